This design comes from an exercise in tuning for small area on the open sky130 flow, not from production work. Only simulation tests tie the RTL to the original design; equivalence was not proved. Order is by start time. A run may have started before the one above it ended, and the first run may already hold edits. Some runs may be left out. An edit can pass the tests and still lose a function that they never use. Power figures rest on the tool's default switching activity, not on a simulated workload.

==> design/flow/design.v <==
module grf_trace #(
  parameter int TRACE_DEPTH = 4,
  parameter int TRACE_AW    = 2
) (
  input  logic                clk,
  input  logic                reset,
  input  logic [4:0]          ra1,
  input  logic [4:0]          ra2,
  output logic [31:0]         rd1,
  output logic [31:0]         rd2,
  input  logic                we,
  input  logic [4:0]          wa,
  input  logic [31:0]         wd,
  input  logic [31:0]         wpc,
  output logic                trace_valid,
  input  logic                trace_ready,
  output logic [31:0]         trace_pc,
  output logic [4:0]          trace_addr,
  output logic [31:0]         trace_data,
  output logic [TRACE_AW:0]   trace_count,
  output logic                trace_overflow
);
  typedef struct packed {
    logic [31:0] pc;
    logic [4:0]  addr;
    logic [31:0] data;
  } trace_ent_t;
  logic [31:0][31:0]   regs;
  localparam int ENT_W = 32 + 5 + 32;   
  logic [TRACE_DEPTH-1:0][ENT_W-1:0] fifo;
  logic [TRACE_AW-1:0] wr_ptr, rd_ptr;
  logic [TRACE_AW:0]   count;
  logic                push, pop, full, accept;
  assign push   = we && (wa != 5'd0);
  assign full   = (count == (TRACE_AW+1)'(TRACE_DEPTH));
  assign pop    = trace_valid && trace_ready;
  assign accept = push && (!full || pop);
  assign trace_valid = (count != '0);
  assign trace_count = count;
  trace_ent_t          head;
  assign head        = fifo[rd_ptr];
  assign trace_pc    = head.pc;
  assign trace_addr  = head.addr;
  assign trace_data  = head.data;
  always_comb begin
    rd1 = regs[ra1];
    if (ra1 == 5'd0)             rd1 = '0;
    else if (we && (wa == ra1))  rd1 = wd;
  end
  always_comb begin
    rd2 = regs[ra2];
    if (ra2 == 5'd0)             rd2 = '0;
    else if (we && (wa == ra2))  rd2 = wd;
  end
  always_ff @(posedge clk or posedge reset) begin
    if (reset) begin
      regs <= '0;
    end else if (push) begin
      regs[wa] <= wd;
    end
  end
  always_ff @(posedge clk or posedge reset) begin
    if (reset) begin
      wr_ptr         <= '0;
      rd_ptr         <= '0;
      count          <= '0;
      trace_overflow <= 1'b0;
      fifo           <= '0;
    end else begin
      if (accept) begin
        fifo[wr_ptr] <= {wpc, wa, wd};
        wr_ptr       <= wr_ptr + 1'b1;
      end
      if (pop) rd_ptr <= rd_ptr + 1'b1;
      case ({accept, pop})
        2'b10:   count <= count + 1'b1;
        2'b01:   count <= count - 1'b1;
        default: count <= count;
      endcase
      if (push && full && !pop) trace_overflow <= 1'b1;
    end
  end
endmodule
==> design/flow/run.sh <==
#!/bin/bash
# synth_recipe.tcl (not shown) runs the flow's synth.tcl, then flattens the netlist and writes it again
# the make line also repeats each setting of config.mk as NAME=value (left out here)
make -C /OpenROAD-flow-scripts/flow DESIGN_CONFIG=/design/flow/config.mk WORK_HOME=/design/flow/orfs CLKGATE_MAP_FILE= SYNTH_SCRIPT=/design/flow/synth_recipe.tcl finish
==> design/flow/config.mk <==
export PLATFORM = sky130hd
export DESIGN_NAME = grf_trace
export DESIGN_NICKNAME = grf_trace
export VERILOG_FILES = /design/flow/design.v
export SDC_FILE = /design/flow/constraint.sdc
export NUM_CORES = 4
export LEC_CHECK = 0
export CAP_MARGIN = 20
export CORE_MARGIN = 2
export CORE_UTILIZATION = 40
export SLEW_MARGIN = 20
==> design/flow/constraint.sdc <==
create_clock -name core_clock -period 6.0 [get_ports {clk}]
set_input_delay 1.2000 -clock core_clock [delete_from_list [all_inputs] [get_ports {clk}]]
set_output_delay 1.2000 -clock core_clock [all_outputs]
set_load 0.01 [all_outputs]
==> results of run 1 <==
metal layers:
layer,global-route usage [%],up-vias
met5,0,-
met4,11.18,2
met3,5.496,501
met2,41.33,2030
met1,37.35,25250
li1,-,19070
registers in the layout, indices dropped and copies added, names as in the netlist:
| name | flops |
|---|---|
| fifo | 276 |
| count | 3 |
| trace_overflow | 1 |
| rd_ptr | 2 |
| wr_ptr | 2 |
| regs | 1024 |
synth_stat cells, types with 5 or more instances:
| cell | n |
|---|---|
| ha_1 | 6 |
| o22a_1 | 5 |
| nand2_1 | 219 |
| a31oi_1 | 9 |
| a221oi_1 | 42 |
| nand3_1 | 29 |
| buf_6 | 10 |
| mux2_4 | 30 |
| buf_4 | 56 |
| mux2i_1 | 180 |
| o221ai_1 | 15 |
| mux4_2 | 454 |
| a211oi_1 | 74 |
| o22ai_1 | 57 |
| o32ai_1 | 7 |
| a221o_1 | 33 |
| mux2_2 | 1020 |
| a2111oi_0 | 16 |
| clkbuf_1 | 272 |
| xnor2_1 | 15 |
| a22oi_1 | 20 |
| nor3b_1 | 14 |
| nor4_1 | 22 |
| nand2b_1 | 21 |
| nor3_1 | 58 |
| o21ai_0 | 128 |
| inv_1 | 16 |
| nor2b_1 | 113 |
| dfrtp_1 | 1308 |
| mux2_1 | 27 |
| a211o_1 | 12 |
| buf_1 | 24 |
| and2_1 | 15 |
| a22o_1 | 213 |
| or2_2 | 8 |
| buf_2 | 171 |
| nor2_1 | 132 |
| or2_1 | 6 |
| a21oi_1 | 52 |
| o211ai_1 | 14 |
worst max-delay path: stages:
cell             delay, ns
clkdlybuf4s50_1       0.65
buf_4                 0.28
xnor2_1               0.14
nand3_1               0.38
nor3_2                0.47
buf_12                0.24
nor3_1                0.08
buf_4                 0.14
nor2_1                0.48
clkdlybuf4s50_1       0.67
power groups by stage:
stage	registers, mW	clock network, mW	logic, mW
2_1_floorplan	12.5	0	6.46
3_3_place_gp	13.0	0	9.03
3_5_place_dp	13.1	0	9.17
4_1_cts	13.0	9.79	9.21
5_1_grt	13.3	10.1	9.78
6_report	13.0	9.63	9.15
path summary, 6_finish.rpt:
kind                                       start                    end  slack (ns)  cells after the start
min reg2reg                  regs[2]$_DFFE_PP0P_    regs[2]$_DFFE_PP0P_        0.39                      0
max in group asynchronous                  reset  regs[498]$_DFFE_PP0P_        3.50                      4
max reg2reg                wr_ptr[0]$_DFFE_PP0P_   fifo[61]$_DFFE_PP0P_        3.15                      6
min                          regs[2]$_DFFE_PP0P_    regs[2]$_DFFE_PP0P_        0.39                      0
min in group asynchronous                  reset  fifo[215]$_DFFE_PP0P_        0.90                      2
max                                        wa[0]                rd1[14]        0.04                     10
stage by stage:
step	power [mW]	hold WS (ns)	util, %
floorplan	18.94	0.4383	-
global placement	22.01	0.3775	43.48
detailed placement	22.25	0.3817	43.49
CTS	31.96	0.3949	46.55
global route	33.24	0.4015	46.55
finish	31.80	0.3941	46.55
cell families after synthesis:
kind of cell / count (synthesis) / share of synthesized area, %
AO/OA/AOI/OAI: 710 / 7.747
buffers and inverters: 554 / 3.783
flip-flops: 1308 / 47.94
adder cells (fa/ha/maj): 7 / 0.1393
AND/OR/NAND/NOR: 655 / 4.640
XOR/XNOR: 16 / 0.2053
multiplexers: 1711 / 35.54
layout make-up:
| class | count | area, um^2 |
|---|---|---|
| clock inverters | 50 | 699.4 |
| inverters | 18 | 71.32 |
| clock buffers | 223 | 4481 |
| well taps | 2218 | 2775 |
| repair buffers | 478 | 4867 |
| fillers | 14870 | 90580 |
| multi-input cells | 3099 | 33260 |
| flip-flops and latches | 1308 | 32740 |
| diodes | 1 | 2.502 |
==> results.sh, run 1 <==
export IMPL_synth_area_top_cells="dfrtp_1 (48%), mux2_2 (17%), mux4_2 (15%), a22o_1 (2.7%), mux2i_1 (2.6%)"
export IMPL_finalNonFillerCells=7395
export IMPL_syn_inst=4961
export IMPL_io_pins=221
export IMPL_power_internal_mw=22.00
export IMPL_power_density_mw_per_mm2=403.1
export IMPL_drv_slew=0
export IMPL_share_clk_of_total_power_pct=30.3
export IMPL_path_max_fanout=11
export IMPL_finalSetupViolCount=0
export IMPL_syn_to_final_growth_pct=15.56
export IMPL_ys_flop_type="dfrtp_1"
export IMPL_place_gp_congestion=0.8737
export IMPL_synth_edf_count=0
export IMPL_cap_violations=0
export IMPL_cts_tree="built"
export IMPL_p_sw_share_pct=30.82
export IMPL_die_area_mm2=0.1740
export IMPL_cts_path_max_buffers=3
export IMPL_drive_gt1_share_pct=40.28
export IMPL_mostFrequentLayoutCells="dfrtp_1 (1306), mux2_2 (1020), mux4_2 (454)"
export IMPL_yosysSeqAreaShare_pct=47.94
export IMPL_clock_fmax_mhz=167.9
export IMPL_setup_tns_final_ns=0
export IMPL_yosys_warnings=1
export IMPL_slew_headroom_pct=28.84
export IMPL_criticalPathCategory="input port to output port"
export IMPL_fp_dieW_um=417.1
export IMPL_hp_class="flip-flop to flip-flop"
export IMPL_startpoint_type="input port"
export IMPL_final_common_cell="dfrtp_1"
export IMPL_die_h_um=417.1
export IMPL_via_count=46860
export IMPL_worst_slew_pin_slew_ns=1.062
export IMPL_place_inst=7121
export IMPL_drtAntennaViolNets=0
export IMPL_grt_pass1_vias=47360
export IMPL_numCtsBuffers=149
export IMPL_fin_area_mm2=0.07889
export IMPL_drt_met1_wl_um=99820
export IMPL_start_util_pct=40.29
export IMPL_track_usage_pct=26.95
export IMPL_htree_levels=4
export IMPL_ys_types=61
export IMPL_dpl_worst_slack_ns=0.06003
export IMPL_cts_root_buf="clkbuf_16"
export IMPL_ir_drop_mv=0.2596
export IMPL_antenna_found_initial=9
export IMPL_p_sw_mw=9.800
export IMPL_drt_initial_drc_count=4862
export IMPL_hold_viol=0
export IMPL_ys_ff_latch=1308
export IMPL_cp_arrival_ns=4.76
export IMPL_nNetsFinal=5144
export IMPL_wl_per_cell_um=31.91
export IMPL_rsz0062_at_grt="false"
export IMPL_fin_skew_ns=0.02467
export IMPL_synth_nets=5051
export IMPL_synth_top_area_share_pct=47.94
export IMPL_grt_pass1_wl_um=343500
export IMPL_routed_wl_um=236000
export IMPL_io_buffers=220
export IMPL_postCtsHoldBufs=0
export IMPL_combPwrFrac_pct=28.8
export IMPL_fp_row_count=151
export IMPL_synth_top_area_cell="dfrtp_1"
export IMPL_overflow=0
export IMPL_synth_avg_cell_area_um2=13.76
export IMPL_top_layer_used="met5"
export IMPL_worst_slack_ns=0.04395
export IMPL_placed_cell_area_mm2=0.07371
export IMPL_post_route_min_period_ns=5.956
export IMPL_grt_max_degree=141
export IMPL_hpwl_um=145000
export IMPL_status="complete, no violations"
export IMPL_core_mm2=0.1695
export IMPL_p_leak_nw=34.13
export IMPL_wl_met2_um=107300
export IMPL_synthArstFlopShare_pct=100.0
export IMPL_power_frac_seq_pct=41.0
export IMPL_clkTransAtPathRegs_ns=0.06
export IMPL_post_route_period_util_pct=99.27
export IMPL_syn_area_mm2=0.06827
export IMPL_cts_resized=0
export IMPL_clock_sinks=1308
export IMPL_clk_latency_ns=0.81
export IMPL_viasPerCell=6.336
export IMPL_drc=0
export IMPL_firstDrtPassIters=5
export IMPL_routed_wl_met3_um=18320
export IMPL_crit_required_ns=4.80
export IMPL_endpoint_kind="output port"
export IMPL_cts_setup_buffers=0
==> run 2: changes to the inputs <==
==> design/flow/design.v (replaced) <==
module grf_ld #(parameter int W = 32) (
  input  logic         ld,
  input  logic         hold,
  input  logic [W-1:0] d,
  input  logic [W-1:0] q,
  output logic [W-1:0] q_next
);
  assign q_next = ({W{ld}} & d) | ({W{hold}} & q);
endmodule
module grf_aoi222 (
  input  logic [2:0] a,
  input  logic [2:0] b,
  output logic       y_n
);
  assign y_n = ~|(a & b);
endmodule
module grf_aoi22 (
  input  logic [1:0] a,
  input  logic [1:0] b,
  output logic       y_n
);
  assign y_n = ~|(a & b);
endmodule
module grf_nandn #(parameter int N = 11) (
  input  logic [N-1:0] x_n,
  output logic         y
);
  assign y = ~&x_n;
endmodule
module grf_aor32 (
  input  logic [31:0] sel,
  input  logic [31:0] d,
  output logic        y
);
  logic [10:0] t_n;
  for (genvar g = 0; g < 10; g++) begin : g_aoi
    grf_aoi222 u_aoi (.a(sel[3*g +: 3]), .b(d[3*g +: 3]), .y_n(t_n[g]));
  end
  grf_aoi22 u_aoi_last (.a(sel[31:30]), .b(d[31:30]), .y_n(t_n[10]));
  grf_nandn #(.N(11)) u_or (.x_n(t_n), .y(y));
endmodule
module grf_aor4 (
  input  logic [3:0] sel,
  input  logic [3:0] d,
  output logic       y
);
  assign y = |(sel & d);
endmodule
module grf_trace #(
  parameter int TRACE_DEPTH = 4,
  parameter int TRACE_AW    = 2
) (
  input  logic                clk,
  input  logic                reset,
  input  logic [4:0]          ra1,
  input  logic [4:0]          ra2,
  output logic [31:0]         rd1,
  output logic [31:0]         rd2,
  input  logic                we,
  input  logic [4:0]          wa,
  input  logic [31:0]         wd,
  input  logic [31:0]         wpc,
  output logic                trace_valid,
  input  logic                trace_ready,
  output logic [31:0]         trace_pc,
  output logic [4:0]          trace_addr,
  output logic [31:0]         trace_data,
  output logic [TRACE_AW:0]   trace_count,
  output logic                trace_overflow
);
  localparam int ENT_W = 32 + 5 + 32;
  logic [31:1][31:0] regs, regs_d;
  logic [31:1]       valid;
  logic [31:1]       wsel;
  logic              push;
  assign push = we && (wa != 5'd0);
  for (genvar i = 1; i < 32; i++) begin : g_reg
    assign wsel[i] = we && (wa == 5'(i));
    grf_ld #(.W(32)) u_ld (.ld(wsel[i]), .hold(!wsel[i]), .d(wd), .q(regs[i]), .q_next(regs_d[i]));
  end
  always_ff @(posedge clk) regs <= regs_d;
  always_ff @(posedge clk or posedge reset)
    if (reset) valid <= '0;
    else       valid <= valid | wsel;
  logic        byp1, byp2;
  logic [31:0] sel1, sel2;
  assign byp1    = we && (wa == ra1) && (ra1 != 5'd0);
  assign byp2    = we && (wa == ra2) && (ra2 != 5'd0);
  assign sel1[0] = byp1;
  assign sel2[0] = byp2;
  for (genvar i = 1; i < 32; i++) begin : g_sel
    assign sel1[i] = (ra1 == 5'(i)) && valid[i] && !byp1;
    assign sel2[i] = (ra2 == 5'(i)) && valid[i] && !byp2;
  end
  for (genvar b = 0; b < 32; b++) begin : g_rd
    logic [31:0] col;
    assign col[0] = wd[b];
    for (genvar i = 1; i < 32; i++) begin : g_col
      assign col[i] = regs[i][b];
    end
    grf_aor32 u_rd1 (.sel(sel1), .d(col), .y(rd1[b]));
    grf_aor32 u_rd2 (.sel(sel2), .d(col), .y(rd2[b]));
  end
  logic [TRACE_DEPTH-1:0][ENT_W-1:0] fifo, fifo_d;
  logic [TRACE_AW-1:0]    wr_ptr, rd_ptr;
  logic [TRACE_AW:0]      count;
  logic                   pop, full, accept;
  logic [TRACE_DEPTH-1:0] fld, fsel;
  assign full   = count[TRACE_AW];
  assign pop    = trace_valid && trace_ready;
  assign accept = push && (!full || pop);
  assign trace_valid = (count != '0);
  assign trace_count = count;
  for (genvar e = 0; e < TRACE_DEPTH; e++) begin : g_fifo
    assign fld[e]  = accept && (wr_ptr == TRACE_AW'(e));
    assign fsel[e] = (rd_ptr == TRACE_AW'(e));
    grf_ld #(.W(ENT_W)) u_ld (.ld(fld[e]), .hold(!fld[e]), .d({wpc, wa, wd}), .q(fifo[e]), .q_next(fifo_d[e]));
  end
  always_ff @(posedge clk) fifo <= fifo_d;
  logic [ENT_W-1:0] head;
  for (genvar b = 0; b < ENT_W; b++) begin : g_head
    logic [TRACE_DEPTH-1:0] col;
    for (genvar e = 0; e < TRACE_DEPTH; e++) begin : g_col
      assign col[e] = fifo[e][b];
    end
    grf_aor4 u_mux (.sel(fsel), .d(col), .y(head[b]));
  end
  assign trace_pc   = head[ENT_W-1 -: 32];
  assign trace_addr = head[31+5 -: 5];
  assign trace_data = head[31:0];
  always_ff @(posedge clk or posedge reset) begin
    if (reset) begin
      wr_ptr         <= '0;
      rd_ptr         <= '0;
      count          <= '0;
      trace_overflow <= 1'b0;
    end else begin
      if (accept) wr_ptr <= wr_ptr + 1'b1;
      if (pop)    rd_ptr <= rd_ptr + 1'b1;
      case ({accept, pop})
        2'b10:   count <= count + 1'b1;
        2'b01:   count <= count - 1'b1;
        default: count <= count;
      endcase
      if (push && full && !pop) trace_overflow <= 1'b1;
    end
  end
endmodule
--- a/design/flow/config.mk
+++ b/design/flow/config.mk
@@ -9,3 +9,4 @@
 export CORE_MARGIN = 2
 export CORE_UTILIZATION = 40
 export SLEW_MARGIN = 20
+export SYNTH_HIERARCHICAL = 1
==> results.sh, run 2 <==
export IMPL_status="finished with violations"
export IMPL_violations="setup timing"
export IMPL_synthArstFlopShare_pct=2.984
export IMPL_overflow=0
export IMPL_fin_skew_ns=0.02219
export IMPL_power_density_mw_per_mm2=435.8
export IMPL_p_leak_nw=26.71
export IMPL_numCtsBuffers=140
export IMPL_syn_area_mm2=0.05210
export IMPL_finalNonFillerCells=6781
export IMPL_worst_path_largest_cell_delay_ns=0.53
export IMPL_antenna_found_initial=20
export IMPL_routed_wl_um=247600
export IMPL_place_gp_congestion=0.9722
export IMPL_drive_gt1_share_pct=19.94
export IMPL_via_count=50100
export IMPL_synth_most_common_cell="dfxtp_1"
export IMPL_htree_levels=4
export IMPL_rsz0062_at_grt="true"
export IMPL_viasPerCell=7.388
export IMPL_clock_fmax_mhz=163.6
export IMPL_syn_inst=4332
export IMPL_crit_required_ns=4.80
export IMPL_core_mm2=0.1293
export IMPL_synth_top_area_share_pct=48.73
export IMPL_top_register="regs"
export IMPL_cts_tree="built"
export IMPL_synth_area_top_cells="dfxtp_1 (49%), a22o_1 (20%), a222oi_1 (12%), buf_6 (4.5%), a22oi_1 (2.0%)"
export IMPL_fp_dieW_um=364.9
export IMPL_crit_slowest_cell="a222oi_1"
export IMPL_cp_common_cell="buf_4"
export IMPL_clock_sinks=1307
export IMPL_worstReg2RegEnd="fifo[160]$_DFF_P_"
export IMPL_synth_top_area_cell="dfxtp_1"
export IMPL_ir_drop_mv=0.3897
export IMPL_io_pins=221
export IMPL_io_buffers=220
export IMPL_ys_types=43
export IMPL_ys_flop_type="dfxtp_1"
export IMPL_final_common_cell="dfxtp_1"
export IMPL_place_inst=6493
export IMPL_finalPower_mw=27.93
export IMPL_hp_class="flip-flop to flip-flop"
export IMPL_clk_latency_ns=0.79
export IMPL_post_route_min_period_ns=6.114
export IMPL_synth_nets=4425
export IMPL_cts_root_buf="clkbuf_16"
export IMPL_endpoint_kind="output port"
export IMPL_slew_headroom_pct=15.65
export IMPL_wl_per_cell_um=36.51
export IMPL_yosys_warnings=7
export IMPL_cts_path_max_buffers=3
export IMPL_r2r_slack_ns=3.12
export IMPL_syn_to_final_growth_pct=23.02
export IMPL_largest_reg_flops=992
export IMPL_grt_max_degree=70
export IMPL_hpwl_um=158800
export IMPL_cap_violations=0
export IMPL_track_usage_pct=35.50
export IMPL_die_h_um=364.9
export IMPL_drv_slew=0
export IMPL_startpoint_type="input port"
export IMPL_start_util_pct=40.29
export IMPL_fp_row_count=132
export IMPL_drc=0
export IMPL_cp_top_family="buffers and inverters"
export IMPL_hold_viol=0
export IMPL_mostFrequentLayoutCells="dfxtp_1 (1268), a22o_1 (1206), a222oi_1 (640)"
export IMPL_cp_arrival_ns=4.91
export IMPL_r2r_start="count[2]$_DFFE_PP0P_"
export IMPL_crit_buf_inv=7
export IMPL_ys_top_cells_by_count="dfxtp_1 (1268), a22o_1 (1206), a222oi_1 (640)"
export IMPL_worst_slew_pin_slew_ns=1.256
export IMPL_cp_endpoint="rd1[26]"
export IMPL_cp_num_cells=14
export IMPL_worst_slack_ns=-0.1140
export IMPL_finalSetupViolCount=12
export IMPL_die_area_mm2=0.1331
export IMPL_grt_pass1_wl_um=345700
export IMPL_clkTransAtPathRegs_ns=0.06
export IMPL_drt_initial_drc_count=10960
export IMPL_top_regs="regs x992, fifo x276, valid x31"
export IMPL_nNetsFinal=5014
export IMPL_ys_ff_latch=1307
export IMPL_criticalPathCategory="input port to output port"
export IMPL_synth_avg_cell_area_um2=12.03
export IMPL_firstDrtPassIters=14
export IMPL_rr_worst_depth=5
export IMPL_grt_pass1_vias=47430
export IMPL_yosysSeqAreaShare_pct=50.60
export IMPL_post_route_period_util_pct=101.9
export IMPL_path_max_fanout=12
export IMPL_worstSetupStartpoint="wa[2]"
export IMPL_drtAntennaViolNets=0
export IMPL_synth_edf_count=0
export IMPL_crit_chain="clkdlybuf4s50_1 > buf_12 > xnor2_1 > and4_4 > and3_4 > buf_4 > buf_4 > nor4_4 > buf_12 > buf_4 > a222oi_1 > nand3_1 > or3_1 > clkdlybuf4s50_1"
[run 2: worst register-to-register path, stage by stage (launching register included)]
cell,delay (ns)
dfrtp_1,0.43
nand2b_1,0.13
nor2b_1,0.68
nand2_2,0.82
buf_4,0.52
a22o_1,0.21
[run 2: per-layer routing]
| layer | GRT usage [%] | up-vias | wire length [um] |
|---|---|---|---|
| met3 | 14.01 | 972 | 37340 |
| met5 | 0 | - | 67 |
| met1 | 45.15 | 24520 | 93240 |
| met2 | 50.30 | 4444 | 100100 |
| li1 | - | 20150 | - |
| met4 | 21.35 | 10 | 16800 |
[run 2: cell families (layout without fill, tap and decap cells)]
kind of cell / Yosys count / after routing / synth area share [%]
AOI/OAI and AO/OA: 2125 / 2126 / 37.50
DFF: 1307 / 1307 / 50.60
and+or+nand+nor: 561 / 561 / 5.978
buffers and inverters: 315 / 1013 / 5.435
xor gates and xnor gates: 13 / 13 / 0.2186
adders and majority gates: 10 / 10 / 0.2546
muxes: 1 / 1 / 0.01921
other: 0 / 8 / 0
[run 2: worst min path at each step]
stage	startpoint	end	slack, ns	cells past startpoint
4_1_cts	fifo[121]$_DFF_P_	fifo[121]$_DFF_P_	0.47	1
6_report	fifo[86]$_DFF_P_	fifo[86]$_DFF_P_	0.47	1
3_5_place_dp	fifo[0]$_DFF_P_	fifo[0]$_DFF_P_	0.45	1
2_1_floorplan	fifo[0]$_DFF_P_	fifo[0]$_DFF_P_	0.44	1
3_3_place_gp	fifo[64]$_DFF_P_	fifo[64]$_DFF_P_	0.45	1
5_1_grt	fifo[56]$_DFF_P_	fifo[56]$_DFF_P_	0.48	1
[run 2: repair_timing]
item	CTS	global route
setup buffers	10	17
hold buffers	0	0
pin swaps	20	59
resized for setup	19	42
cloned	1	0
setup endpoints to repair	48	53
[run 2: cell type report]
| class | count | area (um^2) |
|---|---|---|
| inverters | 41 | 155.1 |
| diodes | 8 | 20.02 |
| well taps | 1742 | 2180 |
| flip-flops and latches | 1307 | 26360 |
| multi-input cells | 2711 | 23580 |
| repair buffers | 720 | 6918 |
| clock buffers | 200 | 4114 |
| fillers | 11420 | 65230 |
| clock inverters | 52 | 757.0 |
[run 2: stage by stage]
step	cell area, um^2	hold WS (ns)	utilization (%)	setup TNS (ns)	setup WS (ns)
after CTS	63710	0.4733	49.27	-0.03116	-0.02387
after detailed placement	58680	0.4528	45.38	-3.398	-0.3448
final	64090	0.4684	49.56	-0.5754	-0.1140
after global placement	58650	0.4517	45.35	-7.134	-0.4044
after global routing	64070	0.4809	49.54	-0.07643	-0.03985
after floorplan	52230	0.4396	-	0	0.01378
[run 2: per-module statistics from Yosys (local to each module, per instance), a selection]
module	cells inside	flip-flops and latches	cell area, um^2
grf_aoi22	1	0	12.51
grf_aoi222	1	0	10.01
grf_aor4	3	0	18.77
grf_trace	1647	1307	28350
[run 2: power breakdown]
group / total [mW] / switching, mW / internal (mW)
Combinational: 6.09 / 2.98 / 3.11
Clock: 9.22 / 3.81 / 5.41
Sequential: 12.6 / 1.64 / 11.0
Total: 27.9 / 8.43 / 19.5
==> run 3: changes to the inputs <==
==> design/flow/flow/run.sh (new file) <==
#!/bin/bash
# Own layout flow: the standard flow with smaller port buffers and no CTS
# dummy loads. Each tool's output goes to the ORFS logs plus run.log here.
set -e
cp standard.sh standard.sh.txt
export BUFFER_PORTS_ARGS="-buffer_cell sky130_fd_sc_hd__buf_1"
export CTS_ARGS="-sink_clustering_enable -repair_clock_nets -dont_use_dummy_load"
bash standard.sh > run.log 2>&1
==> design/flow/standard.sh (new file) <==
#!/bin/bash
# synth_recipe.tcl (not shown) runs the flow's synth.tcl, then flattens the netlist and writes it again
# the make line also repeats each setting of config.mk as NAME=value (left out here)
make -C /OpenROAD-flow-scripts/flow DESIGN_CONFIG=/design/flow/config.mk WORK_HOME=/design/flow/orfs CLKGATE_MAP_FILE= SYNTH_SCRIPT=/design/flow/synth_recipe.tcl "${@:-finish}"
removed: design/flow/run.sh
==> results.sh, run 3 <==
export IMPL_crit_required_ns=4.80
export IMPL_die_h_um=364.9
export IMPL_ys_flop_type="dfxtp_1"
export IMPL_routed_wl_um=238500
export IMPL_fin_skew_ns=0.04999
export IMPL_hold_viol=0
export IMPL_ys_top_cells_by_count="dfxtp_1 (1268), a22o_1 (1206), a222oi_1 (640)"
export IMPL_p_sw_mw=7.908
export IMPL_start_util_pct=40.29
export IMPL_power_frac_seq_pct=49.9
export IMPL_syn_area_mm2=0.05210
export IMPL_share_clk_of_total_power_pct=29.1
export IMPL_hpwl_um=149600
export IMPL_nFillCells=11790
export IMPL_grt_pass1_wl_um=334000
export IMPL_startpoint_type="input port"
export IMPL_power_internal_mw=17.37
export IMPL_nNetsFinal=4798
export IMPL_p_leak_nw=24.22
export IMPL_overflow=0
export IMPL_io_pins=221
export IMPL_endpoint_kind="output port"
export IMPL_synthArstFlopShare_pct=2.984
export IMPL_final_util_pct=45.83
export IMPL_drive_gt1_share_pct=15.20
export IMPL_yosysSeqAreaShare_pct=50.60
export IMPL_htree_levels=4
export IMPL_mostFrequentLayoutCells="dfxtp_1 (1268), a22o_1 (1206), a222oi_1 (640)"
export IMPL_drc=0
export IMPL_rr_worst_depth=5
export IMPL_cap_violations=0
export IMPL_numCtsBuffers=137
export IMPL_post_route_min_period_ns=6.275
export IMPL_die_area_mm2=0.1331
export IMPL_worst_slack_ns=-0.2753
export IMPL_grt_max_degree=70
export IMPL_combPwrFrac_pct=21.0
export IMPL_final_common_cell="dfxtp_1"
export IMPL_whs_ns=0.3487
export IMPL_synth_top_area_share_pct=48.73
export IMPL_postCtsHoldBufs=0
export IMPL_rsz0062_at_grt="false"
export IMPL_cts_path_max_buffers=3
export IMPL_finalSetupViolCount=4
export IMPL_antenna_found_initial=26
export IMPL_clk_latency_ns=0.79
export IMPL_viasPerCell=7.478
export IMPL_clkTransAtPathRegs_ns=0.06
export IMPL_largest_reg_flops=992
export IMPL_via_count=48240
export IMPL_core_mm2=0.1293
export IMPL_cts_tree="built"
export IMPL_ys_types=43
export IMPL_synth_avg_cell_area_um2=12.03
export IMPL_fp_row_count=132
export IMPL_ys_ff_latch=1307
export IMPL_syn_to_final_growth_pct=13.77
export IMPL_synth_most_common_cell="dfxtp_1"
export IMPL_power_density_mw_per_mm2=426.5
export IMPL_io_buffers=220
export IMPL_ir_drop_mv=0.3764
export IMPL_clock_fmax_mhz=159.4
export IMPL_top_register="regs"
export IMPL_drtAntennaViolNets=0
export IMPL_synth_nets=4425
export IMPL_synth_edf_count=0
export IMPL_violations="setup timing"
export IMPL_yosys_warnings=7
export IMPL_syn_inst=4332
export IMPL_post_route_period_util_pct=104.6
export IMPL_place_gp_congestion=0.9832
export IMPL_p_sw_share_pct=31.29
export IMPL_criticalPathCategory="input port to output port"
export IMPL_synth_area_top_cells="dfxtp_1 (49%), a22o_1 (20%), a222oi_1 (12%), buf_6 (4.5%), a22oi_1 (2.0%)"
export IMPL_place_inst=6299
export IMPL_worst_slew_pin_slew_ns=1.330
export IMPL_path_max_fanout=12
export IMPL_top_regs="regs x992, fifo x276, valid x31"
export IMPL_finalNonFillerCells=6451
export IMPL_drv_slew=0
export IMPL_fp_dieW_um=364.9
export IMPL_synth_top_area_cell="dfxtp_1"
export IMPL_cts_root_buf="clkbuf_16"
export IMPL_status="finished with violations"
export IMPL_clock_sinks=1307
export IMPL_slew_headroom_pct=11.35
export IMPL_cp_arrival_ns=5.08
export IMPL_track_usage_pct=34.07
export IMPL_wl_per_cell_um=36.97
export IMPL_firstDrtPassIters=17
export IMPL_grt_pass1_vias=45200
export IMPL_hp_class="input port to async pin"
export IMPL_drt_initial_drc_count=10860
run 3: critical path, cell delays in order:
cell and delay (ns):
buf_1 0.21, or2_2 0.44, o31ai_4 0.31, a21oi_4 0.24
a222oi_1 1.20, nand4_1 0.73, or3_4 0.58, buf_1 0.15
run 3: worst paths after layout:
kind                                   endpoint                 start  slack [ns]
setup / recovery                        rd1[31]                ra1[1]       -0.28
hold / removal             count[0]$_DFFE_PP0P_                 reset        0.35
setup reg to reg               fifo[17]$_DFF_P_  count[2]$_DFFE_PP0P_        3.19
hold reg to reg               fifo[213]$_DFF_P_     fifo[213]$_DFF_P_        0.47
max in group asynchronous   valid[31]$_DFF_PP0_                 reset        5.16
min in group core_clock       fifo[213]$_DFF_P_     fifo[213]$_DFF_P_        0.47
run 3: timing repair:
| action | in CTS | in global routing |
|---|---|---|
| gates cloned | 0 | 1 |
| endpoints found under the hold margin | 0 | 0 |
| gates resized for setup | 3 | 19 |
| pin swaps | 4 | 8 |
| setup endpoints to repair | 2 | 8 |
| setup buffers | 0 | 1 |
run 3: modules after synthesis (local to each module, per instance), excerpt:
module,flip-flops and latches,cells
grf_aoi22,0,1
grf_trace,1307,1647
grf_aoi222,0,1
grf_aor4,0,3
run 3: metrics by stage:
stage	total power, mW	TNS, ns	cell area [um^2]	setup WS [ns]
3_5_place_dp	17.84	-0.1472	55660	-0.09062
2_1_floorplan	15.72	0	52230	0.01378
6_report	25.28	-0.4124	59270	-0.2753
5_1_grt	26.21	0	59260	0.001441
4_1_cts	25.11	0	59090	0.01386
3_3_place_gp	17.72	-0.1526	55650	-0.07716
run 3: power groups by stage:
| stage | combinational, mW | clock (mW) | sequential, mW |
|---|---|---|---|
| floorplan | 3.47 | 0 | 12.2 |
| global placement | 5.10 | 0 | 12.6 |
| detailed placement | 5.20 | 0 | 12.6 |
| CTS | 5.21 | 7.37 | 12.5 |
| global route | 5.66 | 7.71 | 12.8 |
| finish | 5.31 | 7.36 | 12.6 |
run 3: final cells by class:
class | count | area (um^2) | share of cell area (%)
Sequential cell | 1307 | 26360 | 44.47
Multi-Input combinational cell | 2711 | 23500 | 39.64
Timing Repair Buffer | 507 | 3637 | 6.137
Clock buffer | 137 | 3428 | 5.784
Tap cell | 1742 | 2180 | 3.677
Inverter | 41 | 153.9 | 0.2597
Antenna cell | 6 | 15.01 | 0.02533
run 3: routing by layer:
layer / share of wire, % / global-route usage [%]
met5: 0.049 / 0
met3: 15 / 13.69
met1: 38 / 43.43
met4: 6.7 / 20.35
met2: 41 / 47.98
run 3: cell families after synthesis:
| group | Yosys count | synth area share [%] |
|---|---|---|
| AOI/OAI and AO/OA | 2125 | 37.50 |
| DFF | 1307 | 50.60 |
| and+or+nand+nor | 561 | 5.978 |
| buffers and inverters | 315 | 5.435 |
| xor gates and xnor gates | 13 | 0.2186 |
| adders and majority gates | 10 | 0.2546 |
| muxes | 1 | 0.01921 |
==> run 4: changes to the inputs <==
--- a/design/flow/design.v
+++ b/design/flow/design.v
@@ -14,12 +14,12 @@
 );
   assign y_n = ~|(a & b);
 endmodule
-module grf_aoi22 (
-  input  logic [1:0] a,
-  input  logic [1:0] b,
-  output logic       y_n
+module grf_nand2 (
+  input  logic a,
+  input  logic b,
+  output logic y_n
 );
-  assign y_n = ~|(a & b);
+  assign y_n = ~(a & b);
 endmodule
 module grf_nandn #(parameter int N = 11) (
   input  logic [N-1:0] x_n,
@@ -27,17 +27,29 @@
 );
   assign y = ~&x_n;
 endmodule
-module grf_aor32 (
-  input  logic [31:0] sel,
-  input  logic [31:0] d,
+module grf_ao22 (
+  input  logic [1:0] a,
+  input  logic [1:0] b,
+  output logic       y
+);
+  assign y = |(a & b);
+endmodule
+module grf_rdbit (
+  input  logic [31:1] sel,
+  input  logic [31:1] d,
+  input  logic        byp,
+  input  logic        nbyp,
+  input  logic        wd,
   output logic        y
 );
   logic [10:0] t_n;
+  logic        r;
   for (genvar g = 0; g < 10; g++) begin : g_aoi
-    grf_aoi222 u_aoi (.a(sel[3*g +: 3]), .b(d[3*g +: 3]), .y_n(t_n[g]));
+    grf_aoi222 u_aoi (.a(sel[3*g+1 +: 3]), .b(d[3*g+1 +: 3]), .y_n(t_n[g]));
   end
-  grf_aoi22 u_aoi_last (.a(sel[31:30]), .b(d[31:30]), .y_n(t_n[10]));
-  grf_nandn #(.N(11)) u_or (.x_n(t_n), .y(y));
+  grf_nand2 u_last (.a(sel[31]), .b(d[31]), .y_n(t_n[10]));
+  grf_nandn #(.N(11)) u_or (.x_n(t_n), .y(r));
+  grf_ao22 u_byp (.a({byp, nbyp}), .b({wd, r}), .y(y));
 endmodule
 module grf_aor4 (
   input  logic [3:0] sel,
@@ -83,23 +95,20 @@
     if (reset) valid <= '0;
     else       valid <= valid | wsel;
   logic        byp1, byp2;
-  logic [31:0] sel1, sel2;
-  assign byp1    = we && (wa == ra1) && (ra1 != 5'd0);
-  assign byp2    = we && (wa == ra2) && (ra2 != 5'd0);
-  assign sel1[0] = byp1;
-  assign sel2[0] = byp2;
+  logic [31:1] sel1, sel2;
+  assign byp1 = we && (wa == ra1) && (ra1 != 5'd0);
+  assign byp2 = we && (wa == ra2) && (ra2 != 5'd0);
   for (genvar i = 1; i < 32; i++) begin : g_sel
-    assign sel1[i] = (ra1 == 5'(i)) && valid[i] && !byp1;
-    assign sel2[i] = (ra2 == 5'(i)) && valid[i] && !byp2;
+    assign sel1[i] = (ra1 == 5'(i)) && valid[i];
+    assign sel2[i] = (ra2 == 5'(i)) && valid[i];
   end
   for (genvar b = 0; b < 32; b++) begin : g_rd
-    logic [31:0] col;
-    assign col[0] = wd[b];
+    logic [31:1] col;
     for (genvar i = 1; i < 32; i++) begin : g_col
       assign col[i] = regs[i][b];
     end
-    grf_aor32 u_rd1 (.sel(sel1), .d(col), .y(rd1[b]));
-    grf_aor32 u_rd2 (.sel(sel2), .d(col), .y(rd2[b]));
+    grf_rdbit u_rd1 (.sel(sel1), .d(col), .byp(byp1), .nbyp(!byp1), .wd(wd[b]), .y(rd1[b]));
+    grf_rdbit u_rd2 (.sel(sel2), .d(col), .byp(byp2), .nbyp(!byp2), .wd(wd[b]), .y(rd2[b]));
   end
   logic [TRACE_DEPTH-1:0][ENT_W-1:0] fifo, fifo_d;
   logic [TRACE_AW-1:0]    wr_ptr, rd_ptr;
==> design/flow/flow/run.sh (replaced) <==
#!/bin/bash
# Own layout flow: the standard flow (standard.sh) with smaller port
# buffers and a clock tree built from small clock buffers without dummy
# loads. ORFS writes each step's full log under orfs/logs; the make output
# goes to run.log here.
set -e
export BUFFER_PORTS_ARGS="-buffer_cell sky130_fd_sc_hd__buf_1"
export CTS_ARGS="-sink_clustering_enable -repair_clock_nets -dont_use_dummy_load -buf_list {sky130_fd_sc_hd__clkbuf_4 sky130_fd_sc_hd__clkbuf_8} -sink_clustering_size 24"
bash standard.sh > run.log 2>&1
--- a/design/flow/config.mk
+++ b/design/flow/config.mk
@@ -7,6 +7,7 @@
 export LEC_CHECK = 0
 export CAP_MARGIN = 20
 export CORE_MARGIN = 2
-export CORE_UTILIZATION = 40
+export CORE_UTILIZATION = 60
+export SETUP_SLACK_MARGIN = 0.5
 export SLEW_MARGIN = 20
 export SYNTH_HIERARCHICAL = 1
==> results.sh, run 4 <==
export IMPL_crit_required_ns=4.80
export IMPL_drive_gt1_share_pct=12.30
export IMPL_htree_levels=4
export IMPL_cts_setup_buffers=0
export IMPL_ys_types=41
export IMPL_combPwrFrac_pct=21.9
export IMPL_ys_flop_type="dfxtp_1"
export IMPL_post_route_min_period_ns=5.570
export IMPL_synth_top_area_cell="dfxtp_1"
export IMPL_nFillCells=6857
export IMPL_place_gp_congestion=1.070
export IMPL_mostFrequentLayoutCells="a22o_1 (1270), dfxtp_1 (1268), a222oi_1 (640)"
export IMPL_syn_area_mm2=0.05178
export IMPL_power_internal_mw=16.32
export IMPL_viasPerCell=8.216
export IMPL_yosysSeqAreaShare_pct=50.91
export IMPL_fp_row_count=107
export IMPL_startpoint_type="input port"
export IMPL_synthArstFlopShare_pct=2.984
export IMPL_criticalPathCategory="input port to output port"
export IMPL_synth_nets=4428
export IMPL_finalSetupViolCount=0
export IMPL_path_max_fanout=21
export IMPL_cts_path_max_buffers=3
export IMPL_cts_root_buf="clkbuf_8"
export IMPL_io_pins=221
export IMPL_multi_input_area_mm2=0.02282
export IMPL_overflow=0
export IMPL_synth_avg_cell_area_um2=11.94
export IMPL_drtAntennaViolNets=0
export IMPL_postCtsHoldBufs=0
export IMPL_numCtsBuffers=203
export IMPL_grt_max_degree=70
export IMPL_io_buffers=220
export IMPL_die_h_um=297.8
export IMPL_crit_slowest_cell="nand4_1"
export IMPL_cp_top_family="simple AND/OR/NAND/NOR gates"
export IMPL_firstDrtPassIters=17
export IMPL_grt_pass1_vias=45170
export IMPL_track_usage_pct=46.89
export IMPL_die_area_mm2=0.08866
export IMPL_start_util_pct=60.71
export IMPL_grt_pass1_wl_um=310900
export IMPL_clock_sinks=1307
export IMPL_rr_worst_depth=5
export IMPL_worst_slew_pin_slew_ns=1.253
export IMPL_post_route_period_util_pct=92.84
export IMPL_cp_num_cells=9
export IMPL_largest_reg_flops=992
export IMPL_endpoint_kind="output port"
export IMPL_share_clk_of_total_power_pct=25.7
export IMPL_worst_path_largest_cell_delay_ns=0.59
export IMPL_crit_chain="buf_1 > nor2_1 > and3_2 > buf_4 > a222oi_1 > nand4_1 > or3_1 > a22o_1 > buf_1"
export IMPL_crit_buf_inv=3
export IMPL_status="complete, no violations"
export IMPL_setup_tns_final_ns=0
export IMPL_ys_top_cells_by_count="a22o_1 (1270), dfxtp_1 (1268), a222oi_1 (640)"
export IMPL_ys_ff_latch=1307
export IMPL_top_regs="regs x992, fifo x276, valid x31"
export IMPL_r2r_slack_ns=3.50
export IMPL_power_frac_seq_pct=52.4
export IMPL_nNetsFinal=4786
export IMPL_cap_violations=0
export IMPL_clk_latency_ns=0.88
export IMPL_synth_most_common_cell="a22o_1"
export IMPL_routed_wl_um=219400
export IMPL_clkTransAtPathRegs_ns=0.05
export IMPL_drc=0
export IMPL_core_mm2=0.08528
export IMPL_p_leak_nw=23.48
export IMPL_fin_skew_ns=0.03886
export IMPL_p_sw_mw=7.673
export IMPL_synth_top_area_share_pct=49.03
export IMPL_wl_per_cell_um=37.44
export IMPL_power_density_mw_per_mm2=428.4
export IMPL_final_util_pct=65.68
export IMPL_syn_to_final_growth_pct=8.177
export IMPL_yosys_warnings=7
export IMPL_cts_tree="built"
export IMPL_hold_depth=1
export IMPL_hold_viol=0
export IMPL_clock_fmax_mhz=179.5
export IMPL_synth_edf_count=0
export IMPL_hpwl_um=127300
export IMPL_final_common_cell="a22o_1"
export IMPL_cp_arrival_ns=4.37
export IMPL_top_register="regs"
export IMPL_via_count=48130
export IMPL_p_sw_share_pct=31.98
export IMPL_fp_dieW_um=297.8
export IMPL_syn_inst=4335
export IMPL_ir_drop_mv=0.3178
export IMPL_drt_initial_drc_count=11180
export IMPL_drv_slew=0
export IMPL_antenna_found_initial=34
export IMPL_slew_headroom_pct=16.48
export IMPL_hp_class="flip-flop to flip-flop"
export IMPL_regArea_mm2=0.02636
export IMPL_synth_area_top_cells="dfxtp_1 (49%), a22o_1 (21%), a222oi_1 (12%), buf_6 (4.5%), a22oi_1 (2.0%)"
export IMPL_cp_common_cell="buf_1"
export IMPL_finalPower_mw=23.99
export IMPL_rsz0062_at_grt="false"
==> run 4: final cells by class <==
cell class / instances / area share [%]
Antenna cell: 23 / 0.1028
Clock buffer: 203 / 4.988
Inverter: 41 / 0.2748
Multi-Input combinational cell: 2722 / 40.74
Sequential cell: 1307 / 47.06
Tap cell: 1144 / 2.556
Timing Repair Buffer: 418 / 4.278
==> run 4: logic make-up (layout without fill, tap and decap cells) <==
| kind of cell | count (synthesis) | count (layout) | synth area share, % |
|---|---|---|---|
| AOI/OAI and AO/OA | 2115 | 2115 | 37.12 |
| xor gates and xnor gates | 14 | 14 | 0.2368 |
| adders and majority gates | 10 | 10 | 0.2562 |
| buffers and inverters | 306 | 662 | 5.372 |
| DFF | 1307 | 1307 | 50.91 |
| muxes | 2 | 2 | 0.04108 |
| other | 0 | 23 | 0 |
| and+or+nand+nor | 581 | 581 | 6.063 |
==> run 4: path summary, 6_finish.rpt <==
| check | start | endpoint |
|---|---|---|
| worst max-delay path | ra1[1] | rd1[19] |
| worst max register to register | count[2]$_DFFE_PP0P_ | fifo[55]$_DFF_P_ |
| min in group asynchronous | reset | count[1]$_DFFE_PP0P_ |
| worst min-delay path | fifo[5]$_DFF_P_ | fifo[5]$_DFF_P_ |
| max in group asynchronous | reset | valid[21]$_DFF_PP0_ |
| worst min register to register | fifo[5]$_DFF_P_ | fifo[5]$_DFF_P_ |
==> run 4: per-stage QoR <==
| stage | setup slack [ns] | instance area [um^2] | hold WS [ns] | cells |
|---|---|---|---|---|
| floorplan | 1.618 | 51780 | 0.4396 | 4335 |
| global placement | 0.3536 | 53120 | 0.4520 | 5632 |
| detailed placement | 0.3619 | 53130 | 0.4530 | 5632 |
| CTS | 0.5338 | 55930 | 0.4708 | 5835 |
| global route | 0.4888 | 55970 | 0.4809 | 5842 |
| finish | 0.4295 | 56010 | 0.4685 | 5858 |
==> run 4: power by group through the flow <==
stage	Combinational (mW)	Clock, mW	Sequential (mW)
2_1_floorplan	3.53	0	12.2
3_5_place_dp	5.14	0	12.6
4_1_cts	5.15	6.15	12.5
6_report	5.26	6.16	12.6
5_1_grt	5.57	6.53	12.8
3_3_place_gp	5.00	0	12.6
==> run 4: worst register-to-register path, cell delays in order, from the launching register on <==
cell and delay, ns:
dfrtp_1 0.41, nand2b_1 0.14, o211a_1 0.40, and2_2 0.59, buf_4 0.62, a22o_1 0.30
==> run 4: per-module statistics from Yosys (local to each module, per instance), excerpt <==
module	flip-flops and latches	area [um^2]	copies in the design
grf_ao22	0	8.758	64
grf_trace	1307	28030	1
grf_aor4	0	18.77	69
grf_aoi222	0	10.01	640
grf_nand2	0	3.754	64
==> run 4: repair_timing <==
item                                    CTS  global route
resized for setup                         7            18
pin swaps                                 0            10
endpoints found under the setup margin   22            52
endpoints found under the hold margin     0             0
==> run 4: per-layer routing <==
layer | track usage (%) | vias to the layer above | wire length (um)
li1 | - | 19550 | -
met1 | 58.88 | 23150 | 77900
met2 | 65.62 | 4411 | 89450
met3 | 19.44 | 992 | 35460
met4 | 31.16 | 24 | 16340
met5 | 0.4329 | - | 199
==> run 5: changes to the inputs <==
--- a/design/flow/config.mk
+++ b/design/flow/config.mk
@@ -8,6 +8,6 @@
 export CAP_MARGIN = 20
 export CORE_MARGIN = 2
 export CORE_UTILIZATION = 60
-export SETUP_SLACK_MARGIN = 0.5
+export SETUP_SLACK_MARGIN = 0.25
 export SLEW_MARGIN = 20
 export SYNTH_HIERARCHICAL = 1
==> results.sh, run 5 <==
export IMPL_syn_to_final_growth_pct=8.151
export IMPL_p_sw_mw=7.676
export IMPL_top_register="regs"
export IMPL_nFillCells=6865
export IMPL_fp_dieW_um=297.8
export IMPL_hold_viol=0
export IMPL_grt_pass1_wl_um=310800
export IMPL_firstDrtPassIters=14
export IMPL_ir_drop_mv=0.3187
export IMPL_p_leak_nw=23.48
export IMPL_overflow=0
export IMPL_die_area_mm2=0.08866
export IMPL_hpwl_um=127300
export IMPL_yosys_warnings=7
export IMPL_combPwrFrac_pct=21.9
export IMPL_hp_class="flip-flop to flip-flop"
export IMPL_drtAntennaViolNets=0
export IMPL_fin_skew_ns=0.03963
export IMPL_synth_area_top_cells="dfxtp_1 (49%), a22o_1 (21%), a222oi_1 (12%), buf_6 (4.5%), a22oi_1 (2.0%)"
export IMPL_synth_most_common_cell="a22o_1"
export IMPL_grt_max_degree=70
export IMPL_share_clk_of_total_power_pct=25.7
export IMPL_ys_ff_latch=1307
export IMPL_finalSetupViolCount=0
export IMPL_die_h_um=297.8
export IMPL_start_util_pct=60.71
export IMPL_wl_per_cell_um=37.38
export IMPL_crit_chain="buf_1 > nor2_1 > and3_1 > a222oi_1 > nand4_1 > or3_1 > a22o_1 > buf_1"
export IMPL_hold_depth=1
export IMPL_cap_violations=0
export IMPL_io_buffers=220
export IMPL_slew_headroom_pct=16.56
export IMPL_synthArstFlopShare_pct=2.984
export IMPL_io_pins=221
export IMPL_synth_top_area_cell="dfxtp_1"
export IMPL_routed_wl_um=219100
export IMPL_place_gp_congestion=1.070
export IMPL_final_common_cell="a22o_1"
export IMPL_clk_latency_ns=0.89
export IMPL_worst_slew_pin_slew_ns=1.252
export IMPL_core_mm2=0.08528
export IMPL_r2r_slack_ns=3.50
export IMPL_yosysSeqAreaShare_pct=50.91
export IMPL_startpoint_type="input port"
export IMPL_post_route_period_util_pct=95.88
export IMPL_criticalPathCategory="input port to output port"
export IMPL_drc=0
export IMPL_clkTransAtPathRegs_ns=0.05
export IMPL_synth_nets=4428
export IMPL_drv_slew=0
export IMPL_worst_path_largest_cell_delay_ns=0.63
export IMPL_rsz0062_at_grt="false"
export IMPL_cts_path_max_buffers=3
export IMPL_ys_top_cells_by_count="a22o_1 (1270), dfxtp_1 (1268), a222oi_1 (640)"
export IMPL_clock_fmax_mhz=173.8
export IMPL_cp_common_cell="buf_1"
export IMPL_nNetsFinal=4786
export IMPL_viasPerCell=8.229
export IMPL_rr_worst_depth=5
export IMPL_numCtsBuffers=203
export IMPL_min_delay_worst_endpoint="fifo[5]$_DFF_P_"
export IMPL_setup_tns_final_ns=0
export IMPL_r2r_start="count[2]$_DFFE_PP0P_"
export IMPL_cts_root_buf="clkbuf_8"
export IMPL_worstSetupStartpoint="ra2[2]"
export IMPL_power_internal_mw=16.32
export IMPL_antenna_found_initial=32
export IMPL_min_from="fifo[5]$_DFF_P_"
export IMPL_htree_levels=4
export IMPL_syn_inst=4335
export IMPL_top_regs="regs x992, fifo x276, valid x31"
export IMPL_track_usage_pct=46.89
export IMPL_path_max_fanout=17
export IMPL_ys_types=41
export IMPL_drt_initial_drc_count=10570
export IMPL_grt_pass1_vias=45130
export IMPL_cts_tree="built"
export IMPL_worstReg2RegEnd="fifo[55]$_DFF_P_"
export IMPL_synth_top_area_share_pct=49.03
export IMPL_endpoint_kind="output port"
export IMPL_syn_area_mm2=0.05178
export IMPL_largest_reg_flops=992
export IMPL_power_frac_seq_pct=52.4
export IMPL_status="complete, no violations"
export IMPL_crit_required_ns=4.80
export IMPL_mostFrequentLayoutCells="a22o_1 (1270), dfxtp_1 (1268), a222oi_1 (640)"
export IMPL_cp_arrival_ns=4.55
export IMPL_ys_flop_type="dfxtp_1"
export IMPL_dpl_worst_slack_ns=0.3619
export IMPL_drive_gt1_share_pct=12.00
export IMPL_fp_row_count=107
export IMPL_p_sw_share_pct=31.99
export IMPL_crit_slowest_cell="nand4_1"
export IMPL_synth_avg_cell_area_um2=11.94
export IMPL_worst_slack_ns=0.2472
export IMPL_synth_edf_count=0
export IMPL_clock_sinks=1307
export IMPL_post_route_min_period_ns=5.753
export IMPL_power_density_mw_per_mm2=428.5
export IMPL_via_count=48230
## run 5: per-layer routing
layer,GRT usage (%),part of all wire (%),up-vias
li1,-,-,19550
met1,58.82,35,23240
met2,65.54,41,4453
met3,19.41,16,970
met4,31.55,7.6,22
met5,0.4329,0.084,-
## run 5: cell type report
type                    instances  area [um^2]  share of cell area [%]
well taps                    1144         1431                   2.556
repair buffers                418         2390                   4.268
inverters                      41        153.9                  0.2748
flip-flops and latches       1307        26360                   47.07
diodes                         26        65.06                  0.1162
multi-input cells            2722        22800                   40.72
clock buffers                 203         2794                   4.989
## run 5: stage by stage
stage / power (mW) / std cells / hold slack (ns) / area [um^2] / utilization [%]
after floorplan: 15.75 / 4335 / 0.4396 / 51780 / -
after global placement: 17.58 / 5632 / 0.4520 / 53120 / 62.29
after detailed placement: 17.73 / 5632 / 0.4530 / 53130 / 62.30
after CTS: 23.77 / 5835 / 0.4708 / 55920 / 65.57
after global routing: 24.89 / 5843 / 0.4809 / 55950 / 65.61
final: 23.99 / 5861 / 0.4674 / 56000 / 65.66
## run 5: Yosys stat by module (local to each module, per instance), a selection
module      cells inside  flip-flops and latches  copies in the design
grf_nand2              1                       0                    64
grf_aoi222             1                       0                   640
grf_ao22               1                       0                    64
grf_aor4               3                       0                    69
grf_trace           1586                    1307                     1
## run 5: what timing repair did
item,in CTS,in global routing
endpoints found under the setup margin,0,16
hold buffers,0,0
setup buffers,0,0
gates resized for setup,0,7
## run 5: how the worst max path moves through the flow
stage / cells past startpoint / end
2_1_floorplan: 7 / rd2[0]
3_3_place_gp: 9 / rd2[27]
3_5_place_dp: 10 / rd2[2]
4_1_cts: 10 / rd2[2]
5_1_grt: 8 / rd2[22]
6_report: 8 / rd2[5]
## run 5: power by group through the flow
stage / logic, mW / clock network, mW / registers, mW
after CTS: 5.15 / 6.15 / 12.5
final: 5.26 / 6.17 / 12.6
after floorplan: 3.53 / 0 / 12.2
after detailed placement: 5.14 / 0 / 12.6
after global routing: 5.57 / 6.53 / 12.8
after global placement: 5.00 / 0 / 12.6
## run 5: cell families after synthesis
family | after synthesis | share of synthesized area [%]
DFF | 1307 | 50.91
and+or+nand+nor | 581 | 6.063
xor gates and xnor gates | 14 | 0.2368
AOI/OAI and AO/OA | 2115 | 37.12
adders and majority gates | 10 | 0.2562
muxes | 2 | 0.04108
buffers and inverters | 306 | 5.372
## run 5: worst max-delay path, delay by kind of cell
| kind | cells | cell delay, ns |
|---|---|---|
| simple gates | 4 | 2.11 |
| buf+inv | 2 | 0.49 |
| compound gates | 2 | 0.74 |
==> run 6: changes to the inputs <==
==> design/flow/flow/run.sh (replaced) <==
#!/bin/bash
# Own layout flow: the standard flow (standard.sh) with smaller port
# buffers and a clock tree built from small clock buffers without dummy
# loads. ORFS writes each step's full log under orfs/logs; the make output
# goes to run.log here.
set -e
export BUFFER_PORTS_ARGS="-buffer_cell sky130_fd_sc_hd__buf_1"
export CTS_ARGS="-sink_clustering_enable -repair_clock_nets -dont_use_dummy_load -buf_list {sky130_fd_sc_hd__clkbuf_8} -sink_clustering_size 16 -sink_clustering_max_diameter 100"
bash standard.sh > run.log 2>&1
==> results.sh, run 6 <==
export IMPL_status="complete, no violations"
export IMPL_criticalPathCategory="input port to output port"
export IMPL_clk_latency_ns=0.77
export IMPL_whs_ns=0.4777
export IMPL_final_common_cell="a22o_1"
export IMPL_viasPerCell=8.303
export IMPL_routed_wl_um=217100
export IMPL_clock_sinks=1307
export IMPL_p_leak_nw=22.68
export IMPL_cts_tree="built"
export IMPL_ys_top_cells_by_count="a22o_1 (1270), dfxtp_1 (1268), a222oi_1 (640)"
export IMPL_drive_gt1_share_pct=9.891
export IMPL_cts_root_buf="clkbuf_8"
export IMPL_fp_dieW_um=297.8
export IMPL_hpwl_um=127300
export IMPL_startpoint_type="input port"
export IMPL_mostFrequentLayoutCells="a22o_1 (1270), dfxtp_1 (1268), a222oi_1 (640)"
export IMPL_synth_avg_cell_area_um2=11.94
export IMPL_power_density_mw_per_mm2=403.0
export IMPL_endpoint_kind="output port"
export IMPL_finalSetupViolCount=0
export IMPL_ir_drop_mv=0.3373
export IMPL_ys_ff_latch=1307
export IMPL_post_route_period_util_pct=96.02
export IMPL_synth_most_common_cell="a22o_1"
export IMPL_synth_edf_count=0
export IMPL_worst_slack_ns=0.2389
export IMPL_nFillCells=6982
export IMPL_grt_pass1_wl_um=307700
export IMPL_drtAntennaViolNets=0
export IMPL_synth_top_area_share_pct=49.03
export IMPL_drc=0
export IMPL_post_route_min_period_ns=5.761
export IMPL_io_pins=221
export IMPL_fp_row_count=107
export IMPL_place_gp_congestion=1.070
export IMPL_crit_required_ns=4.80
export IMPL_drt_initial_drc_count=11050
export IMPL_slew_headroom_pct=17.63
export IMPL_hp_class="flip-flop to flip-flop"
export IMPL_track_usage_pct=46.32
export IMPL_fin_skew_ns=0.04275
export IMPL_cts_path_max_buffers=3
export IMPL_clock_fmax_mhz=173.6
export IMPL_top_register="regs"
export IMPL_cap_violations=0
export IMPL_hold_viol=0
export IMPL_synth_area_top_cells="dfxtp_1 (49%), a22o_1 (21%), a222oi_1 (12%), buf_6 (4.5%), a22oi_1 (2.0%)"
export IMPL_grt_max_degree=70
export IMPL_yosys_warnings=7
export IMPL_nNetsFinal=4675
export IMPL_worst_slew_pin_slew_ns=1.236
export IMPL_syn_area_mm2=0.05178
export IMPL_clkTransAtPathRegs_ns=0.09
export IMPL_start_util_pct=60.71
export IMPL_synth_top_area_cell="dfxtp_1"
export IMPL_ys_types=41
export IMPL_path_max_fanout=13
export IMPL_ys_flop_type="dfxtp_1"
export IMPL_yosysSeqAreaShare_pct=50.91
export IMPL_grt_pass1_vias=44110
export IMPL_overflow=0
export IMPL_drv_slew=0
export IMPL_syn_to_final_growth_pct=5.186
export IMPL_htree_levels=3
export IMPL_rsz0062_at_grt="false"
export IMPL_synth_nets=4428
export IMPL_postCtsHoldBufs=0
export IMPL_top_regs="regs x992, fifo x276, valid x31"
export IMPL_firstDrtPassIters=17
export IMPL_antenna_found_initial=28
export IMPL_setup_tns_final_ns=0
export IMPL_via_count=47670
export IMPL_cp_arrival_ns=4.56
export IMPL_core_mm2=0.08528
export IMPL_wl_per_cell_um=37.81
export IMPL_syn_inst=4335
export IMPL_r2r_slack_ns=3.49
export IMPL_synthArstFlopShare_pct=2.984
export IMPL_numCtsBuffers=91
export IMPL_die_area_mm2=0.08866
export IMPL_die_h_um=297.8
export IMPL_io_buffers=220
export IMPL_dpl_worst_slack_ns=0.3619
export IMPL_largest_reg_flops=992
## run 6: worst paths after layout
kind	startpoint	endpoint	depth (start not counted)
worst max-delay path	ra2[1]	rd2[3]	9
worst min-delay path	fifo[121]$_DFF_P_	fifo[121]$_DFF_P_	1
worst max register to register	count[2]$_DFFE_PP0P_	fifo[61]$_DFF_P_	5
worst min register to register	fifo[121]$_DFF_P_	fifo[121]$_DFF_P_	1
max in group asynchronous	reset	valid[6]$_DFF_PP0_	2
min in group asynchronous	reset	valid[20]$_DFF_PP0_	2
## run 6: kinds of logic (layout without fill, tap and decap cells)
kind of cell	count (synthesis)	after routing	synth area share (%)
AOI/OAI and AO/OA	2115	2115	37.12
xor gates and xnor gates	14	14	0.2368
adders and majority gates	10	10	0.2562
buffers and inverters	306	551	5.372
DFF	1307	1307	50.91
muxes	2	2	0.04108
other	0	17	0
and+or+nand+nor	581	581	6.063
## run 6: repair_timing
action	in CTS	in global routing
gates resized for setup	0	8
endpoints found under the setup margin	0	18
setup buffers	0	0
## run 6: power by group
group / total, mW / leakage [nW] / switching (mW) / internal, mW
Combinational: 5.25 / 11.0 / 2.88 / 2.37
Sequential: 12.5 / 11.0 / 1.57 / 11.0
Clock: 4.16 / 0.654 / 2.80 / 1.36
## run 6: worst max-delay path, cell delays in order
cell and delay, ns:
buf_1 0.35, nor2b_1 0.29, and3_2 0.50, buf_4 0.29
a222oi_1 0.34, nand4_1 0.63, or3_1 0.59, a22o_1 0.22
buf_1 0.13
## run 6: layout make-up
type,instances,area (um^2),share of cell area [%]
Timing Repair Buffer,419,2417,4.439
Inverter,41,153.9,0.2826
Sequential cell,1307,26360,48.40
Tap cell,1144,1431,2.628
Clock buffer,91,1252,2.300
Multi-Input combinational cell,2722,22800,41.87
Antenna cell,17,42.54,0.07811
## run 6: stage by stage
step | cell area, um^2 | util [%] | instances | power [mW]
6_report | 54460 | 63.86 | 5741 | 21.95
5_1_grt | 54430 | 63.83 | 5730 | 22.78
4_1_cts | 54380 | 63.77 | 5723 | 21.73
3_5_place_dp | 53130 | 62.30 | 5632 | 17.73
3_3_place_gp | 53120 | 62.29 | 5632 | 17.58
2_1_floorplan | 51780 | - | 4335 | 15.75
## run 6: layer usage
layer  vias up  global-route usage (%)  routed length [um]
met5         -                  0.4329                 227
met4        30                   30.33               16580
met3       896                   17.34               35080
met2      4248                   64.81               88000
met1     23160                   59.56               77210
li1      19330                       -                   -
## run 6: Yosys stat by module (local to each module, per instance), a selection
module / cell area [um^2] / times used
grf_nand2: 3.754 / 64
grf_ao22: 8.758 / 64
grf_aor4: 18.77 / 69
grf_trace: 28030 / 1
grf_aoi222: 10.01 / 640
==> run 7: changes to the inputs <==
--- a/design/flow/config.mk
+++ b/design/flow/config.mk
@@ -5,9 +5,9 @@
 export SDC_FILE = /design/flow/constraint.sdc
 export NUM_CORES = 4
 export LEC_CHECK = 0
-export CAP_MARGIN = 20
+export CAP_MARGIN = 5
 export CORE_MARGIN = 2
 export CORE_UTILIZATION = 60
 export SETUP_SLACK_MARGIN = 0.25
-export SLEW_MARGIN = 20
+export SLEW_MARGIN = 5
 export SYNTH_HIERARCHICAL = 1
==> results.sh, run 7 <==
export IMPL_top_register="regs"
export IMPL_cap_violations=2
export IMPL_power_internal_mw=14.69
export IMPL_final_common_cell="a22o_1"
export IMPL_via_count=47670
export IMPL_largest_reg_flops=992
export IMPL_synthAdderAreaFrac_pct=0.2562
export IMPL_status="finished with violations"
export IMPL_crit_buf_inv=2
export IMPL_synthXorXnorAreaFrac_pct=0.2368
export IMPL_nNetsFinal=4674
export IMPL_synth_area_top_cells="dfxtp_1 (49%), a22o_1 (21%), a222oi_1 (12%), buf_6 (4.5%), a22oi_1 (2.0%)"
export IMPL_dpl_worst_slack_ns=0.3509
export IMPL_top_regs="regs x992, fifo x276, valid x31"
export IMPL_cts_path_max_buffers=3
export IMPL_ys_ff_latch=1307
export IMPL_place_gp_congestion=1.070
export IMPL_finalNonFillerCells=5736
export IMPL_clock_fmax_mhz=170.0
export IMPL_synth_area_mux_share_pct=0.04108
export IMPL_setup_tns_final_ns=0
export IMPL_die_h_um=297.8
export IMPL_synth_nets=4428
export IMPL_finalPower_mw=21.97
export IMPL_share_clk_of_total_power_pct=19.0
export IMPL_rsz0062_at_grt="false"
export IMPL_drive_gt1_share_pct=9.740
export IMPL_syn_to_final_growth_pct=5.099
export IMPL_grt_max_degree=70
export IMPL_track_usage_pct=46.48
export IMPL_drc=0
export IMPL_yosys_area_share_simple_pct=6.063
export IMPL_viasPerCell=8.310
export IMPL_slew_headroom_pct=-2.716
export IMPL_cts_tree="built"
export IMPL_postCtsHoldBufs=0
export IMPL_antenna_found_initial=30
export IMPL_hpwl_um=127200
export IMPL_p_leak_nw=22.67
export IMPL_synth_most_common_cell="a22o_1"
export IMPL_drv_slew=46
export IMPL_synth_top_area_cell="dfxtp_1"
export IMPL_grt_pass1_vias=44150
export IMPL_cp_arrival_ns=4.68
export IMPL_synth_compound_area_share_pct=37.12
export IMPL_ys_top_cells_by_count="a22o_1 (1270), dfxtp_1 (1268), a222oi_1 (640)"
export IMPL_numCtsBuffers=91
export IMPL_drtAntennaViolNets=0
export IMPL_finalSetupViolCount=0
export IMPL_endpoint_kind="output port"
export IMPL_cts_root_buf="clkbuf_8"
export IMPL_post_route_min_period_ns=5.882
export IMPL_multi_input_area_mm2=0.02280
export IMPL_synth_comb_area_leader="compound AO/OA/AOI/OAI gates"
export IMPL_hold_viol=0
export IMPL_path_max_fanout=15
export IMPL_worst_slew_pin_slew_ns=1.541
export IMPL_cp_common_cell="buf_1"
export IMPL_violations="capacitance limit, slew limit"
export IMPL_crit_chain="buf_1 > nor2b_1 > and3_1 > a222oi_1 > nand4_1 > or3_1 > a22o_1 > buf_1"
export IMPL_yosysSeqAreaShare_pct=50.91
export IMPL_synthArstFlopShare_pct=2.984
export IMPL_core_mm2=0.08528
export IMPL_wl_per_cell_um=37.97
export IMPL_io_buffers=220
export IMPL_post_route_period_util_pct=98.03
export IMPL_firstDrtPassIters=15
export IMPL_start_util_pct=60.71
export IMPL_fp_row_count=107
export IMPL_crit_slowest_cell="nand4_1"
export IMPL_fin_skew_ns=0.01772
export IMPL_power_density_mw_per_mm2=403.8
export IMPL_worst_path_largest_cell_delay_ns=0.66
export IMPL_power_frac_seq_pct=57.0
export IMPL_startpoint_type="input port"
export IMPL_synth_avg_cell_area_um2=11.94
export IMPL_routed_wl_um=217800
export IMPL_cts_setup_buffers=0
export IMPL_worst_slack_ns=0.1180
export IMPL_p_sw_share_pct=33.15
export IMPL_crit_required_ns=4.80
export IMPL_place_inst=5632
export IMPL_clock_sinks=1307
export IMPL_cp_top_family="simple AND/OR/NAND/NOR gates"
export IMPL_synth_edf_count=0
export IMPL_criticalPathCategory="input port to output port"
export IMPL_p_sw_mw=7.284
export IMPL_whs_ns=0.4767
export IMPL_io_pins=221
export IMPL_clkTransAtPathRegs_ns=0.07
export IMPL_regArea_mm2=0.02636
export IMPL_combPwrFrac_pct=23.9
export IMPL_mostFrequentLayoutCells="a22o_1 (1270), dfxtp_1 (1268), a222oi_1 (640)"
export IMPL_die_area_mm2=0.08866
export IMPL_synth_top_area_share_pct=49.03
export IMPL_ys_flop_type="dfxtp_1"
export IMPL_overflow=0
export IMPL_ir_drop_mv=0.3650
export IMPL_ys_types=41
export IMPL_nFillCells=7024
export IMPL_hp_class="flip-flop to flip-flop"
export IMPL_syn_area_mm2=0.05178
export IMPL_grt_pass1_wl_um=309300
export IMPL_drt_initial_drc_count=11270
export IMPL_clk_latency_ns=0.76
export IMPL_syn_inst=4335
export IMPL_htree_levels=3
export IMPL_yosys_warnings=7
export IMPL_fp_dieW_um=297.8
run 7: power groups by stage:
stage	Clock (mW)	Combinational (mW)	Sequential (mW)
floorplan	0	3.53	12.2
global placement	0	5.00	12.6
detailed placement	0	5.14	12.6
CTS	4.16	5.14	12.4
global route	4.45	5.57	12.8
finish	4.18	5.26	12.5
run 7: final cells by class:
type,instances,share of cell area [%]
clock buffers,91,2.302
inverters,41,0.2828
diodes,13,0.05978
repair buffers,418,4.392
well taps,1144,2.630
multi-input cells,2722,41.89
flip-flops and latches,1307,48.44
run 7: what timing repair did:
| action | in CTS | in global routing |
|---|---|---|
| resized for setup | 0 | 10 |
| endpoints found under the hold margin | 0 | 0 |
| setup endpoints to repair | 0 | 34 |
run 7: cells by family after synthesis:
kind of cell / after synthesis
compound gates: 2115
flops: 1307
simple gates: 581
fa+ha+maj: 10
mux: 2
buf+inv: 306
xor+xnor: 14
run 7: per-stage QoR:
step | cell area, um^2 | util (%)
finish | 54420 | 63.81
global route | 54400 | 63.79
CTS | 54370 | 63.76
detailed placement | 53120 | 62.29
global placement | 53120 | 62.29
floorplan | 51780 | -
run 7: worst reg2reg max path, delay by kind of cell, from the launching register on:
| kind | cells | cell delay [ns] |
|---|---|---|
| flops | 1 | 0.43 |
| buf+inv | 1 | 0.61 |
| compound gates | 2 | 0.69 |
| simple gates | 2 | 0.72 |
run 7: final timing paths:
path / startpoint / end / slack, ns / cells past startpoint
setup / recovery: ra2[1] / rd2[22] / 0.12 / 8
hold / removal: fifo[49]$_DFF_P_ / fifo[49]$_DFF_P_ / 0.48 / 1
setup reg to reg: count[2]$_DFFE_PP0P_ / fifo[59]$_DFF_P_ / 3.47 / 5
hold reg to reg: fifo[49]$_DFF_P_ / fifo[49]$_DFF_P_ / 0.48 / 1
max in group asynchronous: reset / valid[30]$_DFF_PP0_ / 4.73 / 2
min in group asynchronous: reset / rd_ptr[0]$_DFFE_PP0P_ / 0.70 / 2
run 7: per-layer routing:
layer / up-vias / GRT usage (%) / share of wire, %
met5: - / 1.245 / 0.13
met4: 22 / 30.34 / 7.5
met3: 873 / 17.57 / 16
met2: 4256 / 65.11 / 41
met1: 23220 / 59.54 / 36
li1: 19290 / - / -
run 7: Yosys stat by module, one instance, submodules excluded, a selection:
module      cells inside  times used  cell area (um^2)  flops+latches
grf_nand2              1          64             3.754              0
grf_aor4               3          69             18.77              0
grf_trace           1586           1             28030           1307
grf_aoi222             1         640             10.01              0
grf_ao22               1          64             8.758              0
==> run 8: changes to the inputs <==
==> design/flow/config.mk (replaced) <==
export PLATFORM = sky130hd
export DESIGN_NAME = grf_trace
export DESIGN_NICKNAME = grf_trace
export VERILOG_FILES = /design/flow/design.v
export SDC_FILE = /design/flow/constraint.sdc
export NUM_CORES = 4
export LEC_CHECK = 0
export CAP_MARGIN = 20
export CORE_MARGIN = 2
export CORE_UTILIZATION = 65
export SETUP_SLACK_MARGIN = 0.35
export SLEW_MARGIN = 20
export SYNTH_HIERARCHICAL = 1
==> results.sh, run 8 <==
export IMPL_status="complete, no violations"
export IMPL_cts_setup_buffers=0
export IMPL_syn_to_final_growth_pct=4.995
export IMPL_r2r_slack_ns=3.48
export IMPL_routed_wl_um=216600
export IMPL_cts_tree="built"
export IMPL_start_util_pct=65.65
export IMPL_worst_slew_pin_slew_ns=1.380
export IMPL_synth_area_top_cells="dfxtp_1 (49%), a22o_1 (21%), a222oi_1 (12%), buf_6 (4.5%), a22oi_1 (2.0%)"
export IMPL_synth_top_area_cell="dfxtp_1"
export IMPL_grtUsageMet2_pct=68.10
export IMPL_postCtsHoldBufs=0
export IMPL_largest_reg_flops=992
export IMPL_ys_flop_type="dfxtp_1"
export IMPL_worstReg2RegEnd="fifo[242]$_DFF_P_"
export IMPL_yosys_area_share_simple_pct=6.063
export IMPL_track_usage_pct=50.26
export IMPL_fin_skew_ns=0.06856
export IMPL_top_regs="regs x992, fifo x276, valid x31"
export IMPL_wl_per_cell_um=38.39
export IMPL_finalSetupViolCount=0
export IMPL_antenna_found_initial=30
export IMPL_synth_area_mux_share_pct=0.04108
export IMPL_syn_inst=4335
export IMPL_nNetsFinal=4679
export IMPL_drive_gt1_share_pct=9.882
export IMPL_grt_max_degree=70
export IMPL_power_density_mw_per_mm2=404.1
export IMPL_die_h_um=286.2
export IMPL_drt_initial_drc_count=12160
export IMPL_hp_class="flip-flop to flip-flop"
export IMPL_synthAdderAreaFrac_pct=0.2562
export IMPL_synth_edf_count=0
export IMPL_grtUsageMet1_pct=63.85
export IMPL_r2r_start="count[2]$_DFFE_PP0P_"
export IMPL_io_buffers=220
export IMPL_min_from="fifo[175]$_DFF_P_"
export IMPL_synth_top_area_share_pct=49.03
export IMPL_grt_pass1_vias=44550
export IMPL_clkTransAtPathRegs_ns=0.10
export IMPL_cts_resized=0
export IMPL_cap_violations=0
export IMPL_yosys_warnings=7
export IMPL_worst_slack_ns=0.1834
export IMPL_place_gp_congestion=1.094
export IMPL_synth_avg_cell_area_um2=11.94
export IMPL_synth_most_common_cell="a22o_1"
export IMPL_numCtsBuffers=91
export IMPL_syn_area_mm2=0.05178
export IMPL_endpoint_kind="output port"
export IMPL_viasPerCell=8.591
export IMPL_busiest_layer="met2"
export IMPL_core_mm2=0.07887
export IMPL_rsz0062_at_grt="true"
export IMPL_ys_ff_latch=1307
export IMPL_post_route_period_util_pct=96.94
export IMPL_startpoint_type="input port"
export IMPL_clock_sinks=1307
export IMPL_synthArstFlopShare_pct=2.984
export IMPL_yosysSeqAreaShare_pct=50.91
export IMPL_die_area_mm2=0.08193
export IMPL_firstDrtPassIters=22
export IMPL_overflow=0
export IMPL_path_max_fanout=19
export IMPL_crit_required_ns=4.80
export IMPL_dpl_worst_slack_ns=0.4066
export IMPL_drv_slew=0
export IMPL_io_pins=221
export IMPL_multi_input_area_mm2=0.02280
export IMPL_cts_path_max_buffers=3
export IMPL_rr_worst_depth=5
export IMPL_min_delay_worst_endpoint="fifo[175]$_DFF_P_"
export IMPL_final_common_cell="a22o_1"
export IMPL_htree_levels=3
export IMPL_fp_row_count=103
export IMPL_p_leak_nw=22.72
export IMPL_cts_root_buf="clkbuf_8"
export IMPL_final_util_pct=68.93
export IMPL_drtAntennaViolNets=0
export IMPL_regArea_mm2=0.02636
export IMPL_top_register="regs"
export IMPL_cp_arrival_ns=4.62
export IMPL_drc=0
export IMPL_ir_drop_mv=0.4778
export IMPL_synth_nets=4428
export IMPL_setup_tns_final_ns=0
export IMPL_worstSetupStartpoint="ra1[3]"
export IMPL_fp_dieW_um=286.2
export IMPL_synth_compound_area_share_pct=37.12
export IMPL_hold_viol=0
export IMPL_synth_comb_area_leader="compound AO/OA/AOI/OAI gates"
export IMPL_ys_top_cells_by_count="a22o_1 (1270), dfxtp_1 (1268), a222oi_1 (640)"
export IMPL_grt_pass1_wl_um=307800
export IMPL_clock_fmax_mhz=171.9
export IMPL_post_route_min_period_ns=5.817
export IMPL_criticalPathCategory="input port to output port"
export IMPL_met3_usage_pct=23.51
export IMPL_ys_types=41
export IMPL_synthXorXnorAreaFrac_pct=0.2368
export IMPL_slew_headroom_pct=8.020
export IMPL_hpwl_um=129300
export IMPL_clk_latency_ns=0.77
export IMPL_hold_depth=1
export IMPL_via_count=48480
export IMPL_mostFrequentLayoutCells="a22o_1 (1270), dfxtp_1 (1268), a222oi_1 (640)"
export IMPL_nFillCells=6075
-- run 8: cell counts after synthesis --
No cell type changed its count.
-- run 8: cell families after synthesis --
family	after synthesis
compound gates	2115
mux	2
xor+xnor	14
fa+ha+maj	10
buf+inv	306
simple gates	581
flops	1307
-- run 8: worst max-delay path by stage --
stage | end | depth (start not counted)
finish | rd1[6] | 9
global route | rd1[28] | 8
CTS | rd2[18] | 9
detailed placement | rd2[28] | 9
global placement | rd2[18] | 9
floorplan | rd2[0] | 7
-- run 8: worst max-delay path: stages --
cell and delay (ns):
buf_1 0.15, and2_0 0.34, and3_1 0.73, buf_4 0.42
a222oi_1 0.32, nand4_1 0.52, or3_1 0.56, a22o_1 0.23
buf_1 0.13
-- run 8: per-layer routing --
| metal | share of wire [%] | wire length, um |
|---|---|---|
| met1 | 34 | 74650 |
| met2 | 39 | 85330 |
| met3 | 18 | 39190 |
| met4 | 7.9 | 17130 |
| met5 | 0.16 | 338 |
-- run 8: final cells by class --
class / instances / area share [%]
multi-input combinational: 2722 / 41.93
antenna: 9 / 0.04143
clock buffer: 91 / 2.304
sequential: 1307 / 48.49
tap: 1050 / 2.417
inverter: 41 / 0.2831
timing repair buffer: 423 / 4.532
-- run 8: report_power, final --
group,switching (mW),internal [mW]
Clock,2.77,1.36
Sequential,1.64,11.0
Combinational,2.87,2.37
-- run 8: per-module statistics from Yosys (local to each module, per instance), a selection --
module      area, um^2  times used
grf_ao22         8.758          64
grf_aoi222       10.01         640
grf_aor4         18.77          69
grf_nand2        3.754          64
grf_trace        28030           1
-- run 8: metrics by stage --
| step | cell area, um^2 | power, mW | instances | hold WS (ns) |
|---|---|---|---|---|
| after floorplan | 51780 | 15.75 | 4335 | 0.4396 |
| after global placement | 53040 | 17.56 | 5542 | 0.4519 |
| after detailed placement | 53040 | 17.73 | 5542 | 0.4531 |
| after CTS | 54300 | 21.68 | 5633 | 0.4821 |
| after global routing | 54350 | 22.76 | 5639 | 0.4928 |
| final | 54360 | 21.97 | 5643 | 0.4800 |

==> afterwards: timing with drivers on the ports <==
How much do the figures lean on ideal ports? The routed layouts below were timed once more, with nothing changed but the port constraints. Step 1 assumes that a clkbuf_16 drives the clock port and a buf_2 every other input. Step 2 also shifts input and output timing later by t, the mid clock arrival at the registers, as if the neighbouring blocks saw the same clock. a / b / c = no drivers / after step 1 / after step 2; a / b = the first two.
| run | t, ns | slack for setup (ns) | worst setup path at the end | worst slew at a driven data input, ns | pins driven straight from the clock port |
|---|---|---|---|---|---|
| run 1 | 0.887 | 0.044 / 0.016 / 0.016 | input to output | 0.09 | 1 |
| run 2 | 0.866 | -0.114 / -0.177 / -0.177 | input to output | 0.17 | 1 |
| run 3 | 0.838 | -0.275 / -0.324 / -0.324 | input to output | 0.18 | 1 |
| run 4 | 0.938 | 0.430 / 0.271 / 0.271 | input to output | 0.17 | 1 |
| run 5 | 0.943 | 0.247 / 0.102 / 0.102 | input to output | 0.16 | 1 |
| run 6 | 0.834 | 0.239 / 0.112 / 0.112 | input to output | 0.16 | 1 |
| run 7 | 0.831 | 0.118 / 0.016 / 0.016 | input to output | 0.16 | 1 |
| run 8 | 0.810 | 0.183 / 0.054 / 0.054 | input to output | 0.17 | 1 |
The setup slack of run 4, which loses most, moves by -0.159 ns with the drivers and by -0.159 ns with both steps.
